This design comes from an exercise in tuning for small area and a short achievable clock period on the open sky130 flow, not from production work. The RTL was checked by simulation tests, not by an equivalence proof against the original design. The runs stand in the order in which they began. Some may have run side by side, so a run need not build on the results above it, and the first need not be the original design. Not every run is shown, and edits may drop behaviour that the tests do not exercise.

$ cat flow/run.sh
#!/bin/bash
# synth_recipe.tcl (not shown) runs the flow's synth.tcl, then flattens the netlist and writes it again
# the make line also repeats each setting of config.mk as NAME=value (left out here)
make -C /OpenROAD-flow-scripts/flow DESIGN_CONFIG=/design/flow/config.mk WORK_HOME=/design/flow/orfs CLKGATE_MAP_FILE= SYNTH_SCRIPT=/design/flow/synth_recipe.tcl finish
$ cat flow/constraint.sdc
create_clock -name core_clock -period 12.0 [get_ports {clk}]
set_input_delay 2.4000 -clock core_clock [delete_from_list [all_inputs] [get_ports {clk}]]
set_output_delay 2.4000 -clock core_clock [all_outputs]
set_load 0.01 [all_outputs]
$ cat flow/design.v
package sort_pkg;
	localparam int word_w     = 40;    
	localparam int key_w      = 20;    
	localparam int depth      = 5;     
	localparam int count_w    = 3;     
	localparam int idle_limit = 16;    
	localparam int idle_w     = 5;     
	typedef struct packed {
		logic [3:0]       src;     
		logic [13:0]      spare;
		logic [key_w-1:0] key;
		logic [1:0]       tag;
	} sort_fields_t;
	typedef union packed {
		logic [word_w-1:0] raw;
		sort_fields_t      f;
	} sort_word_t;
endpackage
`timescale 1ns/1ps
module sort_key_compare (
	input  sort_pkg::sort_word_t                       data_in,
	input  logic [sort_pkg::depth-1:0][sort_pkg::word_w-1:0] ranks,
	output logic [sort_pkg::depth-1:0]                 less_mask
);
	logic [sort_pkg::key_w-1:0] in_key;
	assign in_key = data_in.f.key;
	genvar i;
	generate
		for (i = 0; i < sort_pkg::depth; i = i + 1) begin : g_cmp
			logic [sort_pkg::key_w-1:0] rank_key;
			assign rank_key     = ranks[i][sort_pkg::key_w+1:2];    
			assign less_mask[i] = (in_key < rank_key);    
		end
	endgenerate
endmodule
`timescale 1ns/1ps
module sort_idle_timer (
	input  logic clk,
	input  logic rst_n,
	input  logic valid_in,
	input  logic ready,
	output logic idle_expired
);
	logic [sort_pkg::idle_w-1:0] idle_cnt;
	logic                        at_limit;
	assign at_limit = (int'(idle_cnt) == sort_pkg::idle_limit);
	always_ff @(posedge clk or negedge rst_n) begin
		if (!rst_n) begin
			idle_cnt <= '0;
		end else if (ready) begin
			if (valid_in) begin
				idle_cnt <= '0;                  
			end else if (!at_limit) begin
				idle_cnt <= idle_cnt + 1'b1;
			end
		end
	end
	assign idle_expired = at_limit;
endmodule
`timescale 1ns/1ps
module sort_rank_store (
	input  logic                                       clk,
	input  logic                                       rst_n,
	input  sort_pkg::sort_word_t                       data_in,
	input  logic                                       valid_in,
	input  logic                                       ready,
	input  logic [sort_pkg::depth-1:0]                 less_mask,
	input  logic                                       idle_expired,
	output logic [sort_pkg::depth-1:0][sort_pkg::word_w-1:0] ranks,
	output sort_pkg::sort_word_t                       data_out,
	output logic                                       valid_out,
	output logic                                       full
);
	logic [sort_pkg::count_w-1:0]               count;
	logic [sort_pkg::count_w-1:0]               count_next;
	logic [sort_pkg::depth-1:0]                 valid_mask;
	logic [sort_pkg::depth-1:0]                 hit_mask;
	int                                         ins_pos;
	logic [sort_pkg::depth-1:0][sort_pkg::word_w-1:0] rank_next;
	sort_pkg::sort_word_t                       out_next;
	logic                                       vout_next;
	assign full = (int'(count) == sort_pkg::depth);
	always_comb begin
		for (int i = 0; i < sort_pkg::depth; i++) begin
			valid_mask[i] = (i < int'(count));
		end
	end
	assign hit_mask = less_mask & valid_mask;
	always_comb begin
		logic found;
		ins_pos = int'(count);
		found   = 1'b0;
		for (int i = 0; i < sort_pkg::depth; i++) begin
			if (hit_mask[i] && !found) begin
				ins_pos = i;
				found   = 1'b1;
			end
		end
	end
	always_comb begin
		rank_next    = ranks;
		count_next   = count;
		out_next.raw = '0;
		vout_next    = 1'b0;
		if (valid_in && !full) begin
			for (int j = 1; j < sort_pkg::depth; j++) begin
				if (j > ins_pos) begin
					rank_next[j] = ranks[j-1];
				end
			end
			rank_next[ins_pos] = data_in.raw;
			count_next         = count + 1'b1;
		end else if (valid_in) begin
			vout_next = 1'b1;
			if (less_mask[0]) begin
				out_next.raw = data_in.raw;         
			end else begin
				out_next.raw = ranks[0];        
				for (int j = 0; j < sort_pkg::depth - 1; j++) begin
					if (j + 1 < ins_pos) begin
						rank_next[j] = ranks[j+1];
					end
				end
				rank_next[ins_pos-1] = data_in.raw;
			end
		end else if (idle_expired && count != '0) begin
			vout_next    = 1'b1;
			out_next.raw = ranks[0];
			for (int j = 0; j < sort_pkg::depth - 1; j++) begin
				rank_next[j] = ranks[j+1];
			end
			count_next = count - 1'b1;
		end
	end
	always_ff @(posedge clk or negedge rst_n) begin
		if (!rst_n) begin
			count     <= '0;
			valid_out <= 1'b0;
			data_out  <= '0;
		end else if (ready) begin
			count     <= count_next;
			valid_out <= vout_next;
			data_out  <= out_next;
		end
	end
	always_ff @(posedge clk) begin
		if (ready) begin
			ranks <= rank_next;    
		end
	end
endmodule
`timescale 1ns/1ps
module sort_buffer (
	input  logic                 clk,
	input  logic                 rst_n,
	input  sort_pkg::sort_word_t data_in,
	input  logic                 valid_in,
	input  logic                 ready,
	output sort_pkg::sort_word_t data_out,
	output logic                 valid_out,
	output logic                 full
);
	logic [sort_pkg::depth-1:0][sort_pkg::word_w-1:0] ranks;
	logic [sort_pkg::depth-1:0]                 less_mask;
	logic                                       idle_expired;
	sort_key_compare sort_key_compare_inst (
		.data_in   (data_in),
		.ranks     (ranks),
		.less_mask (less_mask)
	);
	sort_idle_timer sort_idle_timer_inst (
		.clk          (clk),
		.rst_n        (rst_n),
		.valid_in     (valid_in),
		.ready        (ready),
		.idle_expired (idle_expired)
	);
	sort_rank_store sort_rank_store_inst (
		.clk          (clk),
		.rst_n        (rst_n),
		.data_in      (data_in),
		.valid_in     (valid_in),
		.ready        (ready),
		.less_mask    (less_mask),
		.idle_expired (idle_expired),
		.ranks        (ranks),         
		.data_out     (data_out),
		.valid_out    (valid_out),
		.full         (full)
	);
endmodule
$ cat flow/config.mk
export PLATFORM = sky130hd
export DESIGN_NAME = sort_buffer
export DESIGN_NICKNAME = sort_buffer
export VERILOG_FILES = /design/flow/design.v
export SDC_FILE = /design/flow/constraint.sdc
export NUM_CORES = 8
export LEC_CHECK = 0
export CAP_MARGIN = 20
export CORE_MARGIN = 2
export CORE_UTILIZATION = 30
export SETUP_SLACK_MARGIN = 0.6
export SLEW_MARGIN = 20
==> impl_metrics.json, run 1 <==
{
  "status": "finished clean",
  "dr.pass1.iters": 12,
  "drive_above_1_share": 0.1729,
  "avgViaCountPerCell": 7.741,
  "fin_tns_setup_ns": 0,
  "cts_tree": "done",
  "fin_crit_sh": 0.9471,
  "postRouteAntennaNets": 0,
  "antenna_found_initial": 45,
  "finalWirelength_um": 283800,
  "cp.required_ns": 12.35,
  "avgSynthCellArea_sq_um": 7.798,
  "clk_latency_ns": 0.69,
  "cts.sinks": 249,
  "rsz0062_at_grt": "no",
  "syn_nets": 3870,
  "synth_edf_count": 200,
  "grt_pass1_wl_um": 365800,
  "hold_buffers": 0,
  "track_usage": 0.5582,
  "hold_class": "flop to flop",
  "avgRoutedWirePerCell_um": 53.95,
  "start_kind": "input port",
  "pre_cts_slack_ns": -0.5489,
  "worst_hold_slack_ns": 0.4927,
  "end_kind": "flop",
  "final_cells": 5261,
  "cts_buffer_depth": 3,
  "numCtsBuffers": 38,
  "die-area_sq_um": 98670,
  "io_pins": 86,
  "die_w_um": 314.1,
  "clkTransAtPathRegs_ns": 0.06,
  "gr-total-overflow": 0,
  "synth-seq-cells": 249,
  "final_nets": 4085,
  "cp.arrival_ns": 11.71,
  "grt_pass1_vias": 35810,
  "finalMaxSlewViolations": 0,
  "netlist.area_leader.share": 0.2082,
  "clock.fmax_ghz": 0.08799,
  "layout_min_cycle_time_ns": 11.37,
  "drc": 0,
  "drt_iter0_markers": 8549,
  "synth_warnings": 2,
  "dp.cells": 5137,
  "via_count": 40730,
  "start_util": 0.3032,
  "fin_skew_ns": 0.07211,
  "setup_viol": 0,
  "max_cap_violations": 0,
  "ys_seq_area_frac": 0.2507,
  "gp_congestion": 1.128,
  "relSlewSlack": 0.1180,
  "synth-main-ff-cell": "edfxtp_1",
  "syn_inst": 3700,
  "coreArea_sq_um": 95150,
  "htree_levels": 2,
  "std_cell_rows": 113,
  "synth_area_leaders": "edfxtp_1 21%, a21oi_1 6.6%, mux2i_1 6.2%, nand2_1 6.2%, ha_1 5.4%",
  "fin_ws_ns": 0.6349,
  "final_hold_viol_count": 0,
  "die_y_um": 314.1,
  "cts_root_buf": "clkbuf_16",
  "worst_pin_slew_ns": 1.323,
  "path_class": "input port to flop",
  "grt_max_degree": 118,
  "hpwl_um": 209600,
  "synth_area_leader_cell": "edfxtp_1",
  "port_buffers": 85,
  "synth_cell_types": 112,
  "synthArstFlopShare": 0.1968,
  "crit_fanout": 31,
  "area_delta_synth_final_pct": 21.21,
  "netlist_area_sq_um": 28850
}
## synthesized netlist by cell type, types with 23 or more instances
cell type / number
a22oi_1: 68
dfrtp_1: 49
nor3_1: 89
a221o_1: 28
a211oi_1: 53
a21oi_1: 378
o221ai_1: 39
a22o_1: 43
nand4_1: 28
o221a_2: 34
buf_1: 27
nor2_1: 288
o21ai_0: 220
mux2i_1: 179
a31oi_1: 45
buf_2: 57
a32oi_1: 36
o211ai_1: 44
inv_1: 135
a211o_1: 23
a21o_1: 30
o22a_1: 40
clkbuf_1: 227
nand3_1: 107
a221oi_1: 60
o22ai_1: 94
ha_1: 124
nand2_1: 476
a2bb2oi_1: 24
mux2_2: 33
edfxtp_1: 200
o21a_1: 23
## worst max-delay path, cell delays in order
cell             delay (ns)
clkdlybuf4s50_1        0.68
buf_4                  0.31
ha_1                   0.29
a2111oi_0              0.49
o21ai_1                0.45
buf_4                  0.30
a311o_2                0.36
nand4_2                0.17
o31ai_4                0.09
nor2_4                 0.12
buf_4                  0.13
buf_4                  0.41
buf_4                  0.66
ha_1                   0.27
ha_1                   0.19
inv_1                  0.06
ha_1                   0.33
nor4_1                 0.07
ha_1                   0.24
a31o_2                 0.29
a311oi_1               0.40
a21o_1                 0.83
a21oi_1                0.57
o31ai_2                0.38
buf_4                  0.30
o22ai_1                0.15
a211oi_1               0.51
o21ai_0                0.18
## per-stage QoR
step | utilization | area [sq um]
3_5_place_dp | 0.3518 | 33470
6_report | 0.3675 | 34970
4_1_cts | 0.3655 | 34780
5_1_grt | 0.3663 | 34850
3_3_place_gp | 0.3516 | 33450
2_1_floorplan | - | 28860
## layout make-up
| cell class | instances | area (sq um) |
|---|---|---|
| Inverter | 138 | 518.0 |
| Timing Repair Buffer | 498 | 4113 |
| Clock inverter | 20 | 206.4 |
| Tap cell | 1265 | 1583 |
| Antenna cell | 52 | 130.1 |
| Multi-Input combinational cell | 2990 | 20100 |
| Fill cell | 10010 | 60180 |
| Sequential cell | 249 | 7232 |
| Clock buffer | 49 | 1086 |
## path summary, 6_finish.rpt
kind / from / to / slack [ns] / depth (start not counted)
setup / recovery: data_in[3] / sort_rank_store_inst.ranks[59]$_DFFE_PP_ / 0.63 / 28
hold / removal: sort_rank_store_inst.data_out[0]$_DFFE_PN0P_ / sort_rank_store_inst.data_out[0]$_DFFE_PN0P_ / 0.49 / 1
setup reg to reg: sort_rank_store_inst.ranks[19]$_DFFE_PP_ / sort_rank_store_inst.ranks[36]$_DFFE_PP_ / 2.42 / 31
hold reg to reg: sort_rank_store_inst.data_out[0]$_DFFE_PN0P_ / sort_rank_store_inst.data_out[0]$_DFFE_PN0P_ / 0.49 / 1
max in group asynchronous: rst_n / sort_idle_timer_inst.idle_cnt[3]$_DFFE_PN0P_ / 9.65 / 2
min in group asynchronous: rst_n / sort_rank_store_inst.data_out[22]$_DFFE_PN0P_ / 1.83 / 2
## layout by cell type (no fill, tap or decap), drive strengths merged, types with 24 or more instances in the layout
cell type        n
diode           52
clkdlybuf4s50   76
ha             124
o21ai          234
nand4           29
nor4            26
a221o           28
a221oi          61
a22oi           68
mux2i          179
dfrtp           49
buf            422
edfxtp         200
a31oi           46
a32oi           37
nand3          109
inv            139
a211oi          56
o221ai          39
o22ai           96
a22o            43
o211ai          45
o21a            24
o22a            40
clkbuf          49
nor2           293
a2bb2oi         24
nor3           100
o32ai           24
mux2            33
o221a           35
a21o            30
a21oi          384
nand2          476
## routing by layer
| layer | part of all wire | up-vias | routed length, um | track usage |
|---|---|---|---|---|
| li1 | - | 14860 | - | - |
| met1 | 0.36 | 19880 | 101600 | 0.6559 |
| met2 | 0.37 | 4540 | 105700 | 0.7270 |
| met3 | 0.17 | 1418 | 46860 | 0.3194 |
| met4 | 0.10 | 32 | 29300 | 0.4499 |
| met5 | 0.00099 | - | 280 | 0.007737 |
## sequential cells by signal, summed over array words and instances (netlist names)
signal and flops:
sort_rank_store_inst.ranks 200, sort_rank_store_inst.data_out 40, sort_idle_timer_inst.idle_cnt 5, sort_rank_store_inst.count 3
sort_rank_store_inst.valid_out 1
## what timing repair did
item / 4_1_cts / 5_1_grt
gates resized for setup: 2 / 7
setup buffers: 0 / 1
hold endpoints to repair: 0 / 0
pin swaps: 0 / 1
endpoints found under the setup margin: 165 / 200
## cell families (layout without fill, tap and decap cells)
logic type | count (synthesis) | in the layout | share of synthesized area
AO/OA/AOI/OAI | 1493 | 1493 | 0.3634
other | 0 | 52 | 0
AND/OR/NAND/NOR | 1135 | 1135 | 0.1772
adder cells (fa/ha/maj) | 126 | 126 | 0.05516
multiplexers | 226 | 226 | 0.08591
flip-flops | 249 | 249 | 0.2507
XOR/XNOR | 10 | 10 | 0.003035
buffers and inverters | 461 | 705 | 0.06466
Power of run 1 is left out: the tool's default activity adds up to more than one toggle a clock period on the data nets, which glitch-free logic cannot reach.
==> run 2: changes to the inputs <==
==> flow/design.v (replaced) <==
package sort_pkg;
	localparam int word_w     = 40;    
	localparam int key_w      = 20;    
	localparam int depth      = 5;     
	localparam int count_w    = 3;     
	localparam int idle_limit = 16;    
	localparam int idle_w     = 5;     
	typedef struct packed {
		logic [3:0]       src;     
		logic [13:0]      spare;
		logic [key_w-1:0] key;
		logic [1:0]       tag;
	} sort_fields_t;
	typedef union packed {
		logic [word_w-1:0] raw;
		sort_fields_t      f;
	} sort_word_t;
endpackage
`timescale 1ns/1ps
module sort_buffer (
	input  logic                 clk,
	input  logic                 rst_n,
	input  sort_pkg::sort_word_t data_in,
	input  logic                 valid_in,
	input  logic                 ready,
	output sort_pkg::sort_word_t data_out,
	output logic                 valid_out,
	output logic                 full
);
	localparam int ns = sort_pkg::depth + 1;
	localparam int w  = sort_pkg::word_w;
	logic [ns-1:0][w-1:0] slot;        
	logic [ns-1:0]        occ;         
	logic [ns-1:0]        optr;        
	logic [ns-1:0][ns-1:0] prec;       
	logic [sort_pkg::idle_w-1:0] idle_cnt;
	logic                 at_limit;
	logic [ns-1:0]        lt;          
	logic [ns-1:0]        head;        
	logic [ns-1:0]        fsel;        
	logic                 in_first;    
	logic [2:0]           n_occ;
	always_comb begin
		for (int i = 0; i < ns; i++) begin
			lt[i] = (data_in.f.key < slot[i][sort_pkg::key_w+1:2]);
		end
	end
	always_comb begin
		for (int i = 0; i < ns; i++) begin
			head[i] = occ[i];
			for (int j = 0; j < ns; j++) begin
				if (j > i && occ[j] && !prec[i][j]) head[i] = 1'b0;
				if (j < i && occ[j] && prec[j][i]) head[i] = 1'b0;
			end
		end
	end
	always_comb begin
		logic taken;
		taken = 1'b0;
		for (int i = 0; i < ns; i++) begin
			fsel[i] = !occ[i] && !taken;
			if (!occ[i]) taken = 1'b1;
		end
	end
	always_comb begin
		n_occ = '0;
		for (int i = 0; i < ns; i++) n_occ = n_occ + 3'(occ[i]);
	end
	assign full      = (int'(n_occ) == sort_pkg::depth);
	assign in_first  = |(head & lt);
	assign at_limit  = (int'(idle_cnt) == sort_pkg::idle_limit);
	always_comb begin
		data_out = '0;
		for (int i = 0; i < ns; i++) begin
			if (optr[i]) data_out = data_out | slot[i];
		end
	end
	always_ff @(posedge clk or negedge rst_n) begin
		if (!rst_n) begin
			occ       <= '0;
			valid_out <= 1'b0;
			idle_cnt  <= '0;
		end else if (ready) begin
			if (valid_in) begin
				idle_cnt <= '0;
			end else if (!at_limit) begin
				idle_cnt <= idle_cnt + 1'b1;
			end
			if (valid_in && !full) begin
				occ       <= occ | fsel;
				valid_out <= 1'b0;
			end else if (valid_in) begin
				valid_out <= 1'b1;
				if (!in_first) occ <= (occ & ~head) | fsel;
			end else if (at_limit && occ != '0) begin
				valid_out <= 1'b1;
				occ       <= occ & ~head;
			end else begin
				valid_out <= 1'b0;
			end
		end
	end
	always_ff @(posedge clk) begin
		if (ready) begin
			if (valid_in && full) begin
				optr <= in_first ? fsel : head;
			end else if (!valid_in && at_limit && occ != '0) begin
				optr <= head;
			end
		end
	end
	always_ff @(posedge clk) begin
		for (int i = 0; i < ns; i++) begin
			if (ready && valid_in && fsel[i]) slot[i] <= data_in;
		end
	end
	always_ff @(posedge clk) begin
		for (int i = 0; i < ns; i++) begin
			for (int j = i + 1; j < ns; j++) begin
				if (ready && valid_in && fsel[i]) prec[i][j] <= lt[j];
				else if (ready && valid_in && fsel[j]) prec[i][j] <= !lt[i];
			end
		end
	end
endmodule
==> run 2 against run 1 <==
Net effect:
- worst setup slack improved by 4.9 ns
- non-clock buffer count fell by 401
- first-iteration DRC count fell by 90%
- die area fell by 53%
==> impl_metrics.json, run 2 <==
{
  "status": "finished clean",
  "crit_fanout": 12,
  "gr-total-overflow": 0,
  "dr.pass1.iters": 5,
  "regMostFlops": "slot",
  "worst_pin_slew_ns": 0.9289,
  "die_w_um": 215.1,
  "drc": 0,
  "netlist.area_leader.share": 0.5865,
  "synth_warnings": 1,
  "hold_buffers": 0,
  "grt_pass1_wl_um": 56400,
  "finalMaxSlewViolations": 0,
  "fin_tns_setup_ns": 0,
  "synth_cell_types": 64,
  "end_kind": "output pin",
  "most-common-layout-cells": "261 x edfxtp_1, 128 x inv_1, 126 x a22oi_1, 120 x ha_1, 85 x clkdlybuf4s50_1",
  "hold_class": "flop to flop",
  "avgSynthCellArea_sq_um": 12.80,
  "hpwl_um": 24250,
  "yosys-top-cells-count": "261 x edfxtp_1, 134 x inv_1, 126 x a22oi_1, 120 x ha_1",
  "reg_top3": "slot: 240 flops, prec: 15 flops",
  "cp.arrival_ns": 4.11,
  "path_class": "flop to output pin",
  "synth-seq-cells": 273,
  "final_nets": 1305,
  "clock.fmax_ghz": 0.1535,
  "yosys.cell_count.top_type": "edfxtp_1",
  "start_kind": "flop",
  "dpl_cell_area_sq_um": 14900,
  "drive_above_1_share": 0.07143,
  "clk_latency_ns": 0.57,
  "grt_max_degree": 41,
  "final_hold_viol_count": 0,
  "max_cap_violations": 0,
  "fillCellCount": 4391,
  "synth-main-ff-cell": "edfxtp_1",
  "fin_skew_ns": 0.01893,
  "avgViaCountPerCell": 5.167,
  "avgRoutedWirePerCell_um": 21.00,
  "post_cts_resized": 0,
  "synth_area_leader_cell": "edfxtp_1",
  "antenna_found_initial": 2,
  "rsz0062_at_grt": "no",
  "via_count": 9063,
  "synthArstFlopShare": 0.04396,
  "port_buffers": 85,
  "cp.required_ns": 9.60,
  "syn_inst": 1044,
  "synth_area_leaders": "edfxtp_1 59%, ha_1 11%, a22oi_1 7.1%, inv_1 3.8%, dfrtp_1 2.2%",
  "coreArea_sq_um": 44120,
  "area_delta_synth_final_pct": 18.52,
  "netlist_area_sq_um": 13360,
  "fin_crit_sh": 0.5429,
  "cts_setup_buffers": 0,
  "numCtsBuffers": 30,
  "cts_tree": "done",
  "cts_buffer_depth": 3,
  "track_usage": 0.1582,
  "ys_seq_area_frac": 0.6090,
  "gp_congestion": 0.8662,
  "setup_viol": 0,
  "syn_nets": 1211,
  "std_cell_rows": 77,
  "finalWirelength_um": 36840,
  "io_pins": 86,
  "cts.sinks": 273,
  "htree_levels": 1,
  "grt_pass1_vias": 9206,
  "antennaDiodeCount": 0,
  "die-area_sq_um": 46250,
  "die_y_um": 215.1,
  "layout_min_cycle_time_ns": 6.515,
  "largest_register_ffs": 240,
  "postRouteAntennaNets": 0,
  "clkTransAtPathRegs_ns": 0.06,
  "layout.cells.most_common": "edfxtp_1",
  "start_util": 0.3028,
  "synth_edf_count": 261,
  "relSlewSlack": 0.3807,
  "stdcell_area_sq_um": 15840,
  "cts_root_buf": "clkbuf_16",
  "drt_iter0_markers": 861
}
==> run 2: final cells by class <==
cell class,count,area [sq um],area share
flip-flops and latches,273,8138,0.5138
multi-input cells,597,4563,0.2881
repair buffers,97,940.9,0.05941
clock buffers,34,765.7,0.04835
well taps,592,740.7,0.04677
inverters,139,521.8,0.03294
clock inverters,22,167.7,0.01059
==> run 2: worst paths after layout <==
path                                    startpoint                       to  slack, ns  cells after the start
setup / recovery                occ[0]$_DFFE_PN0P_                     full       5.49                     11
hold / removal             idle_cnt[1]$_DFFE_PN0P_  idle_cnt[1]$_DFFE_PN0P_       0.53                      2
setup reg to reg                occ[0]$_DFFE_PN0P_       occ[0]$_DFFE_PN0P_       7.97                     13
hold reg to reg            idle_cnt[1]$_DFFE_PN0P_  idle_cnt[1]$_DFFE_PN0P_       0.53                      2
max in group asynchronous                    rst_n       occ[4]$_DFFE_PN0P_       9.38                      1
min in group asynchronous                    rst_n    valid_out$_DFFE_PN0P_       2.22                      1
==> run 2: cell families (layout without fill, tap and decap cells) <==
family,Yosys count,in the layout,synth area share
flip-flops,273,273,0.6090
AND/OR/NAND/NOR,188,188,0.06938
buffers and inverters,174,292,0.04953
XOR/XNOR,1,1,0.0006556
AO/OA/AOI/OAI,278,278,0.1490
multiplexers,7,7,0.005618
adder cells (fa/ha/maj),123,123,0.1169
==> run 2: metal layers <==
| layer | vias up | global-route usage | part of all wire |
|---|---|---|---|
| li1 | 4171 | - | - |
| met1 | 4560 | 0.2127 | 0.44 |
| met2 | 270 | 0.2669 | 0.47 |
| met3 | 58 | 0.02675 | 0.060 |
| met4 | 4 | 0.03747 | 0.020 |
| met5 | - | 0 | 0.00062 |
==> run 2: critical path, stage by stage, from the launching register on <==
cell	delay (ns)
dfrtp_1	0.54
fa_1	0.59
inv_1	0.05
fa_1	0.43
inv_1	0.07
ha_1	0.13
inv_1	0.05
fa_1	0.48
nand2_1	0.04
or2_2	0.37
inv_1	0.17
clkdlybuf4s50_1	0.62
==> run 2: per-stage QoR <==
stage | setup WS [ns] | utilization | instances | hold WS, ns
3_5_place_dp | 5.776 | 0.3378 | 1698 | 0.5211
3_3_place_gp | 5.745 | 0.3378 | 1698 | 0.5062
4_1_cts | 5.428 | 0.3589 | 1754 | 0.5351
6_report | 5.485 | 0.3589 | 1754 | 0.5295
5_1_grt | 5.268 | 0.3589 | 1754 | 0.5661
2_1_floorplan | 6.864 | - | 1044 | 0.4888
Power of run 2 is not shown: the default activity estimate is doubtful for this run.
==> run 3: changes to the inputs <==
==> flow/design.v (replaced) <==
package sort_pkg;
	localparam int word_w     = 40;    
	localparam int key_w      = 20;    
	localparam int depth      = 5;     
	localparam int count_w    = 3;     
	localparam int idle_limit = 16;    
	localparam int idle_w     = 5;     
	typedef struct packed {
		logic [3:0]       src;     
		logic [13:0]      spare;
		logic [key_w-1:0] key;
		logic [1:0]       tag;
	} sort_fields_t;
	typedef union packed {
		logic [word_w-1:0] raw;
		sort_fields_t      f;
	} sort_word_t;
endpackage
`timescale 1ns/1ps
module sort_buffer (
	input  logic                 clk,
	input  logic                 rst_n,
	input  sort_pkg::sort_word_t data_in,
	input  logic                 valid_in,
	input  logic                 ready,
	output sort_pkg::sort_word_t data_out,
	output logic                 valid_out,
	output logic                 full
);
	localparam int ns = sort_pkg::depth;
	localparam int w  = sort_pkg::word_w;
	localparam int kw = sort_pkg::key_w;
	logic [ns-1:0][w-1:0]  slot;       
	logic [ns-1:0]         occ;        
	logic [ns-1:0][ns-1:0] prec;       
	logic [sort_pkg::idle_w-1:0] idle_cnt;
	logic                  at_limit;
	logic                  drain;
	logic [ns-1:0]         lt;         
	logic [ns-1:0]         head;       
	logic [ns-1:0]         fsel;       
	logic [ns-1:0]         wsel;       
	logic                  in_first;   
	logic                  wr;         
	logic [w-1:0]          head_rec;
	always_comb begin
		logic [kw-1:0] g, t, kin, ks;
		kin = data_in.f.key;
		for (int i = 0; i < ns; i++) begin
			ks = slot[i][kw+1:2];
			g  = ~kin & ks;
			t  = ~kin | ks;
			for (int s = 1; s < kw; s = s * 2) begin
				for (int k = 0; k + s < kw; k = k + 2 * s) begin
					g[k] = g[k+s] | (t[k+s] & g[k]);
					t[k] = t[k+s] & t[k];
				end
			end
			lt[i] = g[0];
		end
	end
	always_comb begin
		for (int i = 0; i < ns; i++) begin
			head[i] = occ[i];
			for (int j = 0; j < ns; j++) begin
				if (j > i && occ[j] && !prec[i][j]) head[i] = 1'b0;
				if (j < i && occ[j] && prec[j][i]) head[i] = 1'b0;
			end
		end
	end
	always_comb begin
		logic taken;
		taken = 1'b0;
		for (int i = 0; i < ns; i++) begin
			fsel[i] = !occ[i] && !taken;
			if (!occ[i]) taken = 1'b1;
		end
	end
	always_comb begin
		head_rec = '0;
		for (int i = 0; i < ns; i++) begin
			if (head[i]) head_rec = head_rec | slot[i];
		end
	end
	assign in_first = |(head & lt);
	assign at_limit = (int'(idle_cnt) == sort_pkg::idle_limit);
	assign drain    = !valid_in && at_limit && occ != '0;
	assign wsel     = full ? head : fsel;
	assign wr       = ready && valid_in && !(full && in_first);
	always_ff @(posedge clk or negedge rst_n) begin
		if (!rst_n) begin
			occ       <= '0;
			full      <= 1'b0;
			valid_out <= 1'b0;
			idle_cnt  <= '0;
		end else if (ready) begin
			if (valid_in) begin
				idle_cnt <= '0;
			end else if (!at_limit) begin
				idle_cnt <= idle_cnt + 1'b1;
			end
			if (valid_in && !full) begin
				occ       <= occ | fsel;
				full      <= &(occ | fsel);
				valid_out <= 1'b0;
			end else if (valid_in) begin
				valid_out <= 1'b1;
			end else if (drain) begin
				valid_out <= 1'b1;
				occ       <= occ & ~head;
				full      <= 1'b0;
			end else begin
				valid_out <= 1'b0;
			end
		end
	end
	always_ff @(posedge clk) begin
		if (ready) begin
			data_out <= (valid_in && in_first) ? data_in : head_rec;
		end
	end
	always_ff @(posedge clk) begin
		for (int i = 0; i < ns; i++) begin
			if (wr && wsel[i]) slot[i] <= data_in;
		end
	end
	always_ff @(posedge clk) begin
		for (int i = 0; i < ns; i++) begin
			for (int j = i + 1; j < ns; j++) begin
				if (wr && wsel[i]) prec[i][j] <= lt[j];
				else if (wr && wsel[j]) prec[i][j] <= !lt[i];
			end
		end
	end
endmodule
==> flow/flow/run.sh (new file) <==
#!/bin/bash
set -euo pipefail
bash standard.sh \
	"BUFFER_PORTS_ARGS=-buffer_cell sky130_fd_sc_hd__buf_2" \
	SETUP_SLACK_MARGIN=7 \
	finish > standard_flow.log 2>&1
==> flow/standard.sh (new file) <==
#!/bin/bash
# synth_recipe.tcl (not shown) runs the flow's synth.tcl, then flattens the netlist and writes it again
# the make line also repeats each setting of config.mk as NAME=value (left out here)
make -C /OpenROAD-flow-scripts/flow DESIGN_CONFIG=/design/flow/config.mk WORK_HOME=/design/flow/orfs CLKGATE_MAP_FILE= SYNTH_SCRIPT=/design/flow/synth_recipe.tcl "${@:-finish}"
removed: flow/run.sh
==> run 3 against run 2 <==
Net effect:
- still clean
- count of clock-buffer cells in the layout is 3 lower
- cell count is 15% lower
- design area is 11% lower
- worst setup slack better by 1.7 ns
- via count is 14% lower
- highest routed layer unchanged
==> impl_metrics.json, run 3 <==
{
  "status": "finished clean",
  "start_kind": "input port",
  "grt_pass1_vias": 7786,
  "start_util": 0.3021,
  "r2r-start": "occ[3]$_DFFE_PN0P_",
  "cts.sinks": 262,
  "die_w_um": 203.6,
  "pre_cts_slack_ns": 5.937,
  "grt_max_degree": 46,
  "via_count": 7807,
  "netlist.area_leader.share": 0.6284,
  "std_cell_rows": 73,
  "synthArstFlopShare": 0.04580,
  "avgViaCountPerCell": 5.226,
  "postRouteAntennaNets": 0,
  "worst_pin_slew_ns": 0.8392,
  "yosys-top-cells-count": "250 x edfxtp_1, 69 x nand2_1, 53 x a22oi_1, 43 x a222oi_1",
  "path_class": "input port to flop",
  "clock.fmax_ghz": 0.2063,
  "netlist_area_sq_um": 11950,
  "grt_pass1_wl_um": 47460,
  "regMostFlops": "slot",
  "crit_path_max_incr_delay_ns": 0.45,
  "avgRoutedWirePerCell_um": 21.11,
  "track_usage": 0.1486,
  "dr.pass1.iters": 5,
  "syn_inst": 847,
  "fin_skew_ns": 0.01382,
  "synth_edf_count": 250,
  "synth-main-ff-cell": "edfxtp_1",
  "hold_start": "idle_cnt[4]$_DFFE_PN0P_",
  "port_buffers": 85,
  "clkTransAtPathRegs_ns": 0.06,
  "layout_min_cycle_time_ns": 4.848,
  "crit_slowest_cell": "a2111oi_2",
  "largest_register_ffs": 200,
  "fin_crit_sh": 0.4040,
  "setup_viol": 0,
  "numCtsBuffers": 29,
  "critPathTopFamily": "compound AO/OA/AOI/OAI gates",
  "coreArea_sq_um": 39550,
  "end_kind": "flop",
  "multi_input_area_sq_um": 3864,
  "ys_seq_area_frac": 0.6535,
  "synth_area_leader_cell": "edfxtp_1",
  "avgSynthCellArea_sq_um": 14.10,
  "startpoint": "data_in[14]",
  "yosys.cell_count.top_type": "edfxtp_1",
  "seq_area_sq_um": 7807,
  "die_y_um": 203.6,
  "cts_buffer_depth": 3,
  "whs_path_depth": 1,
  "holdPathEnd": "idle_cnt[4]$_DFFE_PN0P_",
  "synth_area_leaders": "edfxtp_1 63%, mux2_4 5.0%, a222oi_1 3.6%, a22oi_1 3.3%, dfrtp_1 2.5%",
  "drc": 0,
  "htree_levels": 1,
  "most-common-layout-cells": "250 x edfxtp_1, 85 x buf_2, 69 x nand2_1, 53 x a22oi_1, 43 x a222oi_1",
  "final_hold_viol_count": 0,
  "fillCellCount": 3812,
  "worst_hold_slack_ns": 0.5423,
  "r2r_end": "prec[13]$_DFFE_PP_",
  "gp_congestion": 0.8241,
  "finalWirelength_um": 31540,
  "wl_met3_um": 1819,
  "relSlewSlack": 0.4406,
  "drt_iter0_markers": 883,
  "reg_top3": "slot: 200 flops, data_out: 40 flops, prec: 10 flops",
  "io_pins": 86,
  "rsz0062_at_grt": "yes",
  "final_nets": 992,
  "layout.cells.most_common": "edfxtp_1",
  "area_delta_synth_final_pct": 18.56,
  "top_layer": "met5",
  "gr-total-overflow": 0,
  "met2_length_um": 14820,
  "antennaDiodeCount": 0,
  "hold_class": "flop to flop",
  "cts_tree": "done",
  "met1Wirelength_um": 14130,
  "drive_above_1_share": 0.2363,
  "max_cap_violations": 0,
  "cp.arrival_ns": 5.14,
  "path_cells": "buf_2, inv_1, a22o_1, a2111oi_2, o2111ai_1, o21ai_2, or2_1, nand3_2, nand2_8, mux2_4",
  "crit_fanout": 20,
  "clk_latency_ns": 0.55,
  "syn_nets": 893,
  "hold_buffers": 0,
  "critPathBufInv": 2,
  "synth-seq-cells": 262,
  "synth_cell_types": 71,
  "hpwl_um": 18890,
  "r2r_slack_ns": 8.72,
  "synth_warnings": 1,
  "cts_root_buf": "clkbuf_16",
  "antenna_found_initial": 3,
  "ff2ff_path_depth": 8,
  "cp.required_ns": 12.29,
  "fin_ws_ns": 7.152,
  "die-area_sq_um": 41430,
  "fin_tns_setup_ns": 0,
  "finalMaxSlewViolations": 0
}
## run 3: cell count changes in the layout (fill, tap and decap cells not counted), moves of 21 or more
cell and delta:
mux2_4 +39, nand2b_1 +32, a21oi_1 -25, buf_2 +85
nor2b_1 +23, inv_1 -91, nand3_1 -51, ha_1 -118
a22oi_1 -73, a222oi_1 +43, maj3_1 +21, clkdlybuf4s50_1 -85
## run 3: how the worst max path moves through the flow
stage,endpoint,slack [ns],cells after the start
after global placement,slot[22]$_DFFE_PP_,6.12,10
after detailed placement,slot[15]$_DFFE_PP_,5.94,10
after floorplan,prec[8]$_DFFE_PP_,6.85,8
final,data_out[9]$_DFFE_PP_,7.15,10
after CTS,prec[13]$_DFFE_PP_,6.99,11
after global routing,data_out[9]$_DFFE_PP_,6.96,10
## run 3: logic make-up (layout without fill, tap and decap cells)
kind of cell,after synthesis,after routing,share of synthesized area
compound gates,226,226,0.1486
xor+xnor,2,2,0.001467
fa+ha+maj,29,29,0.02534
buf+inv,84,204,0.03131
flops,262,262,0.6535
mux,40,40,0.05027
simple gates,204,206,0.08944
## run 3: per-layer routing
layer  track usage  up-vias
met5             0        -
met4       0.04536        4
met3       0.02189       49
met2        0.2433      266
met1        0.2040     3901
li1              -     3587
## run 3: repair_timing
| item | CTS | global route |
|---|---|---|
| setup buffers | 2 | 8 |
| resized for setup | 8 | 7 |
| pin swaps | 2 | 3 |
| setup endpoints to repair | 159 | 139 |
| gates cloned | 1 | 1 |
## run 3: cell type report
type                    instances  area share
flip-flops and latches        262      0.5512
multi-input cells             503      0.2728
clock buffers                  31     0.05177
well taps                     525     0.04638
repair buffers                105     0.04231
clock inverters                23     0.02270
inverters                      45     0.01281
## run 3: metrics by stage
stage	area, sq um	std cells	util
after global placement	12960	1428	0.3276
after detailed placement	12960	1428	0.3276
after global routing	14160	1494	0.3581
after CTS	14070	1485	0.3557
final	14160	1494	0.3581
after floorplan	12010	847	-
## run 3: worst reg2reg max path: cells and delay by family, from the launching register on
kind	cells	cell delay, ns
flip-flops	1	0.51
AND/OR/NAND/NOR	4	1.46
buffers and inverters	2	0.36
AO/OA/AOI/OAI	2	0.71
Power of run 3 is not shown: the default activity estimate is doubtful for this run.
==> run 4: changes to the inputs <==
--- a/flow/design.v
+++ b/flow/design.v
@@ -28,29 +28,26 @@
 	output logic                 full
 );
-	localparam int ns = sort_pkg::depth;
+	localparam int ns = sort_pkg::depth + 1;
 	localparam int w  = sort_pkg::word_w;
-	localparam int kw = sort_pkg::key_w;
-	logic [ns-1:0][w-1:0]  slot;       
-	logic [ns-1:0]         occ;        
+	logic [ns-1:0][w-1:0] slot;        
+	logic [ns-1:0]        occ;         
+	logic [ns-1:0]        optr;        
 	logic [ns-1:0][ns-1:0] prec;       
 	logic [sort_pkg::idle_w-1:0] idle_cnt;
-	logic                  at_limit;
-	logic                  drain;
-	logic [ns-1:0]         lt;         
-	logic [ns-1:0]         head;       
-	logic [ns-1:0]         fsel;       
-	logic [ns-1:0]         wsel;       
-	logic                  in_first;   
-	logic                  wr;         
-	logic [w-1:0]          head_rec;
+	logic                 at_limit;
+	logic [ns-1:0]        lt;          
+	logic [ns-1:0]        head;        
+	logic [ns-1:0]        fsel;        
+	logic                 in_first;    
+	logic                 full_next;
 	always_comb begin
-		logic [kw-1:0] g, t, kin, ks;
+		logic [sort_pkg::key_w-1:0] g, t, kin, ks;
 		kin = data_in.f.key;
 		for (int i = 0; i < ns; i++) begin
-			ks = slot[i][kw+1:2];
+			ks = slot[i][sort_pkg::key_w+1:2];
 			g  = ~kin & ks;
 			t  = ~kin | ks;
-			for (int s = 1; s < kw; s = s * 2) begin
-				for (int k = 0; k + s < kw; k = k + 2 * s) begin
+			for (int s = 1; s < sort_pkg::key_w; s = s * 2) begin
+				for (int k = 0; k + s < sort_pkg::key_w; k = k + 2 * s) begin
 					g[k] = g[k+s] | (t[k+s] & g[k]);
 					t[k] = t[k+s] & t[k];
@@ -78,14 +75,22 @@
 	end
 	always_comb begin
-		head_rec = '0;
+		logic seen;
+		seen      = 1'b0;
+		full_next = 1'b0;
 		for (int i = 0; i < ns; i++) begin
-			if (head[i]) head_rec = head_rec | slot[i];
+			if (!occ[i] && !fsel[i]) begin
+				full_next = !seen;
+				seen      = 1'b1;
+			end
 		end
 	end
-	assign in_first = |(head & lt);
-	assign at_limit = (int'(idle_cnt) == sort_pkg::idle_limit);
-	assign drain    = !valid_in && at_limit && occ != '0;
-	assign wsel     = full ? head : fsel;
-	assign wr       = ready && valid_in && !(full && in_first);
+	assign in_first  = |(head & lt);
+	assign at_limit  = (int'(idle_cnt) == sort_pkg::idle_limit);
+	always_comb begin
+		data_out = '0;
+		for (int i = 0; i < ns; i++) begin
+			if (optr[i]) data_out = data_out | slot[i];
+		end
+	end
 	always_ff @(posedge clk or negedge rst_n) begin
 		if (!rst_n) begin
@@ -102,9 +107,10 @@
 			if (valid_in && !full) begin
 				occ       <= occ | fsel;
-				full      <= &(occ | fsel);
+				full      <= full_next;
 				valid_out <= 1'b0;
 			end else if (valid_in) begin
 				valid_out <= 1'b1;
-			end else if (drain) begin
+				if (!in_first) occ <= (occ & ~head) | fsel;
+			end else if (at_limit && occ != '0) begin
 				valid_out <= 1'b1;
 				occ       <= occ & ~head;
@@ -117,10 +123,14 @@
 	always_ff @(posedge clk) begin
 		if (ready) begin
-			data_out <= (valid_in && in_first) ? data_in : head_rec;
+			if (valid_in && full) begin
+				optr <= in_first ? fsel : head;
+			end else if (!valid_in && at_limit && occ != '0) begin
+				optr <= head;
+			end
 		end
 	end
 	always_ff @(posedge clk) begin
 		for (int i = 0; i < ns; i++) begin
-			if (wr && wsel[i]) slot[i] <= data_in;
+			if (ready && valid_in && fsel[i]) slot[i] <= data_in;
 		end
 	end
@@ -128,6 +138,6 @@
 		for (int i = 0; i < ns; i++) begin
 			for (int j = i + 1; j < ns; j++) begin
-				if (wr && wsel[i]) prec[i][j] <= lt[j];
-				else if (wr && wsel[j]) prec[i][j] <= !lt[i];
+				if (ready && valid_in && fsel[i]) prec[i][j] <= lt[j];
+				else if (ready && valid_in && fsel[j]) prec[i][j] <= !lt[i];
 			end
 		end
==> run 4 against run 3 <==
Net effect:
- first-iteration DRC count grew 30%
- still clean
- register-to-register slack lost 0.06 ns
- synthesized cell count grew 15%
- worst setup slack lost 0.048 ns
- critical path type unchanged
- highest routed layer unchanged
==> impl_metrics.json, run 4 <==
{
  "met2_usage": 0.2536,
  "clk_latency_ns": 0.57,
  "synth_edf_count": 261,
  "final_cells": 1605,
  "numCtsBuffers": 28,
  "dp.cells": 1551,
  "synth_cell_types": 68,
  "finalMaxSlewViolations": 0,
  "drt_iter0_markers": 1147,
  "avgRoutedWirePerCell_um": 22.23,
  "start_util": 0.3041,
  "rsz0062_at_grt": "no",
  "grt_pass1_wl_um": 54610,
  "cp.required_ns": 12.32,
  "port_buffers": 85,
  "netlist_area_sq_um": 12450,
  "regMostFlops": "slot",
  "start_kind": "input port",
  "drive_above_1_share": 0.1558,
  "synth-main-ff-cell": "edfxtp_1",
  "antenna_found_initial": 4,
  "cts.sinks": 274,
  "gp_congestion": 0.8658,
  "crit_slowest_cell": "or4_4",
  "postRouteAntennaNets": 0,
  "die_w_um": 207.7,
  "final_hold_viol_count": 0,
  "largest_register_ffs": 240,
  "clkTransAtPathRegs_ns": 0.06,
  "synth_warnings": 1,
  "synthArstFlopShare": 0.04745,
  "grt_pass1_vias": 8838,
  "fin_util": 0.3516,
  "syn_nets": 1019,
  "area_delta_synth_final_pct": 15.60,
  "crit_fanout": 12,
  "path_cells": "buf_2, inv_1, a22o_1, a222oi_1, nand4_1, o211ai_1, o22ai_1, or4_4, and3_4, mux2_4",
  "fillCellCount": 4026,
  "via_count": 8886,
  "die_y_um": 207.7,
  "yosys.cell_count.top_type": "edfxtp_1",
  "avgSynthCellArea_sq_um": 12.80,
  "crit_path_max_incr_delay_ns": 0.63,
  "r2r_end": "optr[1]$_DFFE_PP_",
  "cts_buffer_depth": 3,
  "drc": 0,
  "r2r_slack_ns": 8.66,
  "htree_levels": 1,
  "gr-total-overflow": 0,
  "io_pins": 86,
  "yosys-top-cells-count": "261 x edfxtp_1, 130 x a22oi_1, 64 x inv_1, 54 x nand3_1, 48 x a21oi_1",
  "synth_area_leaders": "edfxtp_1 63%, a22oi_1 7.8%, dfrtp_1 2.6%, nand3_1 2.2%, a21oi_1 1.9%",
  "setup_viol": 0,
  "die-area_sq_um": 43130,
  "max_cap_violations": 0,
  "end_kind": "flop",
  "path_class": "input port to flop",
  "whs_path_depth": 2,
  "use_met3": 0.03979,
  "dpl_cell_area_sq_um": 13420,
  "most-common-layout-cells": "261 x edfxtp_1, 130 x a22oi_1, 81 x buf_2, 58 x inv_1, 54 x nand3_1",
  "synth_area_leader_cell": "edfxtp_1",
  "ys_seq_area_frac": 0.6559,
  "status": "finished clean",
  "syn_inst": 972,
  "grt_max_degree": 47,
  "worst_pin_slew_ns": 0.7960,
  "final_nets": 1097,
  "hold_class": "flop to flop",
  "reg_top3": "slot: 240 flops, prec: 15 flops",
  "hold_start": "valid_out$_DFFE_PN0P_",
  "grt.met1_usage": 0.2274,
  "fin_skew_ns": 0.01171,
  "clock.fmax_ghz": 0.2042,
  "hpwl_um": 21650,
  "grt-busiest-layer": "met2",
  "fin_crit_sh": 0.4080,
  "ff2ff_path_depth": 9,
  "netlist.area_leader.share": 0.6297,
  "holdPathEnd": "valid_out$_DFFE_PN0P_",
  "coreArea_sq_um": 40920,
  "cts_root_buf": "clkbuf_16",
  "finalWirelength_um": 35680,
  "r2r-start": "slot[92]$_DFFE_PP_",
  "dr.pass1.iters": 7,
  "synth-seq-cells": 274,
  "fin_tns_setup_ns": 0,
  "cts_tree": "done",
  "cp.arrival_ns": 5.21,
  "layout_min_cycle_time_ns": 4.896,
  "relSlewSlack": 0.4693,
  "std_cell_rows": 74,
  "avgViaCountPerCell": 5.536,
  "stdcell_area_sq_um": 14390,
  "layout.cells.most_common": "edfxtp_1",
  "track_usage": 0.1621
}
run 4: changes by cell type after synthesis, sizes merged, moves of 10 or more:
| cell | delta |
|---|---|
| a222oi | -27 |
| nand2b | -10 |
| maj3 | -12 |
| edfxtp | +11 |
| clkbuf | +13 |
| nand3 | +47 |
| inv | +23 |
| mux2 | -39 |
| nand2 | -29 |
| a21oi | +20 |
| o21ai | +20 |
| a22oi | +77 |
run 4: worst max path at each step:
stage                            from           endpoint  slack, ns
after global routing       data_in[2]  optr[1]$_DFFE_PP_       7.01
after floorplan           data_in[13]  optr[1]$_DFFE_PP_       6.89
after detailed placement  data_in[15]  optr[1]$_DFFE_PP_       6.44
final                     data_in[11]  optr[1]$_DFFE_PP_       7.10
after CTS                 data_in[15]  optr[1]$_DFFE_PP_       7.04
after global placement    data_in[12]  optr[1]$_DFFE_PP_       6.50
run 4: per-stage QoR:
| step | worst slack [ns] | hold slack [ns] |
|---|---|---|
| global route | 7.009 | 0.5717 |
| global placement | 6.495 | 0.5112 |
| detailed placement | 6.441 | 0.5244 |
| floorplan | 6.893 | 0.4960 |
| finish | 7.104 | 0.5260 |
| CTS | 7.042 | 0.5352 |
run 4: logic make-up after synthesis:
logic type               after synthesis  share of synthesized area
AO/OA/AOI/OAI                        334                     0.1923
flip-flops                           274                     0.6559
AND/OR/NAND/NOR                      219                    0.09259
buffers and inverters                119                    0.03720
adder cells (fa/ha/maj)               18                    0.01538
multiplexers                           6                   0.005228
XOR/XNOR                               2                   0.001408
run 4: layer usage:
layer | vias to the layer above | share of wire
met5 | - | 0.0011
li1 | 4027 | -
met1 | 4420 | 0.45
met2 | 367 | 0.45
met4 | 6 | 0.021
met3 | 66 | 0.079
run 4: repair_timing:
item                       4_1_cts  5_1_grt
setup buffers                    0        1
resized for setup                0       13
setup endpoints to repair        0        6
hold buffers                     0        0
run 4: worst max-delay path: cells and delay by family:
family	cells	cell delay (ns)
buffers and inverters	2	0.36
AOI/OAI and AO/OA	4	1.10
and+or+nand+nor	3	1.04
muxes	1	0.30
run 4: cell type report:
| class | count | area [sq um] | area share |
|---|---|---|---|
| repair buffers | 98 | 533.0 | 0.03705 |
| clock buffers | 35 | 726.9 | 0.05053 |
| inverters | 69 | 262.8 | 0.01826 |
| well taps | 532 | 665.6 | 0.04627 |
| diodes | 1 | 2.502 | 0.0001739 |
| multi-input cells | 579 | 3851 | 0.2677 |
| clock inverters | 17 | 182.7 | 0.01270 |
| flip-flops and latches | 274 | 8163 | 0.5674 |
Power of run 4 is not shown: the default activity estimate is doubtful for this run.
==> run 5: changes to the inputs <==
==> flow/design.v (replaced) <==
package sort_pkg;
	localparam int word_w     = 40;    
	localparam int key_w      = 20;    
	localparam int depth      = 5;     
	localparam int count_w    = 3;     
	localparam int idle_limit = 16;    
	localparam int idle_w     = 5;     
	typedef struct packed {
		logic [3:0]       src;     
		logic [13:0]      spare;
		logic [key_w-1:0] key;
		logic [1:0]       tag;
	} sort_fields_t;
	typedef union packed {
		logic [word_w-1:0] raw;
		sort_fields_t      f;
	} sort_word_t;
endpackage
`timescale 1ns/1ps
module sort_buffer (
	input  logic                 clk,
	input  logic                 rst_n,
	input  sort_pkg::sort_word_t data_in,
	input  logic                 valid_in,
	input  logic                 ready,
	output sort_pkg::sort_word_t data_out,
	output logic                 valid_out,
	output logic                 full
);
	localparam int ns = sort_pkg::depth;
	localparam int w  = sort_pkg::word_w;
	localparam int kw = sort_pkg::key_w;
	logic [ns-1:0][w-1:0]  slot;       
	logic [ns-1:0]         occ;        
	logic [ns-1:0][ns-1:0] prec;       
	logic [sort_pkg::idle_w-1:0] idle_cnt;
	logic                  at_limit;
	logic                  drain;
	logic [ns-1:0]         lt;         
	logic [ns-1:0]         head;       
	logic [ns-1:0]         fsel;       
	logic [ns-1:0]         wsel;       
	logic                  in_first;   
	logic                  wr;         
	logic [w-1:0]          head_rec;
	always_comb begin
		logic [kw-1:0] g, t, kin, ks;
		kin = data_in.f.key;
		for (int i = 0; i < ns; i++) begin
			ks = slot[i][kw+1:2];
			g  = ~kin & ks;
			t  = ~kin | ks;
			for (int s = 1; s < kw; s = s * 2) begin
				for (int k = 0; k + s < kw; k = k + 2 * s) begin
					g[k] = g[k+s] | (t[k+s] & g[k]);
					t[k] = t[k+s] & t[k];
				end
			end
			lt[i] = g[0];
		end
	end
	always_comb begin
		for (int i = 0; i < ns; i++) begin
			head[i] = occ[i];
			for (int j = 0; j < ns; j++) begin
				if (j > i && occ[j] && !prec[i][j]) head[i] = 1'b0;
				if (j < i && occ[j] && prec[j][i]) head[i] = 1'b0;
			end
		end
	end
	always_comb begin
		logic taken;
		taken = 1'b0;
		for (int i = 0; i < ns; i++) begin
			fsel[i] = !occ[i] && !taken;
			if (!occ[i]) taken = 1'b1;
		end
	end
	always_comb begin
		head_rec = '0;
		for (int i = 0; i < ns; i++) begin
			if (head[i]) head_rec = head_rec | slot[i];
		end
	end
	always_comb begin
		logic [kw-1:0] g, t, kin, ks;
		kin = data_in.f.key;
		ks  = head_rec[kw+1:2];
		g   = ~kin & ks;
		t   = ~kin | ks;
		for (int s = 1; s < kw; s = s * 2) begin
			for (int k = 0; k + s < kw; k = k + 2 * s) begin
				g[k] = g[k+s] | (t[k+s] & g[k]);
				t[k] = t[k+s] & t[k];
			end
		end
		in_first = g[0];
	end
	assign at_limit = (int'(idle_cnt) == sort_pkg::idle_limit);
	assign drain    = !valid_in && at_limit && occ != '0;
	assign wsel     = full ? head : fsel;
	assign wr       = ready && valid_in && !(full && in_first);
	always_ff @(posedge clk or negedge rst_n) begin
		if (!rst_n) begin
			occ       <= '0;
			full      <= 1'b0;
			valid_out <= 1'b0;
			idle_cnt  <= '0;
		end else if (ready) begin
			if (valid_in) begin
				idle_cnt <= '0;
			end else if (!at_limit) begin
				idle_cnt <= idle_cnt + 1'b1;
			end
			if (valid_in && !full) begin
				occ       <= occ | fsel;
				full      <= &(occ | fsel);
				valid_out <= 1'b0;
			end else if (valid_in) begin
				valid_out <= 1'b1;
			end else if (drain) begin
				valid_out <= 1'b1;
				occ       <= occ & ~head;
				full      <= 1'b0;
			end else begin
				valid_out <= 1'b0;
			end
		end
	end
	always_ff @(posedge clk) begin
		if (ready) begin
			data_out <= (valid_in && in_first) ? data_in : head_rec;
		end
	end
	always_ff @(posedge clk) begin
		for (int i = 0; i < ns; i++) begin
			if (wr && wsel[i]) slot[i] <= data_in;
		end
	end
	always_ff @(posedge clk) begin
		for (int i = 0; i < ns; i++) begin
			for (int j = i + 1; j < ns; j++) begin
				if (wr && wsel[i]) prec[i][j] <= lt[j];
				else if (wr && wsel[j]) prec[i][j] <= !lt[i];
			end
		end
	end
endmodule
==> flow/flow/run.sh (replaced) <==
#!/bin/bash
# The standard layout (standard.sh) with these changes:
#  - synthesis is the standard flow's script, with abc run from flow/abc.script (here a
#    copy of ORFS's abc_speed.script) through flow/synth.tcl;
#  - the port buffers are buf_2 cells (buffer_ports otherwise picks a slow
#    clock delay cell);
#  - the timing repair aims for a larger setup margin, and its total
#    negative slack pass covers the worst 10% of endpoints;
#  - clock tree synthesis clusters up to 30 sinks per clkbuf_16 and adds no
#    dummy loads.
set -euo pipefail
here=$(pwd)
export FLOW_ABC_SCRIPT=$here/flow/abc.script
bash standard.sh \
	SYNTH_SCRIPT=$here/flow/synth.tcl \
	"BUFFER_PORTS_ARGS=-buffer_cell sky130_fd_sc_hd__buf_2" \
	SETUP_SLACK_MARGIN=7.5 \
	TNS_END_PERCENT=10 \
	"CTS_ARGS=-sink_clustering_enable -repair_clock_nets -sink_clustering_size 30 -sink_clustering_max_diameter 100 -buf_list sky130_fd_sc_hd__clkbuf_16 -dont_use_dummy_load" \
	finish > standard_flow.log 2>&1
==> flow/flow/abc.script (new file) <==
&get -n
&st
&dch
&nf
&st
&syn2
&if -g -K 6
&synch2
&nf
&st
&syn2
&if -g -K 6
&synch2
&nf
&st
&syn2
&if -g -K 6
&synch2
&nf
&st
&syn2
&if -g -K 6
&synch2
&nf
&st
&syn2
&if -g -K 6
&synch2
&nf
&put
buffer -c
topo
stime -c
upsize -c
dnsize -c
==> flow/flow/synth.tcl (new file) <==
# The standard synthesis script (synth_recipe.tcl), with one change: the
# combinational mapping runs abc with the script in flow/abc.script instead
# of ORFS's abc_speed.script. Registers are mapped before abc, as in the
# standard synthesis, so they keep their cells and names.
proc synth {args} { yosys synth -nofsm -noshare {*}$args }
proc abc {args} {
  set i [lsearch $args -script]
  if {$i >= 0} { lset args [expr {$i + 1}] $::env(FLOW_ABC_SCRIPT) }
  yosys abc {*}$args
}
source $::env(SCRIPTS_DIR)/synth.tcl
# left out here: clear keep_hierarchy, flatten, clean up, hide names made inside functions, write 1_2_yosys.v
--- a/flow/config.mk
+++ b/flow/config.mk
@@ -8,5 +8,5 @@
 export CAP_MARGIN = 20
 export CORE_MARGIN = 2
-export CORE_UTILIZATION = 30
+export CORE_UTILIZATION = 60
 export SETUP_SLACK_MARGIN = 0.6
 export SLEW_MARGIN = 20
==> run 5 against run 4 <==
Net effect:
- still clean
- global-route usage grew 12 points
- highest routed layer is now met4
- critical path depth down 2
- synthesized cell count is 0.51% higher
- routed wire length fell by 12%
==> impl_metrics.json, run 5 <==
{
  "syn_inst": 977,
  "synth_warnings": 1,
  "dr.pass1.iters": 6,
  "status": "finished clean",
  "clock.fmax_ghz": 0.2198,
  "hpwl_um": 19320,
  "fin_tns_setup_ns": 0,
  "start_util": 0.6145,
  "netlist_area_sq_um": 12510,
  "synth-main-ff-cell": "edfxtp_1",
  "port_buffers": 85,
  "die-area_sq_um": 22030,
  "synth_cell_types": 84,
  "cts_tree": "done",
  "crit_fanout": 13,
  "gp_congestion": 0.8986,
  "hold_class": "flop to flop",
  "path_cells": "buf_2, inv_4, a2bb2o_1, o32ai_2, a31oi_1, o211ai_4, o21a_2, mux2_4",
  "cp.required_ns": 12.25,
  "grt_pass1_vias": 8239,
  "fin_crit_sh": 0.3792,
  "gr-total-overflow": 0,
  "die_w_um": 148.4,
  "final_hold_viol_count": 0,
  "layout_min_cycle_time_ns": 4.550,
  "relSlewSlack": 0.2319,
  "std_cell_rows": 52,
  "crit_path_max_incr_delay_ns": 0.58,
  "htree_levels": 1,
  "ys_seq_area_frac": 0.6239,
  "worst_hold_slack_ns": 0.5335,
  "clk_latency_ns": 0.50,
  "drt_iter0_markers": 930,
  "avgSynthCellArea_sq_um": 12.81,
  "cp.arrival_ns": 4.80,
  "coreArea_sq_um": 20360,
  "antenna_found_initial": 0,
  "finalMaxSlewViolations": 0,
  "synth_edf_count": 250,
  "synth-seq-cells": 262,
  "start_kind": "input port",
  "yosys.cell_count.top_type": "edfxtp_1",
  "cts_root_buf": "clkbuf_16",
  "regMostFlops": "slot",
  "syn_nets": 1023,
  "rsz0062_at_grt": "yes",
  "synthArstFlopShare": 0.04580,
  "final_nets": 1108,
  "clkTransAtPathRegs_ns": 0.11,
  "setup_viol": 0,
  "final_cells": 1330,
  "track_usage": 0.2790,
  "antennaDiodeCount": 0,
  "netlist.area_leader.share": 0.5999,
  "cts_buffer_depth": 3,
  "numCtsBuffers": 12,
  "postRouteAntennaNets": 0,
  "area_delta_synth_final_pct": 11.30,
  "via_count": 8770,
  "fin_skew_ns": 0.02700,
  "drive_above_1_share": 0.2094,
  "synth_area_leader_cell": "edfxtp_1",
  "largest_register_ffs": 200,
  "layout.cells.most_common": "edfxtp_1",
  "dp.cells": 1300,
  "grt_pass1_wl_um": 46870,
  "synth_area_leaders": "edfxtp_1 60%, maj3_1 2.8%, dfrtp_1 2.4%, mux2_4 1.9%, nand2_1 1.9%",
  "die_y_um": 148.4,
  "crit_slowest_cell": "o21a_2",
  "path_class": "input port to flop",
  "most-common-layout-cells": "250 x edfxtp_1, 76 x buf_2, 63 x nand2_1, 43 x nor2_1, 42 x nand3_1",
  "hold_buffers": 0,
  "fin_util": 0.6840,
  "cts.sinks": 262,
  "reg_top3": "slot: 200 flops, data_out: 40 flops, prec: 10 flops",
  "io_pins": 86,
  "max_cap_violations": 0,
  "drc": 0,
  "avgViaCountPerCell": 6.594,
  "yosys-top-cells-count": "250 x edfxtp_1, 63 x nand2_1, 45 x nand3_1, 44 x inv_1, 43 x nor2_1",
  "end_kind": "flop",
  "grt_max_degree": 51,
  "worst_pin_slew_ns": 1.152,
  "avgRoutedWirePerCell_um": 23.72,
  "finalWirelength_um": 31540
}
## run 5: path summary, 6_finish.rpt
check,from,endpoint,slack [ns],depth (start not counted)
max,data_in[21],data_out[25]$_DFFE_PP_,7.45,8
min,valid_out$_DFFE_PN0P_,valid_out$_DFFE_PN0P_,0.53,2
max reg2reg,occ[0]$_DFFE_PN0P_,data_out[25]$_DFFE_PP_,7.55,10
min reg2reg,valid_out$_DFFE_PN0P_,valid_out$_DFFE_PN0P_,0.53,2
max in group asynchronous,rst_n,occ[3]$_DFFE_PN0P_,9.98,1
min in group asynchronous,rst_n,occ[0]$_DFFE_PN0P_,1.78,1
## run 5: layer usage
metal	vias to the layer above	share of wire	track usage
met2	442	0.47	0.4400
li1	4010	-	-
met5	-	0	0
met1	4260	0.42	0.4082
met3	58	0.087	0.04325
met4	0	0.028	0.08000
## run 5: cells by family (layout without fill, tap and decap cells)
logic type | count (synthesis) | after routing | share of synthesized area
AND/OR/NAND/NOR | 276 | 276 | 0.1143
XOR/XNOR | 2 | 2 | 0.001400
AO/OA/AOI/OAI | 271 | 273 | 0.1622
multiplexers | 30 | 30 | 0.03079
buffers and inverters | 98 | 179 | 0.03659
flip-flops | 262 | 262 | 0.6239
adder cells (fa/ha/maj) | 38 | 38 | 0.03089
## run 5: cell type report
| type | instances | area (sq um) |
|---|---|---|
| well taps | 270 | 337.8 |
| repair buffers | 115 | 749.5 |
| fillers | 1490 | 6436 |
| multi-input cells | 619 | 4487 |
| flip-flops and latches | 262 | 7809 |
| clock buffers | 12 | 300.3 |
| repair inverters | 1 | 6.256 |
| inverters | 51 | 239.0 |
## run 5: critical path, delay by kind of cell
family	cells	cell delay, ns
AOI/OAI and AO/OA	5	1.73
buffers and inverters	2	0.31
muxes	1	0.35
## run 5: timing repair
action / in CTS / in global routing
gates resized for setup: 28 / 63
gates cloned: 2 / 2
setup buffers: 5 / 9
pin swaps: 5 / 15
endpoints found under the setup margin: 239 / 201
## run 5: stage by stage
stage | area (sq um) | setup slack, ns
6_report | 13930 | 7.450
5_1_grt | 13930 | 7.380
4_1_cts | 13630 | 7.382
3_5_place_dp | 13180 | 6.147
3_3_place_gp | 13180 | 6.207
2_1_floorplan | 12580 | 6.860
Power of run 5 is not shown: the default activity estimate is doubtful for this run.
==> run 6: changes to the inputs <==
--- a/flow/design.v
+++ b/flow/design.v
@@ -17,4 +17,23 @@
 	} sort_word_t;
 endpackage
+`timescale 1ns/1ps
+module sort_key_compare (
+	input  logic [sort_pkg::key_w-1:0] in_key,
+	input  logic [sort_pkg::key_w-1:0] key,
+	output logic                       lt
+);
+	always_comb begin
+		logic [sort_pkg::key_w-1:0] g, t;
+		g = ~in_key & key;
+		t = ~in_key | key;
+		for (int s = 1; s < sort_pkg::key_w; s = s * 2) begin
+			for (int k = 0; k + s < sort_pkg::key_w; k = k + 2 * s) begin
+				g[k] = g[k+s] | (t[k+s] & g[k]);
+				t[k] = t[k+s] & t[k];
+			end
+		end
+		lt = g[0];
+	end
+endmodule
 `timescale 1ns/1ps
 module sort_buffer (
@@ -83,18 +102,9 @@
 		end
 	end
-	always_comb begin
-		logic [kw-1:0] g, t, kin, ks;
-		kin = data_in.f.key;
-		ks  = head_rec[kw+1:2];
-		g   = ~kin & ks;
-		t   = ~kin | ks;
-		for (int s = 1; s < kw; s = s * 2) begin
-			for (int k = 0; k + s < kw; k = k + 2 * s) begin
-				g[k] = g[k+s] | (t[k+s] & g[k]);
-				t[k] = t[k+s] & t[k];
-			end
-		end
-		in_first = g[0];
-	end
+	sort_key_compare sort_key_compare_inst (
+		.in_key   (data_in.f.key),
+		.key      (head_rec[kw+1:2]),
+		.lt       (in_first)
+	);
 	assign at_limit = (int'(idle_cnt) == sort_pkg::idle_limit);
 	assign drain    = !valid_in && at_limit && occ != '0;
--- a/flow/flow/run.sh
+++ b/flow/flow/run.sh
@@ -15,5 +15,5 @@
 	SYNTH_SCRIPT=$here/flow/synth.tcl \
 	"BUFFER_PORTS_ARGS=-buffer_cell sky130_fd_sc_hd__buf_2" \
-	SETUP_SLACK_MARGIN=7.5 \
+	SETUP_SLACK_MARGIN=8 \
 	TNS_END_PERCENT=10 \
 	"CTS_ARGS=-sink_clustering_enable -repair_clock_nets -sink_clustering_size 30 -sink_clustering_max_diameter 100 -buf_list sky130_fd_sc_hd__clkbuf_16 -dont_use_dummy_load" \
--- a/flow/config.mk
+++ b/flow/config.mk
@@ -11,2 +11,3 @@
 export SETUP_SLACK_MARGIN = 0.6
 export SLEW_MARGIN = 20
+export SYNTH_HIERARCHICAL = 1
==> run 6 against run 5 <==
Net effect:
- still clean on timing, DRC and antenna
- fmax is 5.3% higher
- first-iteration DRC count rose by 40%
- clock skew rose by 0.024 ns
- sequential share of layout area is 0.21 points lower
- cell count decreased by 0.90%
- global-route usage up 2.3 points
- count of clock-buffer cells in the layout did not move
- design area increased by 0.39%
- worst setup slack improved by 0.23 ns
- area after synthesis down 5.6%
- die area is 5.4% lower
- critical endpoint is now prec[19]$_DFFE_PP_
==> impl_metrics.json, run 6 <==
{
  "status": "finished clean",
  "max_cap_violations": 0,
  "area_delta_synth_final_pct": 18.33,
  "netlist_area_sq_um": 11820,
  "synthArstFlopShare": 0.04580,
  "most-common-layout-cells": "250 x edfxtp_1, 72 x buf_2, 64 x nor2_1, 59 x nand2_1, 55 x a22oi_1",
  "worst_pin_slew_ns": 0.8182,
  "via_count": 8968,
  "drive_above_1_share": 0.2336,
  "reg_top3": "slot: 200 flops, data_out: 40 flops, prec: 10 flops",
  "rsz0062_at_grt": "yes",
  "syn_inst": 919,
  "layout_min_cycle_time_ns": 4.321,
  "cts_buffer_depth": 3,
  "io_pins": 86,
  "synth_area_leaders": "edfxtp_1 64%, a222oi_1 3.7%, a22oi_1 3.6%, dfrtp_1 2.5%, a31oi_1 2.2%",
  "crit_fanout": 6,
  "clk_latency_ns": 0.50,
  "die_w_um": 144.3,
  "dr.pass1.iters": 10,
  "avgSynthCellArea_sq_um": 12.86,
  "ff2ff_path_depth": 17,
  "htree_levels": 1,
  "crit_path_max_incr_delay_ns": 0.56,
  "r2r_slack_ns": 7.74,
  "clkTransAtPathRegs_ns": 0.11,
  "cts.sinks": 262,
  "die-area_sq_um": 20830,
  "fin_crit_sh": 0.3601,
  "avgRoutedWirePerCell_um": 24.53,
  "die_y_um": 144.3,
  "fin_tns_setup_ns": 0,
  "coreArea_sq_um": 19400,
  "hpwl_um": 18190,
  "clock.fmax_ghz": 0.2314,
  "antenna_found_initial": 1,
  "grt_pass1_vias": 8499,
  "path_class": "input port to flop",
  "crit_slowest_cell": "or4_4",
  "hold_class": "flop to flop",
  "r2r_end": "prec[19]$_DFFE_PP_",
  "yosys-top-cells-count": "250 x edfxtp_1, 64 x nand2_1, 64 x nor2_1, 56 x a22oi_1, 52 x inv_1",
  "setup_viol": 0,
  "track_usage": 0.3022,
  "regMostFlops": "slot",
  "yosys.cell_count.top_type": "edfxtp_1",
  "finalMaxSlewViolations": 0,
  "final_nets": 1101,
  "grt_max_degree": 63,
  "synth_cell_types": 70,
  "synth-seq-cells": 262,
  "holdPathEnd": "valid_out$_DFFE_PN0P_",
  "antennaDiodeCount": 0,
  "gr-total-overflow": 0,
  "cts_tree": "done",
  "cp_common_cell": "buf_12",
  "fin_skew_ns": 0.05125,
  "end_kind": "flop",
  "drt_iter0_markers": 1301,
  "relSlewSlack": 0.4527,
  "synth_warnings": 8,
  "postRouteAntennaNets": 0,
  "synth_edf_count": 250,
  "cp.arrival_ns": 4.66,
  "start_kind": "input port",
  "numCtsBuffers": 12,
  "synth-main-ff-cell": "edfxtp_1",
  "layout.cells.most_common": "edfxtp_1",
  "port_buffers": 85,
  "drc": 0,
  "r2r-start": "occ[3]$_DFFE_PN0P_",
  "finalWirelength_um": 32320,
  "synth_area_leader_cell": "edfxtp_1",
  "netlist.area_leader.share": 0.6353,
  "syn_nets": 965,
  "start_util": 0.6091,
  "final_hold_viol_count": 0,
  "std_cell_rows": 51,
  "path_cells": "buf_12, nor2b_4, or4_4, nor4b_4, o311a_1, a211o_4, a21oi_4, buf_12, nand2_8, inv_16, or3_1, o21ai_1",
  "grt_pass1_wl_um": 47390,
  "gp_congestion": 0.9403,
  "largest_register_ffs": 200,
  "cp.required_ns": 12.34,
  "whs_path_depth": 2,
  "hold_start": "valid_out$_DFFE_PN0P_",
  "ys_seq_area_frac": 0.6607,
  "avgViaCountPerCell": 6.804,
  "cts_root_buf": "clkbuf_16"
}
[run 6: changes by cell type after synthesis, sizes merged, moves of 20 or more]
| cell | change |
|---|---|
| nor2 | +20 |
| inv | +24 |
| maj3 | -24 |
| mux2 | -20 |
| nand3 | -39 |
| a31oi | +20 |
| a22oi | +33 |
| a222oi | +22 |
[run 6: kinds of logic (layout without fill, tap and decap cells)]
group	Yosys count	after routing	share of synthesized area
AND/OR/NAND/NOR	217	218	0.08969
multiplexers	1	1	0.0008471
AO/OA/AOI/OAI	315	315	0.1992
adder cells (fa/ha/maj)	14	14	0.01249
flip-flops	262	262	0.6607
buffers and inverters	110	243	0.03706
[run 6: critical path: cells and delay by family]
| kind | cells | cell delay, ns |
|---|---|---|
| AO/OA/AOI/OAI | 4 | 0.52 |
| AND/OR/NAND/NOR | 5 | 1.39 |
| buffers and inverters | 3 | 0.33 |
[run 6: worst max path at each step]
stage,start,to,slack (ns)
3_5_place_dp,data_in[21],slot[67]$_DFFE_PP_,6.17
6_report,data_in[21],prec[19]$_DFFE_PP_,7.68
2_1_floorplan,data_in[18],slot[0]$_DFFE_PP_,7.19
5_1_grt,data_in[15],prec[19]$_DFFE_PP_,7.63
3_3_place_gp,data_in[21],slot[199]$_DFFE_PP_,6.24
4_1_cts,data_in[21],slot[181]$_DFFE_PP_,7.68
[run 6: layout make-up]
cell class | instances | area, sq um
clock buffers | 12 | 300.3
fillers | 1332 | 5416
inverters | 69 | 290.3
multi-input cells | 548 | 3867
flip-flops and latches | 262 | 7810
well taps | 265 | 331.6
repair buffers | 147 | 1265
repair inverters | 15 | 117.6
[run 6: what timing repair did]
action                     in CTS  in global routing
gates resized for setup        67                 38
pin swaps                      10                  9
setup buffers                  40                 13
cloned                         16                  2
hold buffers                    0                  0
setup endpoints to repair     260                260
[run 6: per-module statistics from Yosys, one instance, submodules excluded]
module / flops+latches / cells inside / times used
sort_buffer: 262 / 860 / 1
sort_key_compare: 0 / 59 / 1
[run 6: routing by layer]
layer,vias up,global-route usage,part of all wire
li1,3925,-,-
met1,4392,0.4141,0.39
met2,551,0.5039,0.48
met3,98,0.03940,0.093
met4,2,0.1048,0.033
met5,-,0,0.00040
[run 6: stage by stage]
stage          cells  setup WS (ns)  hold WS [ns]  instance area (sq um)  utilization
3_3_place_gp    1235          6.244        0.4792                  12510       0.6449
3_5_place_dp    1235          6.173        0.5050                  12510       0.6449
5_1_grt         1318          7.632        0.5848                  13980       0.7208
6_report        1318          7.679        0.5233                  13980       0.7208
4_1_cts         1303          7.681        0.5337                  13660       0.7041
2_1_floorplan    919          7.195        0.4967                  11870            -
Power of run 6 is not shown: the default activity estimate is doubtful for this run.
==> run 7: changes to the inputs <==
==> flow/design.v (replaced) <==
package sort_pkg;
	localparam int word_w     = 40;    
	localparam int key_w      = 20;    
	localparam int depth      = 5;     
	localparam int count_w    = 3;     
	localparam int idle_limit = 16;    
	localparam int idle_w     = 5;     
	typedef struct packed {
		logic [3:0]       src;     
		logic [13:0]      spare;
		logic [key_w-1:0] key;
		logic [1:0]       tag;
	} sort_fields_t;
	typedef union packed {
		logic [word_w-1:0] raw;
		sort_fields_t      f;
	} sort_word_t;
endpackage
`timescale 1ns/1ps
module sort_rank_store #(
	parameter int ns = 5,
	parameter int np = 10
) (
	input  sort_pkg::sort_word_t                        data_in,
	input  logic                                        valid_in,
	input  logic                                        ready,
	input  logic                                        full,
	input  logic [ns-1:0]                               head,
	input  logic [ns-1:0]                               fsel,
	input  logic [sort_pkg::word_w-1:0]                 head_rec,
	output logic [sort_pkg::word_w-1:0]                 dout_d,
	output logic [ns-1:0]                               slot_we,
	output logic [np-1:0]                               prec_we,
	output logic [ns-1:0]                               wsel
);
	localparam int kw = sort_pkg::key_w;
	logic          in_first;   
	logic          wr;         
	always_comb begin
		logic [kw-1:0] g, t;
		g = ~data_in.f.key & head_rec[kw+1:2];
		t = ~data_in.f.key | head_rec[kw+1:2];
		for (int s = 1; s < kw; s = s * 2) begin
			for (int k = 0; k + s < kw; k = k + 2 * s) begin
				g[k] = g[k+s] | (t[k+s] & g[k]);
				t[k] = t[k+s] & t[k];
			end
		end
		in_first = g[0];
	end
	assign wsel    = full ? head : fsel;
	assign wr      = ready && valid_in && !(full && in_first);
	assign slot_we = wsel & {ns{wr}};
	assign dout_d  = (valid_in && in_first) ? data_in.raw : head_rec;
	always_comb begin
		for (int i = 0; i < ns; i++) begin
			for (int j = i + 1; j < ns; j++) begin
				prec_we[i*ns - i*(i+1)/2 + j-i-1] = wr && (wsel[i] || wsel[j]);
			end
		end
	end
endmodule
`timescale 1ns/1ps
module sort_buffer (
	input  logic                 clk,
	input  logic                 rst_n,
	input  sort_pkg::sort_word_t data_in,
	input  logic                 valid_in,
	input  logic                 ready,
	output sort_pkg::sort_word_t data_out,
	output logic                 valid_out,
	output logic                 full
);
	localparam int ns = sort_pkg::depth;
	localparam int w  = sort_pkg::word_w;
	localparam int kw = sort_pkg::key_w;
	localparam int np = ns * (ns - 1) / 2;
	logic [ns-1:0][w-1:0]  slot;       
	logic [ns-1:0]         occ;        
	logic [np-1:0]         prec;       
	logic [sort_pkg::idle_w-1:0] idle_cnt;
	logic                  at_limit;
	logic                  drain;
	logic [ns-1:0]         head;       
	logic [ns-1:0]         fsel;       
	logic [w-1:0]          head_rec;
	logic [ns-1:0]         lt;         
	logic [ns-1:0]         wsel;       
	logic [w-1:0]          dout_d;
	logic [ns-1:0]         slot_we;
	logic [np-1:0]         prec_we;
	logic [np-1:0]         prec_d;
	always_comb begin
		for (int i = 0; i < ns; i++) begin
			head[i] = occ[i];
			for (int j = i + 1; j < ns; j++) begin
				if (occ[j] && !prec[i*ns - i*(i+1)/2 + j-i-1]) head[i] = 1'b0;
			end
		end
		for (int i = 0; i < ns; i++) begin
			for (int j = i + 1; j < ns; j++) begin
				if (occ[i] && prec[i*ns - i*(i+1)/2 + j-i-1]) head[j] = 1'b0;
			end
		end
	end
	always_comb begin
		logic taken;
		taken = 1'b0;
		for (int i = 0; i < ns; i++) begin
			fsel[i] = !occ[i] && !taken;
			if (!occ[i]) taken = 1'b1;
		end
	end
	always_comb begin
		head_rec = '0;
		for (int i = 0; i < ns; i++) begin
			if (head[i]) head_rec = head_rec | slot[i];
		end
	end
	always_comb begin
		logic [kw-1:0] g, t, kin, ks;
		kin = data_in.f.key;
		for (int i = 0; i < ns; i++) begin
			ks = slot[i][kw+1:2];
			g  = ~kin & ks;
			t  = ~kin | ks;
			for (int s = 1; s < kw; s = s * 2) begin
				for (int k = 0; k + s < kw; k = k + 2 * s) begin
					g[k] = g[k+s] | (t[k+s] & g[k]);
					t[k] = t[k+s] & t[k];
				end
			end
			lt[i] = g[0];
		end
	end
	always_comb begin
		for (int i = 0; i < ns; i++) begin
			for (int j = i + 1; j < ns; j++) begin
				prec_d[i*ns - i*(i+1)/2 + j-i-1] = wsel[i] ? lt[j] : !lt[i];
			end
		end
	end
	assign at_limit = (int'(idle_cnt) == sort_pkg::idle_limit);
	assign drain    = !valid_in && at_limit && occ != '0;
	sort_rank_store #(.ns(ns), .np(np)) sort_rank_store_inst (
		.data_in  (data_in),
		.valid_in (valid_in),
		.ready    (ready),
		.full     (full),
		.head     (head),
		.fsel     (fsel),
		.head_rec (head_rec),
		.dout_d   (dout_d),
		.slot_we  (slot_we),
		.prec_we  (prec_we),
		.wsel     (wsel)
	);
	always_ff @(posedge clk or negedge rst_n) begin
		if (!rst_n) begin
			occ       <= '0;
			full      <= 1'b0;
			valid_out <= 1'b0;
			idle_cnt  <= '0;
		end else if (ready) begin
			if (valid_in) begin
				idle_cnt <= '0;
			end else if (!at_limit) begin
				idle_cnt <= idle_cnt + 1'b1;
			end
			if (valid_in && !full) begin
				occ       <= occ | fsel;
				full      <= &(occ | fsel);
				valid_out <= 1'b0;
			end else if (valid_in) begin
				valid_out <= 1'b1;
			end else if (drain) begin
				valid_out <= 1'b1;
				occ       <= occ & ~head;
				full      <= 1'b0;
			end else begin
				valid_out <= 1'b0;
			end
		end
	end
	always_ff @(posedge clk) begin
		if (ready) data_out <= dout_d;
	end
	always_ff @(posedge clk) begin
		for (int i = 0; i < ns; i++) begin
			if (slot_we[i]) slot[i] <= data_in;
		end
	end
	always_ff @(posedge clk) begin
		for (int p = 0; p < np; p++) begin
			if (prec_we[p]) prec[p] <= prec_d[p];
		end
	end
endmodule
==> run 7 against run 6 <==
Net effect:
- still clean
- register-to-register slack better by 0.37 ns
- global-route usage is 1.5 points lower
- area after synthesis is 3.4% higher
- largest cell class unchanged
- highest routed layer is now met4
==> impl_metrics.json, run 7 <==
{
  "status": "finished clean",
  "clk_latency_ns": 0.48,
  "synth_edf_count": 250,
  "crit_fanout": 22,
  "synth-seq-cells": 262,
  "rsz0062_at_grt": "yes",
  "die_w_um": 146.7,
  "gp_congestion": 0.9211,
  "reg_top3": "slot: 200 flops, data_out: 40 flops, prec: 10 flops",
  "path_class": "input port to flop",
  "syn_inst": 910,
  "cts_buffer_depth": 3,
  "yosys-top-cells-count": "250 x edfxtp_1, 89 x inv_1, 65 x nand2_1, 54 x a21oi_1, 54 x a22oi_1",
  "start_util": 0.6075,
  "r2r-start": "occ[3]$_DFFE_PN0P_",
  "synth_warnings": 8,
  "worst_pin_slew_ns": 0.6266,
  "most-common-layout-cells": "250 x edfxtp_1, 83 x inv_1, 65 x buf_2, 64 x nand2_1",
  "postRouteAntennaNets": 0,
  "hold_start": "idle_cnt[0]$_DFFE_PN0P_",
  "crit_slowest_cell": "a211oi_4",
  "dpl_cell_area_sq_um": 12980,
  "die_y_um": 146.7,
  "avgSynthCellArea_sq_um": 13.42,
  "via_count": 8609,
  "io_pins": 86,
  "avgRoutedWirePerCell_um": 24.70,
  "grt_max_degree": 51,
  "drc": 0,
  "cp.arrival_ns": 4.22,
  "r2r_end": "slot[104]$_DFFE_PP_",
  "clkTransAtPathRegs_ns": 0.11,
  "critPathTopFamily": "compound AO/OA/AOI/OAI gates",
  "gr-total-overflow": 0,
  "port_buffers": 85,
  "avgViaCountPerCell": 6.679,
  "layout_min_cycle_time_ns": 4.011,
  "cp_common_cell": "buf_6",
  "yosys.cell_count.top_type": "edfxtp_1",
  "area_delta_synth_final_pct": 15.72,
  "dp.cells": 1241,
  "finalWirelength_um": 31830,
  "drt_iter0_markers": 1273,
  "relSlewSlack": 0.5822,
  "setup_viol": 0,
  "finalMaxSlewViolations": 0,
  "track_usage": 0.2877,
  "dr.pass1.iters": 6,
  "netlist_area_sq_um": 12210,
  "fillCellCount": 1356,
  "numCtsBuffers": 12,
  "grt_pass1_wl_um": 47660,
  "syn_nets": 956,
  "synth_cell_types": 71,
  "antennaDiodeCount": 0,
  "htree_levels": 1,
  "r2r_slack_ns": 8.11,
  "largest_register_ffs": 200,
  "grt_pass1_vias": 8534,
  "crit_path_max_incr_delay_ns": 0.27,
  "end_kind": "flop",
  "synthArstFlopShare": 0.04580,
  "antenna_found_initial": 0,
  "path_cells": "buf_6, inv_1, o22ai_1, a221oi_2, a21oi_4, o41ai_4, buf_6, a211oi_4, buf_6, buf_6, clkbuf_16",
  "whs_path_depth": 1,
  "fin_tns_setup_ns": 0,
  "cts_root_buf": "clkbuf_16",
  "ys_seq_area_frac": 0.6392,
  "std_cell_rows": 52,
  "final_nets": 1067,
  "max_cap_violations": 0,
  "critPathBufInv": 6,
  "fin_skew_ns": 0.01370,
  "synth_area_leader_cell": "edfxtp_1",
  "cp.required_ns": 12.21,
  "cts_tree": "done",
  "ff2ff_path_depth": 15,
  "clock.fmax_ghz": 0.2493,
  "start_kind": "input port",
  "fin_util": 0.7031,
  "cts.sinks": 262,
  "stdcell_area_sq_um": 14130,
  "netlist.area_leader.share": 0.6146,
  "fin_crit_sh": 0.3343,
  "layout.cells.most_common": "edfxtp_1",
  "holdPathEnd": "idle_cnt[0]$_DFFE_PN0P_",
  "hold_buffers": 0,
  "final_hold_viol_count": 0,
  "synth-main-ff-cell": "edfxtp_1",
  "hold_class": "flop to flop",
  "coreArea_sq_um": 20100,
  "regMostFlops": "slot",
  "drive_above_1_share": 0.2453,
  "hpwl_um": 18950,
  "synth_area_leaders": "edfxtp_1 61%, mux2_4 4.9%, a222oi_1 3.9%, a22oi_1 3.3%, inv_1 2.7%",
  "final_cells": 1289,
  "die-area_sq_um": 21520
}
run 7: kinds of logic after synthesis:
family | share of synthesized area
fa+ha+maj | 0.01465
flops | 0.6392
compound gates | 0.1835
simple gates | 0.06023
mux | 0.05583
buf+inv | 0.04661
run 7: worst max-delay path by stage:
| stage | depth (start not counted) | from | slack, ns | to |
|---|---|---|---|---|
| floorplan | 6 | data_in[10] | 7.18 | slot[0]$_DFFE_PP_ |
| global placement | 8 | data_in[9] | 6.36 | slot[111]$_DFFE_PP_ |
| detailed placement | 9 | data_in[7] | 6.21 | slot[111]$_DFFE_PP_ |
| CTS | 8 | data_in[13] | 7.90 | prec[9]$_DFFE_PP_ |
| global route | 15 | occ[3]$_DFFE_PN0P_ | 7.96 | slot[104]$_DFFE_PP_ |
| finish | 11 | data_in[9] | 7.99 | slot[104]$_DFFE_PP_ |
run 7: final cells by class:
cell class	instances	area [sq um]	share of cell area
sequential	262	7807	0.5524
timing repair buffer	134	1254	0.08870
multi-input combinational	518	4073	0.2881
clock buffer	12	300.3	0.02124
inverter	93	362.8	0.02567
tap	270	337.8	0.02390
run 7: routing by layer:
metal / vias to the layer above / global-route usage / routed length (um) / part of all wire
li1: 3812 / - / - / -
met1: 4220 / 0.4008 / 12730 / 0.40
met2: 499 / 0.4662 / 15150 / 0.48
met3: 78 / 0.04844 / 3001 / 0.094
met4: 0 / 0.09660 / 952 / 0.030
met5: - / 0 / 0 / 0
run 7: repair_timing:
action	in CTS	in global routing
gates cloned	3	5
resized for setup	45	68
pin swaps	10	17
setup buffers	14	14
setup endpoints to repair	249	249
run 7: worst reg2reg max path, delay by kind of cell (launching register included):
family          cells  cell delay (ns)
compound gates      8             1.89
buf+inv             6             1.08
flops               1             0.44
simple gates        1             0.20
run 7: metrics by stage:
stage          setup slack [ns]  hold WS (ns)
2_1_floorplan             7.182        0.4943
3_3_place_gp              6.360        0.5117
3_5_place_dp              6.215        0.5567
4_1_cts                   7.904        0.5827
5_1_grt                   7.957        0.6019
6_report                  7.989        0.5830
Power of run 7 is not shown: the default activity estimate is doubtful for this run.
==> run 8: changes to the inputs <==
--- a/flow/flow/run.sh
+++ b/flow/flow/run.sh
@@ -7,4 +7,5 @@
 #  - the timing repair aims for a larger setup margin, and its total
 #    negative slack pass covers the worst 10% of endpoints;
+#  - abc sizes its cells for a 2 fF load (ABC_LOAD_IN_FF) instead of 5;
 #  - clock tree synthesis clusters up to 30 sinks per clkbuf_16 and adds no
 #    dummy loads.
@@ -17,4 +18,5 @@
 	SETUP_SLACK_MARGIN=8 \
 	TNS_END_PERCENT=10 \
+	ABC_LOAD_IN_FF=2 \
 	"CTS_ARGS=-sink_clustering_enable -repair_clock_nets -sink_clustering_size 30 -sink_clustering_max_diameter 100 -buf_list sky130_fd_sc_hd__clkbuf_16 -dont_use_dummy_load" \
 	finish > standard_flow.log 2>&1
==> run 8 against run 7 <==
Net effect:
- design area decreased by 3.7%
- routed wire length decreased by 5.6%
- worst setup slack got worse by 0.0081 ns
- first-iteration DRC count decreased by 26%
- highest routed layer unchanged
==> impl_metrics.json, run 8 <==
{
  "gr-total-overflow": 0,
  "synth_warnings": 8,
  "port_buffers": 85,
  "track_usage": 0.2776,
  "postRouteAntennaNets": 0,
  "ff2ff_path_depth": 13,
  "reg_top3": "slot: 200 flops, data_out: 40 flops, prec: 10 flops",
  "die-area_sq_um": 21250,
  "relSlewSlack": 0.5937,
  "coreArea_sq_um": 19590,
  "start_util": 0.6158,
  "most-common-layout-cells": "250 x edfxtp_1, 85 x inv_1, 69 x buf_2, 66 x nand2_1, 53 x a21oi_1",
  "synth_cell_types": 68,
  "clock.fmax_ghz": 0.2488,
  "setup_viol": 0,
  "end_kind": "flop",
  "stdcell_area_sq_um": 13610,
  "status": "finished clean",
  "io_pins": 86,
  "fin_skew_ns": 0.05814,
  "cts_tree": "done",
  "layout.cells.most_common": "edfxtp_1",
  "via_count": 8462,
  "whs_path_depth": 2,
  "avgSynthCellArea_sq_um": 13.26,
  "path_class": "input port to flop",
  "die_w_um": 145.8,
  "fin_crit_sh": 0.3349,
  "synth_area_leaders": "edfxtp_1 62%, a222oi_1 4.0%, mux2_1 3.7%, a22oi_1 3.4%, inv_1 2.7%",
  "netlist.area_leader.share": 0.6223,
  "htree_levels": 1,
  "synthArstFlopShare": 0.04580,
  "fillCellCount": 1417,
  "drc": 0,
  "syn_inst": 910,
  "synth-seq-cells": 262,
  "antennaDiodeCount": 0,
  "rsz0062_at_grt": "yes",
  "start_kind": "input port",
  "fin_tns_setup_ns": 0,
  "layout_min_cycle_time_ns": 4.019,
  "fin_util": 0.6946,
  "cts_buffer_depth": 3,
  "worst_pin_slew_ns": 0.6094,
  "synth_edf_count": 250,
  "gp_congestion": 0.9300,
  "cts.sinks": 262,
  "crit_fanout": 17,
  "ys_seq_area_frac": 0.6472,
  "clkTransAtPathRegs_ns": 0.10,
  "die_y_um": 145.8,
  "syn_nets": 956,
  "finalWirelength_um": 30060,
  "synth-main-ff-cell": "edfxtp_1",
  "final_nets": 1051,
  "netlist_area_sq_um": 12060,
  "yosys.cell_count.top_type": "edfxtp_1",
  "hold_class": "flop to flop",
  "antenna_found_initial": 0,
  "synth_area_leader_cell": "edfxtp_1",
  "area_delta_synth_final_pct": 12.80,
  "drt_iter0_markers": 939,
  "dpl_cell_area_sq_um": 12840,
  "cp.required_ns": 12.22,
  "hpwl_um": 18470,
  "dr.pass1.iters": 8,
  "drive_above_1_share": 0.1785,
  "avgRoutedWirePerCell_um": 23.70,
  "grt_pass1_wl_um": 46190,
  "final_hold_viol_count": 0,
  "regMostFlops": "slot",
  "clk_latency_ns": 0.50,
  "max_cap_violations": 0,
  "grt_pass1_vias": 8176,
  "finalMaxSlewViolations": 0,
  "numCtsBuffers": 12,
  "largest_register_ffs": 200,
  "cp.arrival_ns": 4.24,
  "std_cell_rows": 51,
  "yosys-top-cells-count": "250 x edfxtp_1, 87 x inv_1, 66 x nand2_1, 54 x a21oi_1, 54 x a22oi_1",
  "avgViaCountPerCell": 6.674,
  "cts_root_buf": "clkbuf_16",
  "grt_max_degree": 51,
  "hold_buffers": 0
}
## run 8: worst paths after layout
check                                           to               startpoint  slack [ns]
max reg2reg                  data_out[8]$_DFFE_PP_       occ[2]$_DFFE_PN0P_        8.16
max                            slot[188]$_DFFE_PP_               data_in[7]        7.98
max in group asynchronous  idle_cnt[3]$_DFFE_PN0P_                    rst_n        9.97
min in group asynchronous       occ[4]$_DFFE_PN0P_                    rst_n        1.80
min                        idle_cnt[4]$_DFFE_PN0P_  idle_cnt[4]$_DFFE_PN0P_        0.56
min reg2reg                idle_cnt[4]$_DFFE_PN0P_  idle_cnt[4]$_DFFE_PN0P_        0.56
## run 8: final cells by class
| cell class | instances | area [sq um] | share of cell area |
|---|---|---|---|
| sequential | 262 | 7807 | 0.5738 |
| clock buffer | 12 | 300.3 | 0.02207 |
| timing repair buffer | 118 | 902.1 | 0.06630 |
| multi-input combinational | 518 | 3914 | 0.2876 |
| tap | 265 | 331.6 | 0.02437 |
| inverter | 93 | 351.6 | 0.02584 |
## run 8: worst max-delay path, cell delays in order
cell and delay [ns]:
buf_8 0.12, inv_1 0.07, a22oi_2 0.20, o211ai_1 0.17, a21oi_4 0.27, o41ai_4 0.11, buf_6 0.16, a211oi_4 0.28
buf_6 0.17, bufbuf_16 0.28
## run 8: timing repair
item / CTS / global route
endpoints found under the setup margin: 245 / 242
cloned: 2 / 1
pin swaps: 7 / 10
setup buffers: 11 / 6
resized for setup: 41 / 25
## run 8: metal layers
layer	part of all wire	track usage	up-vias
li1	-	-	3779
met1	0.43	0.4087	4162
met2	0.47	0.4467	471
met3	0.081	0.03354	50
met4	0.021	0.06912	0
met5	0	0	-
## run 8: logic make-up (layout without fill, tap and decap cells)
family | after synthesis | in the layout | synth area share
buffers and inverters | 130 | 223 | 0.04688
DFF | 262 | 262 | 0.6472
adders and majority gates | 17 | 17 | 0.01483
muxes | 48 | 48 | 0.04408
and+or+nand+nor | 153 | 153 | 0.06047
AOI/OAI and AO/OA | 300 | 300 | 0.1865
## run 8: stage by stage
step | instances | hold slack [ns] | setup WS, ns
after floorplan | 910 | 0.4943 | 7.182
after global placement | 1236 | 0.5144 | 6.422
after detailed placement | 1236 | 0.5505 | 6.300
after CTS | 1261 | 0.5702 | 7.962
after global routing | 1268 | 0.6032 | 7.936
final | 1268 | 0.5597 | 7.981
Power of run 8 is not shown: the default activity estimate is doubtful for this run.

==> what the ideal ports hide <==
Ports are ideal in the flow. The routed layouts listed here were re-timed in OpenROAD. Step 1, drivers: a clkbuf_16 drives clk and a buf_2 each remaining input, both assumed. Step 2 also shifts input and output timing later by t, the mid clock arrival at the registers, as if the neighbouring blocks saw the same clock. Slacks: no drivers / after step 1 / after step 2; pairs: no drivers / after step 1.
run | shift t [ns] | setup WS [ns] | worst setup path at the end | slew at the worst register clock pin (ns)
run 1 | 0.734 | 0.635 / 0.681 / -0.053 | input to register | 0.08 / 0.08
run 2 | 0.617 | 5.485 / 5.428 / 5.776 | input to register | 0.07 / 0.07
run 3 | 0.591 | 7.152 / 7.181 / 6.590 | input to register | 0.06 / 0.06
run 4 | 0.617 | 7.104 / 7.087 / 6.470 | input to register | 0.07 / 0.07
run 5 | 0.528 | 7.450 / 7.478 / 6.950 | input to register | 0.11 / 0.11
run 6 | 0.520 | 7.679 / 7.657 / 7.137 | input to register | 0.12 / 0.12
run 7 | 0.526 | 7.989 / 7.929 / 7.403 | input to register | 0.11 / 0.11
run 8 | 0.523 | 7.981 / 7.960 / 7.437 | input to register | 0.11 / 0.11
Met with ideal ports but missed after step 2: setup timing in run 1. The setup slack of run 1, which loses most, moves by +0.046 ns with the drivers and by -0.688 ns with both steps.
